Source: an optimization exercise on an open RTL-to-GDS flow (aim: small area). Production flows keep margins and buffers that such runs may drop. Where RTL was checked, it was by simulation tests only, not by an equivalence proof against the original. Order is by start time. A run may have started before the one above it ended, and the first run may already hold edits. The series may have gaps, and a smaller design here may also do less where the tests do not look. Function not checked in run 1: the RTL went through the layout flow alone. Power and IR drop assume default switching activity.

$ cat flow/run.sh
#!/bin/bash
# synth_recipe.tcl (not shown) runs the flow's synth.tcl, then flattens the netlist and writes it again
# the make line also repeats each setting of config.mk as NAME=value (left out here)
make -C /OpenROAD-flow-scripts/flow DESIGN_CONFIG=/design/flow/config.mk WORK_HOME=/design/flow/orfs CLKGATE_MAP_FILE= SYNTH_SCRIPT=/design/flow/synth_recipe.tcl finish
$ cat flow/config.mk
export PLATFORM = sky130hd
export DESIGN_NAME = victim_writeback_buffer
export DESIGN_NICKNAME = victim_writeback_buffer
export VERILOG_FILES = /design/flow/design.v
export SDC_FILE = /design/flow/constraint.sdc
export NUM_CORES = 4
export LEC_CHECK = 0
export CAP_MARGIN = 20
export CORE_MARGIN = 2
export CORE_UTILIZATION = 40
export SLEW_MARGIN = 20
$ cat flow/constraint.sdc
create_clock -name core_clock -period 5.0 [get_ports {clk}]
set_input_delay 1.0000 -clock core_clock [delete_from_list [all_inputs] [get_ports {clk}]]
set_output_delay 1.0000 -clock core_clock [all_outputs]
set_load 0.01 [all_outputs]
$ cat flow/design.v
module victim_writeback_buffer #(
  parameter int DEPTH   = 4,
  parameter int ADDR_W  = 50,
  parameter int BLOCK_W = 512
) (
  input  logic                     clk,
  input  logic                     reset,
  input  logic                     evict_valid,
  input  logic [ADDR_W-1:0]        evict_addr,
  input  logic [BLOCK_W-1:0]       evict_block,
  output logic                     evict_ready,
  output logic                     mem_valid,
  output logic [ADDR_W-1:0]        mem_addr,
  output logic [BLOCK_W-1:0]       mem_block,
  input  logic                     mem_ready,
  input  logic                     snoop_en,
  input  logic [ADDR_W-1:0]        snoop_addr,
  output logic                     snoop_hit,
  output logic [BLOCK_W-1:0]       snoop_block,
  output logic [$clog2(DEPTH):0]   count,
  output logic                     full,
  output logic                     empty
);
  localparam int PTR_W = $clog2(DEPTH);
  localparam int CNT_W = PTR_W + 1;
  logic [ADDR_W-1:0]  addr_q  [DEPTH];
  logic [BLOCK_W-1:0] block_q [DEPTH];
  logic [DEPTH-1:0]   valid_q;
  logic [PTR_W-1:0]   head_q, tail_q;
  logic [CNT_W-1:0]   count_q;
  logic               snoop_hit_q;
  logic [BLOCK_W-1:0] snoop_block_q;
  logic               push_en, pop_en, coalesce, alloc;
  logic [DEPTH-1:0]   evict_match, snoop_match;
  logic [PTR_W-1:0]   match_idx;
  logic               snoop_any;
  logic [BLOCK_W-1:0] snoop_data;
  assign full    = (count_q == CNT_W'(DEPTH));
  assign empty   = (count_q == '0);
  assign pop_en  = !empty && mem_ready;
  assign push_en = evict_valid && !full;
  assign alloc   = push_en && !coalesce;
  assign evict_ready = !full;
  assign mem_valid   = !empty;
  assign mem_addr    = addr_q[head_q];
  assign mem_block   = block_q[head_q];
  assign count       = count_q;
  assign snoop_hit   = snoop_hit_q;
  assign snoop_block = snoop_block_q;
  always_comb begin
    coalesce   = 1'b0;
    match_idx  = '0;
    snoop_any  = 1'b0;
    snoop_data = '0;
    for (int i = 0; i < DEPTH; i++) begin
      evict_match[i] = valid_q[i] && (addr_q[i] == evict_addr) &&
                       !(pop_en && (head_q == PTR_W'(i)));
      snoop_match[i] = valid_q[i] && (addr_q[i] == snoop_addr);
      if (evict_match[i]) begin
        coalesce  = 1'b1;
        match_idx = PTR_W'(i);
      end
      if (snoop_match[i]) begin
        snoop_any  = 1'b1;
        snoop_data = snoop_data | block_q[i];
      end
    end
  end
  always_ff @(posedge clk) begin
    if (!reset && push_en) begin
      if (coalesce) begin
        block_q[match_idx] <= evict_block;
      end else begin
        addr_q[tail_q]  <= evict_addr;
        block_q[tail_q] <= evict_block;
      end
    end
  end
  always_ff @(posedge clk) begin
    if (reset) begin
      valid_q       <= '0;
      head_q        <= '0;
      tail_q        <= '0;
      count_q       <= '0;
      snoop_hit_q   <= 1'b0;
      snoop_block_q <= '0;
    end else begin
      snoop_hit_q   <= snoop_en && snoop_any;
      snoop_block_q <= snoop_en ? snoop_data : '0;
      if (pop_en) begin
        valid_q[head_q] <= 1'b0;
        head_q          <= head_q + PTR_W'(1);
      end
      if (alloc) begin
        valid_q[tail_q] <= 1'b1;
        tail_q          <= tail_q + PTR_W'(1);
      end
      if (alloc && !pop_en)      count_q <= count_q + CNT_W'(1);
      else if (!alloc && pop_en) count_q <= count_q - CNT_W'(1);
    end
  end
endmodule
==> flow_summary.ini, run 1 <==
[cts]
clock_path_buffers = 4
cts_tree = built
numCtsBuffers = 310
cts_resized = 0
root_buffer = clkbuf_16
htreeDepth = 5
clk_pin_slew_worst_paths_ns = 0.06
post_cts_buffers = 0
clk_latency_ns = 0.99
cts_hold_buf = 0
clock_sinks = 2774

[route]
vias = 72900
wl_per_cell_um = 39.0
drc = 0
wirelength_um = 467000
drtAntennaViolNets = 0
firstDrtPassIters = 7
first_iter_violations = 9205
vias_per_cell = 6.09

[sta]
min_period_ns = 4.73
fmax_mhz = 211
holdWs_ns = 0.478
hold_viol = 0
setup_ws_ns = 0.272
grt_setup_unrepaired = no
drv_slew = 0
timing.final.crit_share_pct = 94.6
setup_violations = 0
slew_headroom_pct = 37.0
tns_ns = 0
tightest_slew_ns = 0.936
finClkSkew_ns = 0.130

[global_routing]
grt_pass1_vias = 71700
grt_max_degree = 94
grt_usage_pct = 33.1
grt_first_pass_wirelength_um = 619000
overflow = 0
antenna_found_initial = 156

[cells_and_area]
utilization_pct = 53.9
layout_common_cells = edfxtp_1 (2248), clkdlybuf4s50_1 (1698), a22oi_1 (1028)
n_fill_cell = 21400
area_growth_syn_to_layout_pct = 33.9
drive_gt1_share_pct = 19.0
final_common_cell = edfxtp_1
fin_cells = 12000
nNetsFinal = 8723

[run]
cap_violations = 0

[run_status]
outcome = finished clean

[floorplan]
core_um2 = 268000
rows = 190
fp.dieArea_um2 = 274000
ioPinCount = 1699
die_x_um = 523
dieHeight_um = 523
start_util_pct = 40.2

[critical_path]
worstSetupEndpointType = output pin
worstPathArrival_ns = 3.73
critPathKind = reg2out
start_kind = flip-flop
critPathMaxFanout = 26
worstPathRequired_ns = 4.00

[logic_synthesis]
synthTopCellsByArea = edfxtp_1 (63%), mux4_2 (12%), dfxtp_1 (9.8%)
ys.flop_type = edfxtp_1
synth-seq-cells = 2774
async_flop_share_pct = 0
synth_seq_area_share_pct = 72.3
synth_edf_count = 2248
synth_top_area_share_pct = 62.6
postSynthCellCount = 5977
syn_area_per_cell_um2 = 18.1
yosysWarnings = 1
yosysUniqueCellTypes = 59
synth_fp_nets = 6610
synth_top_area_cell = edfxtp_1
syn_area_um2 = 108000

[placed_design]
hpwl_um = 351000
dp_slack_ns = -0.286
place.gp.congestion = 1.02
io_buffers = 1698
dp_cells = 11300

[power]
ir_worst_vdd_uv = 354
power_density_nw_per_um2 = 443
leakage_nw = 45.0

[hold_path]
hold_class = reg2reg
[report_power, final]
part / internal, mW / switching (mW) / total, mW
Combinational: 7.07 / 7.54 / 14.6
Clock: 13.5 / 9.31 / 22.8
Sequential: 26.0 / 0.657 / 26.7
Total: 46.5 / 17.5 / 64.0
[cell usage after synthesis (5+ instances only)]
| cell type | number |
|---|---|
| clkbuf_1 | 187 |
| nor2b_1 | 7 |
| nor3_1 | 8 |
| xor2_1 | 202 |
| a22oi_1 | 1028 |
| nor2_1 | 18 |
| o2111ai_1 | 5 |
| xnor2_1 | 142 |
| nand2_1 | 8 |
| o2bb2ai_1 | 9 |
| a22o_1 | 5 |
| buf_1 | 96 |
| buf_2 | 140 |
| o22ai_1 | 11 |
| nand4_1 | 47 |
| inv_1 | 55 |
| nand3_1 | 7 |
| o21ai_0 | 6 |
| ha_1 | 15 |
| o221ai_1 | 5 |
| dfxtp_1 | 526 |
| nand2b_1 | 7 |
| mux4_2 | 562 |
| buf_4 | 5 |
| a221oi_1 | 5 |
| nor4_1 | 58 |
| a21oi_1 | 520 |
| edfxtp_1 | 2248 |
[final timing paths]
kind | startpoint | endpoint | slack (ns) | cells after the start
max | flip-flop | mem_block[212] | 0.27 | 4
min | block_q[1][504]$_DFFE_PP_ | snoop_block_q[504]$_SDFF_PP0_ | 0.48 | 2
max reg2reg | addr_q[0][21]$_DFFE_PP_ | block_q[0][297]$_DFFE_PP_ | 0.70 | 12
min reg2reg | block_q[1][504]$_DFFE_PP_ | snoop_block_q[504]$_SDFF_PP0_ | 0.48 | 2
[final cells by class]
type / count / area (um^2) / share of cell area (%)
antenna: 88 / 220 / 0.152
clock buffer: 416 / 8660 / 6.00
clock inverter: 131 / 1400 / 0.972
inverter: 57 / 214 / 0.148
multi-input combinational: 2718 / 28000 / 19.4
sequential: 2774 / 78000 / 54.0
tap: 3552 / 4440 / 3.08
timing repair buffer: 2229 / 23500 / 16.3
[cells by family after synthesis]
group                      synth area share, %
muxes                                     11.7
buffers and inverters                     1.87
DFF                                       72.3
AOI/OAI and AO/OA                         10.1
xor gates and xnor gates                  2.79
adders and majority gates                0.192
and+or+nand+nor                          0.993
[routing by layer]
layer  up-vias  routed length (um)  track usage (%)
met5         -                 566                0
met4        90               31700             21.2
met3      1005               51900             10.5
met2      4795              216000             50.6
met1     37900              167000             40.6
li1      29100                   -                -
[critical path, stage by stage, from the launching register on]
cell,delay (ns)
dfxtp_4,0.93
buf_12,0.27
buf_4,0.28
mux4_2,0.59
clkdlybuf4s50_1,0.69
[sequential cells by signal, summed over array words and instances, names as in the netlist, named ones only]
name / count
addr_q: 200
block_q: 2048
count_q: 3
head_q: 2
snoop_block_q: 512
snoop_hit_q: 1
tail_q: 2
valid_q: 4
[stage by stage]
stage	power [mW]	instance area (um^2)
floorplan	33.4	108000
global placement	41.7	134000
detailed placement	41.7	134000
CTS	64.3	144000
global route	65.6	144000
finish	64.0	144000
==> run 2, diff against run 1 <==
==> flow/design.v (replaced) <==
module victim_writeback_buffer #(
  parameter int DEPTH   = 4,
  parameter int ADDR_W  = 50,
  parameter int BLOCK_W = 512
) (
  input  logic                     clk,
  input  logic                     reset,
  input  logic                     evict_valid,
  input  logic [ADDR_W-1:0]        evict_addr,
  input  logic [BLOCK_W-1:0]       evict_block,
  output logic                     evict_ready,
  output logic                     mem_valid,
  output logic [ADDR_W-1:0]        mem_addr,
  output logic [BLOCK_W-1:0]       mem_block,
  input  logic                     mem_ready,
  input  logic                     snoop_en,
  input  logic [ADDR_W-1:0]        snoop_addr,
  output logic                     snoop_hit,
  output logic [BLOCK_W-1:0]       snoop_block,
  output logic [$clog2(DEPTH):0]   count,
  output logic                     full,
  output logic                     empty
);
  localparam int PTR_W = $clog2(DEPTH);
  localparam int CNT_W = PTR_W + 1;
  logic [ADDR_W-1:0]  addr_q  [DEPTH];
  logic [BLOCK_W-1:0] block_q [DEPTH];
  logic [DEPTH-1:0]   valid_q;             
  logic [PTR_W-1:0]   ord_q   [DEPTH];     
  logic [CNT_W-1:0]   count_q;
  logic [DEPTH-1:0]   ssel_q;              
  logic [DEPTH-1:0]   head_q;              
  logic               push_en, pop_en, coalesce, alloc;
  logic [DEPTH-1:0]   evict_match, snoop_match, head_oh, free_oh;
  logic [PTR_W-1:0]   match_idx, free_idx;
  logic [PTR_W-1:0]   ord_m [DEPTH];
  logic [PTR_W-1:0]   ord_n [DEPTH];
  logic [CNT_W-1:0]   app_pos;
  assign full    = (count_q == CNT_W'(DEPTH));
  assign empty   = (count_q == '0);
  assign pop_en  = !empty && mem_ready;
  assign push_en = evict_valid && !full;
  assign alloc   = push_en && !coalesce;
  assign head_oh = head_q;
  assign evict_ready = !full;
  assign mem_valid   = !empty;
  assign count       = count_q;
  assign snoop_hit   = |ssel_q;
  always_comb begin
    mem_addr    = '0;
    mem_block   = '0;
    snoop_block = '0;
    for (int i = 0; i < DEPTH; i++) begin
      if (head_oh[i]) begin
        mem_addr  = mem_addr  | addr_q[i];
        mem_block = mem_block | block_q[i];
      end
      if (ssel_q[i]) snoop_block = snoop_block | block_q[i];
    end
  end
  always_comb begin
    coalesce  = 1'b0;
    match_idx = '0;
    free_idx  = '0;
    free_oh   = '0;
    for (int i = DEPTH - 1; i >= 0; i--) begin
      evict_match[i] = push_en && valid_q[i] && (addr_q[i] == evict_addr) &&
                       !(pop_en && head_oh[i]);
      snoop_match[i] = valid_q[i] && (addr_q[i] == snoop_addr);
      if (evict_match[i]) begin
        coalesce  = 1'b1;
        match_idx = PTR_W'(i);
      end
      if (!valid_q[i]) free_idx = PTR_W'(i);
    end
    for (int i = 0; i < DEPTH; i++) free_oh[i] = (free_idx == PTR_W'(i));
  end
  always_comb begin
    app_pos = count_q - CNT_W'(pop_en);
    for (int j = 0; j < DEPTH; j++)
      ord_m[j] = (coalesce && ord_q[j] == match_idx) ? free_idx : ord_q[j];
    for (int j = 0; j < DEPTH; j++) begin
      if (pop_en && j < DEPTH - 1) ord_n[j] = ord_m[j+1];
      else                         ord_n[j] = ord_m[j];
      if (alloc && app_pos == CNT_W'(j)) ord_n[j] = free_idx;
    end
  end
  always_ff @(posedge clk) begin
    for (int i = 0; i < DEPTH; i++) begin
      if (!reset && push_en && free_oh[i]) begin
        addr_q[i]  <= evict_addr;
        block_q[i] <= evict_block;
      end
    end
  end
  always_ff @(posedge clk) begin
    for (int j = 0; j < DEPTH; j++) ord_q[j] <= ord_n[j];
    for (int i = 0; i < DEPTH; i++) head_q[i] <= (ord_n[0] == PTR_W'(i));
  end
  always_ff @(posedge clk) begin
    if (reset) begin
      valid_q <= '0;
      count_q <= '0;
      ssel_q  <= '0;
    end else begin
      ssel_q <= snoop_en ? snoop_match : '0;
      for (int i = 0; i < DEPTH; i++) begin
        if ((pop_en && head_oh[i]) || (coalesce && match_idx == PTR_W'(i)))
          valid_q[i] <= 1'b0;
        if (push_en && free_oh[i])
          valid_q[i] <= 1'b1;
      end
      if (alloc && !pop_en)      count_q <= count_q + CNT_W'(1);
      else if (!alloc && pop_en) count_q <= count_q - CNT_W'(1);
    end
  end
endmodule
==> flow_summary.ini, run 2 <==
[run_status]
outcome = finished clean

[logic_synthesis]
synth.most_common_cell = edfxtp_1
synth-seq-cells = 2271
synthTopCellsByCount = edfxtp_1 (2248), a22oi_1 (2149), nand2_1 (1105), clkbuf_1 (483), xor2_1 (209)
syn_area_um2 = 96200
yosysWarnings = 6
synthTopCellsByArea = edfxtp_1 (70%), a22oi_1 (17%), nand2_1 (4.3%)
synth_seq_area_share_pct = 70.7
ys.flop_type = edfxtp_1
synth-simple-area-share_pct = 6.23
synth-compound-area-share_pct = 17.2
postSynthCellCount = 6818
synth_top_area_share_pct = 70.2
synthAdderAreaFrac_pct = 0.0598
synthMuxAreaShare_pct = 0.155
synth_xor_area_share_pct = 3.58
synth_comb_area_leader = compound AO/OA/AOI/OAI gates
synth_edf_count = 2248
syn_area_per_cell_um2 = 14.1
async_flop_share_pct = 0
yosysUniqueCellTypes = 73
synth_top_area_cell = edfxtp_1
synth_fp_nets = 7439

[sta]
timing.final.crit_share_pct = 97.9
finClkSkew_ns = 0.106
fmax_mhz = 204
setup_violations = 0
grt_setup_unrepaired = no
drv_slew = 0
tns_ns = 0
min_period_ns = 4.90
holdWs_ns = 0.610
hold_viol = 0
tightest_slew_ns = 1.14
slew_headroom_pct = 24.0

[power]
swShare_pct = 33.2
seqPwrFrac_pct = 39.4
combPwrFrac_pct = 30.8
power_density_nw_per_um2 = 459
leakage_nw = 43.0
finalPower_mw = 58.1
power.internal_mw = 38.8
p_sw_mw = 19.3
ir_worst_vdd_uv = 349
power_frac_clock_pct = 29.9

[cts]
clock_sinks = 2271
clock_path_buffers = 3
clk_latency_ns = 0.91
post_cts_buffers = 0
clk_pin_slew_worst_paths_ns = 0.07
htreeDepth = 4
root_buffer = clkbuf_16
cts_resized = 0
cts_tree = built
numCtsBuffers = 236
cts_hold_buf = 0

[cells_and_area]
area_growth_syn_to_layout_pct = 31.8
multi_input_area_um2 = 26200
largest-register = block_q
drive_gt1_share_pct = 7.66
nNetsFinal = 9160
final_common_cell = edfxtp_1
top_regs = block_q: 2048 flops, addr_q: 200 flops, ord_q: 8 flops
regArea_um2 = 68000
largest_register_ffs = 2048
layout_common_cells = edfxtp_1 (2248), a22oi_1 (2149), clkdlybuf4s50_1 (1698)
n_fill_cell = 20000

[floorplan]
start_util_pct = 40.1
die_x_um = 494
ioPinCount = 1699
rows = 180
core_um2 = 240000
dieHeight_um = 494
fp.dieArea_um2 = 244000

[route]
wl_per_cell_um = 39.4
firstDrtPassIters = 13
vias = 75900
first_iter_violations = 10400
vias_per_cell = 6.31
drc = 0
drtAntennaViolNets = 0
wirelength_um = 474000

[placed_design]
hpwl_um = 346000
place.gp.congestion = 1.10
io_buffers = 1698

[critical_path]
worstPathRequired_ns = 4.00
critPathMaxFanout = 33
worstPathArrival_ns = 3.90
worstSetupEndpointType = output pin
critPathKind = reg2out
start_kind = flip-flop
critPathLaunch = ssel_q[0]$_SDFF_PP0_
regToRegSetupSlack_ns = 0.94
r2r-start = count_q[0]$_SDFFE_PP0P_

[global_routing]
overflow = 0
grt_pass1_vias = 71800
grt_first_pass_wirelength_um = 625000
grt_max_degree = 152
grt_usage_pct = 37.2
antenna_found_initial = 173

[run]
cap_violations = 0

[hold_path]
hold_class = reg2reg
min-delay-start = ord_q[3][0]$_DFF_P_
run 2: final timing paths:
kind	to	depth (start not counted)
max	snoop_block[474]	5
min	ord_q[3][0]$_DFF_P_	1
max reg2reg	count_q[2]$_SDFFE_PP0P_	14
min reg2reg	ord_q[3][0]$_DFF_P_	1
run 2: kinds of logic (layout without fill, tap and decap cells):
logic type                 Yosys count  after routing
and+or+nand+nor                   1392           1392
other                                0             97
AOI/OAI and AO/OA                 2206           2206
DFF                               2271           2271
buffers and inverters              539           2467
muxes                               13             13
xor gates and xnor gates           393            393
adders and majority gates            4              4
run 2: layer usage:
layer | up-vias | GRT usage [%] | wire length (um)
met3 | 1173 | 14.4 | 58000
li1 | 30900 | - | -
met2 | 5172 | 54.1 | 206000
met1 | 38500 | 45.3 | 170000
met4 | 100 | 26.3 | 39400
met5 | - | 0 | 770
run 2: cell type report:
cell class                      count  area share [%]
Sequential cell                  2271            53.6
Multi-Input combinational cell   4008            20.7
Timing Repair Buffer             1998            16.3
Clock buffer                      293            4.84
Tap cell                         3185            3.14
Clock inverter                    152            1.15
Antenna cell                       97           0.191
Inverter                           24          0.0711
run 2: per-stage QoR:
stage | util (%) | setup WS [ns] | std cells | area [um^2]
finish | 52.8 | 0.103 | 12000 | 127000
global route | 52.8 | 0.0863 | 12000 | 127000
CTS | 52.7 | 0.0976 | 11900 | 127000
detailed placement | 49.6 | 0.138 | 11500 | 119000
global placement | 49.6 | -0.0191 | 11500 | 119000
floorplan | - | -14.75 | 6818 | 96300
run 2: critical path, cell delays in order (launching register included):
cell	delay, ns
dfxtp_4	1.02
buf_4	0.56
buf_4	0.40
a22oi_1	0.15
nand2_1	0.10
clkdlybuf4s50_1	0.69
run 2: power by group through the flow:
stage	clock network (mW)	logic [mW]	registers, mW
after floorplan	0	6.80	23.6
after global placement	0	17.5	23.2
after detailed placement	0	17.5	23.3
after CTS	17.5	17.6	22.9
after global routing	18.2	18.3	23.0
final	17.4	17.9	22.9
==> run 3, diff against run 2 <==
--- a/flow/design.v
+++ b/flow/design.v
@@ -87,7 +87,7 @@
   end
   always_ff @(posedge clk) begin
     for (int i = 0; i < DEPTH; i++) begin
-      if (!reset && push_en && free_oh[i]) begin
+      if (!valid_q[i]) begin
         addr_q[i]  <= evict_addr;
         block_q[i] <= evict_block;
       end
==> flow/flow/run.sh (new file) <==
#!/bin/bash
# Standard ORFS layout with two changes: port buffers use the smallest buffer
# cell, and the clock tree uses clkbuf_8 sink clusters without dummy loads.
set -euo pipefail
bash standard.sh \
  "BUFFER_PORTS_ARGS=-buffer_cell sky130_fd_sc_hd__buf_1" \
  "CTS_ARGS=-sink_clustering_enable -repair_clock_nets -dont_use_dummy_load -buf_list {sky130_fd_sc_hd__clkbuf_4 sky130_fd_sc_hd__clkbuf_8} -sink_clustering_size 30 -sink_clustering_max_diameter 80" \
  finish > flow_make.log 2>&1
==> flow/standard.sh (new file) <==
#!/bin/bash
# synth_recipe.tcl (not shown) runs the flow's synth.tcl, then flattens the netlist and writes it again
# the make line also repeats each setting of config.mk as NAME=value (left out here)
make -C /OpenROAD-flow-scripts/flow DESIGN_CONFIG=/design/flow/config.mk WORK_HOME=/design/flow/orfs CLKGATE_MAP_FILE= SYNTH_SCRIPT=/design/flow/synth_recipe.tcl "${@:-finish}"
--- a/flow/config.mk
+++ b/flow/config.mk
@@ -7,5 +7,5 @@
 export LEC_CHECK = 0
 export CAP_MARGIN = 20
 export CORE_MARGIN = 2
-export CORE_UTILIZATION = 40
+export CORE_UTILIZATION = 65
 export SLEW_MARGIN = 20
removed: flow/run.sh
==> flow_summary.ini, run 3 <==
[logic_synthesis]
yosysUniqueCellTypes = 93
synth_edf_count = 2248
synth_xor_area_share_pct = 3.35
synth_top_area_cell = edfxtp_1
synthTopCellsByArea = edfxtp_1 (70%), a22oi_1 (17%), nand2_1 (4.3%)
ys.flop_type = edfxtp_1
synth.most_common_cell = edfxtp_1
syn_area_per_cell_um2 = 14.0
async_flop_share_pct = 0
synth_fp_nets = 7505
synth-compound-area-share_pct = 17.4
synth-simple-area-share_pct = 6.59
synth-seq-cells = 2271
synthMuxAreaShare_pct = 0.0803
synth_seq_area_share_pct = 70.3
synthAdderAreaFrac_pct = 0.0595
synth_top_area_share_pct = 69.8
synth_comb_area_leader = compound AO/OA/AOI/OAI gates
yosysWarnings = 6
postSynthCellCount = 6884
syn_area_um2 = 96700
synthTopCellsByCount = edfxtp_1 (2248), a22oi_1 (2150), nand2_1 (1114), clkbuf_1 (463), xor2_1 (247)

[run_status]
outcome = did not finish
tool.error = [ERROR PPL-0024] Number of IO pins (1699) exceeds maximum number of available positions (1410). Increase the die perimeter from 1558.48um to 2310.64um.
stop_stage = I/O pin placement (3_2_place_iop)

[floorplan]
dieHeight_um = 390
start_util_pct = 65.5
die_x_um = 390
rows = 141
-- run 3: kinds of logic after synthesis --
| logic type | count (synthesis) |
|---|---|
| AOI/OAI and AO/OA | 2234 |
| xor gates and xnor gates | 369 |
| adders and majority gates | 4 |
| buffers and inverters | 548 |
| DFF | 2271 |
| muxes | 7 |
| and+or+nand+nor | 1451 |
==> run 4, diff against run 3 <==
==> flow/flow/run.sh (replaced) <==
#!/bin/bash
# Standard ORFS layout with two changes: port buffers use the smallest buffer
# cell, the clock tree uses clkbuf_8 sink clusters without dummy loads, and
# pins may sit on adjacent routing tracks so a denser die still fits them.
set -euo pipefail
bash standard.sh \
  "BUFFER_PORTS_ARGS=-buffer_cell sky130_fd_sc_hd__buf_1" \
  "CTS_ARGS=-sink_clustering_enable -repair_clock_nets -dont_use_dummy_load -buf_list {sky130_fd_sc_hd__clkbuf_4 sky130_fd_sc_hd__clkbuf_8} -sink_clustering_size 30 -sink_clustering_max_diameter 80" \
  "PLACE_PINS_ARGS=-min_distance 1 -min_distance_in_tracks" \
  finish > flow_make.log 2>&1
==> flow_summary.ini, run 4 <==
[run_status]
outcome = did not finish
stop_stage = global routing (5_1_grt)
tool.error = [ERROR GRT-0116] Global routing finished with congestion. Check the congestion regions in the DRC Viewer.

[logic_synthesis]
syn_area_per_cell_um2 = 14.0
synth_top_area_cell = edfxtp_1
synth.most_common_cell = edfxtp_1
synthTopCellsByCount = edfxtp_1 (2248), a22oi_1 (2150), nand2_1 (1114), clkbuf_1 (463), xor2_1 (247)
synth_edf_count = 2248
synth_fp_nets = 7505
synth_seq_area_share_pct = 70.3
yosysWarnings = 6
async_flop_share_pct = 0
yosysUniqueCellTypes = 93
synthTopCellsByArea = edfxtp_1 (70%), a22oi_1 (17%), nand2_1 (4.3%)
synth-seq-cells = 2271
syn_area_um2 = 96700
ys.flop_type = edfxtp_1
synth_top_area_share_pct = 69.8
postSynthCellCount = 6884

[cts]
htreeDepth = 3
cts_hold_buf = 0
clock_path_buffers = 3
post_cts_buffers = 0
numCtsBuffers = 102
clock_sinks = 2271
cts_resized = 0
root_buffer = clkbuf_8

[placed_design]
io_buffers = 1698
place.gp.congestion = 1.13
placed_cell_area_um2 = 105000
hpwl_um = 246000

[floorplan]
dieHeight_um = 390
ioPinCount = 1699
die_x_um = 390
start_util_pct = 65.5
rows = 141

[global_routing]
grt_pass1_vias = 76300
overflow = 38
grt_first_pass_wirelength_um = 543000
grt_max_degree = 170
grt_usage_pct = 50.7
## run 4: kinds of logic after synthesis
group           Yosys count  share of synthesized area [%]
compound gates         2234                           17.4
xor+xnor                369                           3.35
fa+ha+maj                 4                         0.0596
buf+inv                 548                           2.18
flops                  2271                           70.3
mux                       7                         0.0803
simple gates           1451                           6.59
## run 4: routing by layer
metal	overflow	track usage, %
met2	26	71.5
met4	12	25.6
met3	0	29.0
met5	0	3.96
met1	0	61.9
## run 4: power groups by stage
| stage | sequential (mW) | clock (mW) | combinational [mW] |
|---|---|---|---|
| after floorplan | 25.3 | 0 | 6.72 |
| after global placement | 25.2 | 0 | 12.6 |
| after detailed placement | 25.4 | 0 | 12.7 |
| after CTS | 25.0 | 7.02 | 12.7 |
## run 4: worst min-delay path by stage
stage	start	to	slack, ns	depth (start not counted)
2_1_floorplan	count_q[2]$_SDFFE_PP0P_	count_q[2]$_SDFFE_PP0P_	0.55	2
3_3_place_gp	count_q[2]$_SDFFE_PP0P_	count_q[2]$_SDFFE_PP0P_	0.61	2
3_5_place_dp	count_q[2]$_SDFFE_PP0P_	count_q[2]$_SDFFE_PP0P_	0.60	2
4_1_cts	evict_block[106]	block_q[2][106]$_DFFE_PN_	0.22	1
## run 4: metrics by stage
stage | TNS [ns] | setup slack (ns) | std cells
2_1_floorplan | -9619.22 | -4.97 | 6884
3_3_place_gp | 0 | 0.448 | 10200
3_5_place_dp | 0 | 0.483 | 10200
4_1_cts | 0 | 0.719 | 10300
==> run 5, diff against run 4 <==
==> flow/flow/run.sh (replaced) <==
#!/bin/bash
# Standard ORFS layout with two changes: port buffers use the smallest buffer
# cell, and the clock tree uses clkbuf_8 sink clusters without dummy loads.
set -euo pipefail
bash standard.sh \
  "BUFFER_PORTS_ARGS=-buffer_cell sky130_fd_sc_hd__buf_1" \
  "CTS_ARGS=-sink_clustering_enable -repair_clock_nets -dont_use_dummy_load -buf_list sky130_fd_sc_hd__clkbuf_8 -sink_clustering_size 16 -sink_clustering_max_diameter 50" \
  finish > flow_make.log 2>&1
--- a/flow/config.mk
+++ b/flow/config.mk
@@ -7,5 +7,5 @@
 export LEC_CHECK = 0
 export CAP_MARGIN = 20
 export CORE_MARGIN = 2
-export CORE_UTILIZATION = 65
+export CORE_UTILIZATION = 40
 export SLEW_MARGIN = 20
==> flow_summary.ini, run 5 <==
[run_status]
outcome = finished clean

[logic_synthesis]
syn_area_per_cell_um2 = 14.0
yosysUniqueCellTypes = 93
synth_seq_area_share_pct = 70.3
synth_top_area_share_pct = 69.8
synth-seq-cells = 2271
synth.most_common_cell = edfxtp_1
synth_edf_count = 2248
synth-compound-area-share_pct = 17.4
synthMuxAreaShare_pct = 0.0803
synth_comb_area_leader = compound AO/OA/AOI/OAI gates
synthTopCellsByArea = edfxtp_1 (70%), a22oi_1 (17%), nand2_1 (4.3%)
postSynthCellCount = 6884
synth_xor_area_share_pct = 3.35
syn_area_um2 = 96700
synthTopCellsByCount = edfxtp_1 (2248), a22oi_1 (2150), nand2_1 (1114), clkbuf_1 (463), xor2_1 (247)
synth_fp_nets = 7505
synth-simple-area-share_pct = 6.59
ys.flop_type = edfxtp_1
synthAdderAreaFrac_pct = 0.0595
async_flop_share_pct = 0
synth_top_area_cell = edfxtp_1
yosysWarnings = 6

[floorplan]
rows = 180
dieHeight_um = 496
ioPinCount = 1699
die_x_um = 496
core_um2 = 240000
fp.dieArea_um2 = 246000
start_util_pct = 40.2

[cells_and_area]
utilization_pct = 46.3
top_regs = block_q: 2048 flops, addr_q: 200 flops, ord_q: 8 flops
final_common_cell = edfxtp_1
largest_register_ffs = 2048
nNetsFinal = 9181
area_growth_syn_to_layout_pct = 15.0
regArea_um2 = 68000
final_cell_area_um2 = 111000
layout_common_cells = edfxtp_1 (2248), a22oi_1 (2150), buf_1 (1698)
n_fill_cell = 21700
multi_input_area_um2 = 26600
fin_cells = 11800
largest-register = block_q
drive_gt1_share_pct = 6.40

[critical_path]
crit_chain = buf_4 -> a22oi_1 -> nand2_1 -> buf_1
regToRegSetupSlack_ns = 1.13
critPathMaxFanout = 42
cpPeakStageDelay_ns = 0.97
critPathKind = reg2out
worstPathRequired_ns = 4.00
r2r-start = count_q[0]$_SDFFE_PP0P_
worst_r2r_path_depth = 9
worstPathArrival_ns = 3.43
path_buf_inv = 2
rr_endpoint = head_q[2]$_DFF_P_
slowest_stage = dfxtp_4
worstSetupEndpointType = output pin
cp_top_family = buffers and inverters
start_kind = flip-flop

[route]
first_iter_violations = 10600
wl_per_cell_um = 39.5
drtAntennaViolNets = 0
wirelength_um = 468000
vias_per_cell = 6.43
vias = 76100
firstDrtPassIters = 9
drc = 0

[cts]
clk_latency_ns = 1.00
clk_pin_slew_worst_paths_ns = 0.10
clock_path_buffers = 3
cts_hold_buf = 0
cts_resized = 0
post_cts_buffers = 0
root_buffer = clkbuf_8
numCtsBuffers = 228
htreeDepth = 4
cts_tree = built
clock_sinks = 2271

[sta]
slew_headroom_pct = 23.1
tightest_slew_ns = 1.14
setup_ws_ns = 0.573
setup_violations = 0
grt_setup_unrepaired = no
hold_viol = 0
drv_slew = 0
timing.final.crit_share_pct = 88.5
fmax_mhz = 226
min_period_ns = 4.43
finClkSkew_ns = 0.165

[global_routing]
grt_pass1_vias = 71700
antenna_found_initial = 175
grt_max_degree = 139
grt_first_pass_wirelength_um = 615000
overflow = 0
grt_usage_pct = 36.4

[placed_design]
io_buffers = 1698
hpwl_um = 340000
dp_cells = 11500
placed_cell_area_um2 = 108000
dp_slack_ns = 0.393
place.gp.congestion = 1.03

[power]
power_density_nw_per_um2 = 446
leakage_nw = 39.6
finalPower_mw = 49.6
ir_worst_vdd_uv = 414

[run]
cap_violations = 0

[hold_path]
min-delay-start = evict_block[458]
hold_class = in2reg
whs_path_depth = 1
hold_end = block_q[1][458]$_DFFE_PN_
==> run 5: cell counts after synthesis <==
No cell type changed its count.
==> run 5: worst max-delay path by stage <==
stage	start	end	depth (start not counted)
3_3_place_gp	evict_addr[17]	count_q[2]$_SDFFE_PP0P_	14
2_1_floorplan	valid_q[2]$_SDFFE_PP0P_	head_q[0]$_DFF_P_	9
3_5_place_dp	evict_addr[43]	ord_q[3][0]$_DFF_P_	12
4_1_cts	ssel_q[2]$_SDFF_PP0_	snoop_block[124]	5
5_1_grt	ssel_q[1]$_SDFF_PP0_	snoop_block[84]	4
6_report	ssel_q[3]$_SDFF_PP0_	snoop_block[15]	4
==> run 5: per-layer routing <==
| metal | up-vias | GRT usage, % | wire [um] |
|---|---|---|---|
| met3 | 1225 | 14.0 | 59000 |
| met1 | 38600 | 44.8 | 168000 |
| met5 | - | 0 | 718 |
| met2 | 5311 | 53.5 | 205000 |
| met4 | 108 | 23.7 | 35700 |
| li1 | 30800 | - | - |
==> run 5: stage by stage <==
stage | setup TNS (ns) | hold WS, ns
after floorplan | -9619.22 | 0.554
after global placement | 0 | 0.663
after detailed placement | 0 | 0.660
after CTS | 0 | 0.0873
after global routing | 0 | 0.138
final | 0 | 0.177
==> run 5: area by class of cell <==
class	count	share of cell area [%]
multi-input cells	4065	23.9
clock buffers	228	2.82
diodes	94	0.212
flip-flops and latches	2271	61.2
inverters	32	0.122
repair buffers	1962	8.17
well taps	3185	3.58
==> run 5: cell families after synthesis <==
family	count (synthesis)
xor+xnor	369
compound gates	2234
flops	2271
simple gates	1451
buf+inv	548
fa+ha+maj	4
mux	7
==> run 5: worst reg2reg max path, stage by stage (launching register included) <==
cell and delay (ns):
dfxtp_1 0.58, or3b_1 0.40, nand2_2 0.29, or4_1 0.66, nor3_1 0.21, o2111ai_1 0.26, or4_1 0.55, and4bb_1 0.24
a211o_2 0.33, o211a_1 0.20
==> run 5: where the power goes <==
group	internal (mW)	leakage, nW	switching (mW)
combinational	3.55	14.2	10.8
clock	4.00	1.64	6.11
sequential	23.5	23.7	1.63
==> run 6, diff against run 5 <==
--- a/flow/design.v
+++ b/flow/design.v
@@ -26,6 +26,8 @@
   logic [ADDR_W-1:0]  addr_q  [DEPTH];
   logic [BLOCK_W-1:0] block_q [DEPTH];
   logic [DEPTH-1:0]   valid_q;             
+  logic [DEPTH-1:0]   free_q;              
+  logic [DEPTH-1:0]   valid_n;
   logic [PTR_W-1:0]   ord_q   [DEPTH];     
   logic [CNT_W-1:0]   count_q;
   logic [DEPTH-1:0]   ssel_q;              
@@ -87,29 +89,33 @@
   end
   always_ff @(posedge clk) begin
     for (int i = 0; i < DEPTH; i++) begin
-      if (!valid_q[i]) begin
-        addr_q[i]  <= evict_addr;
-        block_q[i] <= evict_block;
-      end
+      addr_q[i]  <= ({ADDR_W{free_q[i]}}  & evict_addr)  | ({ADDR_W{valid_q[i]}}  & addr_q[i]);
+      block_q[i] <= ({BLOCK_W{free_q[i]}} & evict_block) | ({BLOCK_W{valid_q[i]}} & block_q[i]);
     end
   end
   always_ff @(posedge clk) begin
     for (int j = 0; j < DEPTH; j++) ord_q[j] <= ord_n[j];
     for (int i = 0; i < DEPTH; i++) head_q[i] <= (ord_n[0] == PTR_W'(i));
   end
+  always_comb begin
+    valid_n = valid_q;
+    for (int i = 0; i < DEPTH; i++) begin
+      if ((pop_en && head_oh[i]) || (coalesce && match_idx == PTR_W'(i)))
+        valid_n[i] = 1'b0;
+      if (push_en && free_oh[i])
+        valid_n[i] = 1'b1;
+    end
+  end
   always_ff @(posedge clk) begin
     if (reset) begin
       valid_q <= '0;
+      free_q  <= '1;
       count_q <= '0;
       ssel_q  <= '0;
     end else begin
-      ssel_q <= snoop_en ? snoop_match : '0;
-      for (int i = 0; i < DEPTH; i++) begin
-        if ((pop_en && head_oh[i]) || (coalesce && match_idx == PTR_W'(i)))
-          valid_q[i] <= 1'b0;
-        if (push_en && free_oh[i])
-          valid_q[i] <= 1'b1;
-      end
+      ssel_q  <= snoop_en ? snoop_match : '0;
+      valid_q <= valid_n;
+      free_q  <= ~valid_n;
       if (alloc && !pop_en)      count_q <= count_q + CNT_W'(1);
       else if (!alloc && pop_en) count_q <= count_q - CNT_W'(1);
     end
==> flow_summary.ini, run 6 <==
[cts]
htreeDepth = 5
clk_latency_ns = 1.07
cts_tree = built
post_cts_buffers = 0
root_buffer = clkbuf_8
clock_sinks = 2275
cts_hold_buf = 0
clock_path_buffers = 4
clk_pin_slew_worst_paths_ns = 0.09
cts_resized = 0
numCtsBuffers = 284

[critical_path]
worstPathArrival_ns = 3.86
start_kind = flip-flop
rr_endpoint = count_q[2]$_SDFFE_PP0P_
critPathLaunch = head_q[3]$_DFF_P_
worstPathRequired_ns = 4.00
regToRegSetupSlack_ns = 1.24
r2r-start = count_q[2]$_SDFFE_PP0P_
critPathMaxFanout = 64
worstSetupEndpointType = output pin
worst_r2r_path_depth = 13
endpoint = mem_block[18]
critPathKind = reg2out

[logic_synthesis]
synth_seq_area_share_pct = 47.9
synth_top_area_share_pct = 47.9
postSynthCellCount = 9556
synth_top_area_cell = dfxtp_1
syn_area_per_cell_um2 = 9.95
synth.most_common_cell = dfxtp_1
yosysUniqueCellTypes = 68
yosysWarnings = 6
ys.flop_type = dfxtp_1
syn_area_um2 = 95100
synthTopCellsByCount = dfxtp_1 (2275), a22o_1 (2241), a22oi_1 (2149), nand2_1 (1101), clkbuf_1 (923)
synthTopCellsByArea = dfxtp_1 (48%), a22o_1 (21%), a22oi_1 (17%)
synth_fp_nets = 10200
synth-seq-cells = 2275
async_flop_share_pct = 0
synth_edf_count = 0

[placed_design]
dp_slack_ns = 0.564
hpwl_um = 336000
io_buffers = 1698
place.gp.congestion = 1.02

[cells_and_area]
layout_common_cells = dfxtp_1 (2259), a22o_1 (2241), a22oi_1 (2149)
largest-register = block_q
largest_register_ffs = 2048
utilization_pct = 45.9
final_common_cell = dfxtp_1
area_growth_syn_to_layout_pct = 13.8
nNetsFinal = 11300
drive_gt1_share_pct = 5.09
top_regs = block_q: 2048 flops, addr_q: 200 flops, ord_q: 8 flops

[global_routing]
grt_max_degree = 182
antenna_found_initial = 147
grt_first_pass_wirelength_um = 703000
overflow = 0
grt_pass1_vias = 88100
grt_usage_pct = 39.8

[route]
firstDrtPassIters = 7
first_iter_violations = 12100
dr_wl_met2_um = 212000
wl_met3_um = 56600
wirelength_um = 512000
met1_length_um = 191000
drc = 0
vias = 94600
vias_per_cell = 6.77
drtAntennaViolNets = 0
top_layer = met5
wl_per_cell_um = 36.7

[floorplan]
dieHeight_um = 492
fp.dieArea_um2 = 242000
core_um2 = 236000
rows = 178
start_util_pct = 40.3
ioPinCount = 1699
die_x_um = 492

[sta]
setup_ws_ns = 0.137
holdWs_ns = 0.214
min_period_ns = 4.86
hold_viol = 0
slew_headroom_pct = 12.1
tightest_slew_ns = 1.32
tns_ns = 0
setup_violations = 0
grt_setup_unrepaired = no
timing.final.crit_share_pct = 97.3
finClkSkew_ns = 0.116
fmax_mhz = 206
drv_slew = 0

[power]
ir_worst_vdd_uv = 505
power_density_nw_per_um2 = 537
leakage_nw = 47.8

[run]
cap_violations = 0

[hold_path]
hold_class = in2reg

[run_status]
outcome = finished clean
[run 6: changes by cell type in the layout (fill, tap and decap cells not counted), sizes merged, moves of 15 or more]
cell    before   now
dfxtp       23  2275
edfxtp    2248     0
a22o         1  2241
clkbuf     228   284
buf       1962  1921
nand2b      40    17
nand4       60    41
nor4        91    72
o21ai        8    24
inv         28    43
xnor2      122   107
[run 6: layout make-up]
cell class,instances,area (um^2)
Sequential cell,2275,45600
Timing Repair Buffer,1921,8950
Antenna cell,90,225
Fill cell,22600,128000
Clock buffer,284,3910
Inverter,44,165
Multi-Input combinational cell,6197,45400
Tap cell,3150,3940
[run 6: metal layers]
metal | up-vias | GRT usage, %
met5 | - | 0
met4 | 110 | 35.3
met3 | 1394 | 12.1
met2 | 6271 | 55.9
met1 | 47300 | 48.8
li1 | 39500 | -
[run 6: where the power goes]
group	total (mW)	internal (mW)	switching, mW
clock network	11.8	5.05	6.76
logic	22.8	6.76	16.1
registers	23.5	20.8	2.65
[run 6: cells by family after synthesis]
group | Yosys count | share of synthesized area, %
fa+ha+maj | 4 | 0.0605
simple gates | 1344 | 5.97
flops | 2275 | 47.9
xor+xnor | 362 | 3.33
mux | 5 | 0.0553
compound gates | 4482 | 38.3
buf+inv | 1084 | 4.34
[run 6: how the worst min path moves through the flow]
stage                            startpoint                      end  slack (ns)  depth (start not counted)
floorplan           block_q[1][511]$_DFF_P_  block_q[1][511]$_DFF_P_        0.46                          1
global placement    block_q[0][511]$_DFF_P_  block_q[0][511]$_DFF_P_        0.48                          1
detailed placement  block_q[1][511]$_DFF_P_  block_q[1][511]$_DFF_P_        0.48                          1
CTS                        evict_block[301]  block_q[0][301]$_DFF_P_        0.11                          2
global route               evict_block[495]  block_q[3][495]$_DFF_P_        0.17                          2
finish                     evict_block[492]  block_q[1][492]$_DFF_P_        0.21                          2
[run 6: per-stage QoR]
| step | total power, mW | cell area, um^2 | std cells |
|---|---|---|---|
| global placement | 45.6 | 104000 | 13600 |
| CTS | 57.4 | 108000 | 13900 |
| detailed placement | 45.8 | 104000 | 13600 |
| finish | 58.1 | 108000 | 14000 |
| floorplan | 35.0 | 95100 | 9556 |
| global route | 59.8 | 108000 | 13900 |
[run 6: critical path: stages (launching register included)]
cell and delay, ns:
dfxtp_4 0.49, buf_4 0.77, buf_4 0.64, a22oi_1 0.16, nand2_1 0.23, buf_1 0.36
==> run 7, diff against run 6 <==
--- a/flow/config.mk
+++ b/flow/config.mk
@@ -8,4 +8,5 @@
 export CAP_MARGIN = 20
 export CORE_MARGIN = 2
 export CORE_UTILIZATION = 40
+export PLACE_DENSITY = 0.8
 export SLEW_MARGIN = 20
==> flow_summary.ini, run 7 <==
[sta]
timing.final.crit_share_pct = 90.0
holdWs_ns = 0.214
fmax_mhz = 222
grt_setup_unrepaired = no
min_period_ns = 4.50
slew_headroom_pct = 14.3
tightest_slew_ns = 1.29
setup_violations = 0
finClkSkew_ns = 0.215
hold_viol = 0
drv_slew = 0
setup_ws_ns = 0.498
tns_ns = 0

[global_routing]
overflow = 0
grt_pass1_vias = 85500
antenna_found_initial = 127
grt_first_pass_wirelength_um = 645000
grt_usage_pct = 35.6
grt_max_degree = 180

[cells_and_area]
drive_gt1_share_pct = 4.12
area_growth_syn_to_layout_pct = 12.4
largest_register_ffs = 2048
largest-register = block_q
final_common_cell = dfxtp_1
nNetsFinal = 11200
layout_common_cells = dfxtp_1 (2259), a22o_1 (2241), a22oi_1 (2149)
top_regs = block_q: 2048 flops, addr_q: 200 flops, ord_q: 8 flops

[logic_synthesis]
syn_area_um2 = 95100
synth_top_area_cell = dfxtp_1
synth_top_area_share_pct = 47.9
ys.flop_type = dfxtp_1
yosysWarnings = 6
async_flop_share_pct = 0
synth_seq_area_share_pct = 47.9
synth_edf_count = 0
postSynthCellCount = 9556
yosysUniqueCellTypes = 68
synth_fp_nets = 10200
syn_area_per_cell_um2 = 9.95
synth-seq-cells = 2275
synthTopCellsByCount = dfxtp_1 (2275), a22o_1 (2241), a22oi_1 (2149), nand2_1 (1101), clkbuf_1 (923)
synthTopCellsByArea = dfxtp_1 (48%), a22o_1 (21%), a22oi_1 (17%)
synth.most_common_cell = dfxtp_1

[floorplan]
fp.dieArea_um2 = 242000
ioPinCount = 1699
rows = 178
die_x_um = 492
dieHeight_um = 492
core_um2 = 236000
start_util_pct = 40.3

[cts]
root_buffer = clkbuf_8
clk_latency_ns = 1.08
clock_path_buffers = 3
clock_sinks = 2275
htreeDepth = 4
clk_pin_slew_worst_paths_ns = 0.10
cts_hold_buf = 0
cts_tree = built
numCtsBuffers = 213
cts_resized = 0
post_cts_buffers = 0

[critical_path]
critPathLaunch = head_q[0]$_DFF_P_
endpoint = mem_block[150]
r2r-start = count_q[0]$_SDFFE_PP0P_
rr_endpoint = count_q[2]$_SDFFE_PP0P_
worstPathRequired_ns = 4.00
start_kind = flip-flop
worstPathArrival_ns = 3.50
worstSetupEndpointType = output pin
critPathMaxFanout = 148
worst_r2r_path_depth = 12
regToRegSetupSlack_ns = 1.17
critPathKind = reg2out

[power]
leakage_nw = 47.0
p_sw_mw = 23.9
power_frac_clock_pct = 18.0
seqPwrFrac_pct = 42.7
power_density_nw_per_um2 = 517
ir_worst_vdd_uv = 544
power.internal_mw = 31.3
swShare_pct = 43.3
combPwrFrac_pct = 39.2

[route]
drtAntennaViolNets = 0
vias_per_cell = 6.83
wirelength_um = 462000
wl_per_cell_um = 33.3
first_iter_violations = 15800
drc = 0
vias = 94700
firstDrtPassIters = 9

[hold_path]
hold_class = in2reg
min-delay-start = evict_block[507]

[run]
cap_violations = 0

[placed_design]
place.gp.congestion = 1.07
dp_slack_ns = 0.517
hpwl_um = 311000
io_buffers = 1698

[run_status]
outcome = finished clean
-- run 7: cell counts after synthesis --
Identical to the previous run, type by type.
-- run 7: how the worst min path moves through the flow --
stage,endpoint,depth (start not counted)
after floorplan,block_q[1][511]$_DFF_P_,1
after global routing,block_q[3][504]$_DFF_P_,2
after global placement,block_q[0][511]$_DFF_P_,1
after detailed placement,block_q[3][101]$_DFF_P_,1
after CTS,block_q[1][467]$_DFF_P_,2
final,block_q[0][507]$_DFF_P_,2
-- run 7: worst max-delay path: stages, from the launching register on --
cell and delay [ns]:
dfxtp_4 0.55, buf_12 0.45, buf_4 0.60, a22oi_1 0.16, nand2_1 0.17, buf_1 0.18
-- run 7: per-layer routing --
metal  vias to the layer above  global-route usage, %  part of all wire [%]
li1                      39300                      -                     -
met1                     45800                   44.2                    35
met2                      7853                   47.8                    39
met3                      1620                   13.2                    14
met4                        76                   31.3                    11
met5                         -                  0.694                  0.15
-- run 7: stage by stage --
stage          util [%]  cell area [um^2]  std cells  total power [mW]
6_report           45.3            107000      13900              55.2
5_1_grt            45.2            107000      13800              56.7
4_1_cts            45.2            107000      13800              54.1
3_5_place_dp       43.9            104000      13500              44.6
3_3_place_gp       43.9            104000      13500              44.4
2_1_floorplan         -             95100       9556              35.0
-- run 7: cell type report --
| class | instances | area, um^2 |
|---|---|---|
| fill | 22500 | 129000 |
| sequential | 2275 | 45600 |
| antenna | 103 | 258 |
| tap | 3150 | 3940 |
| inverter | 44 | 165 |
| timing repair buffer | 1881 | 8540 |
| multi-input combinational | 6197 | 45400 |
| clock buffer | 213 | 2930 |
-- run 7: cells by family after synthesis --
| group | count (synthesis) | synth area share (%) |
|---|---|---|
| simple gates | 1344 | 5.97 |
| fa+ha+maj | 4 | 0.0605 |
| xor+xnor | 362 | 3.33 |
| flops | 2275 | 47.9 |
| buf+inv | 1084 | 4.34 |
| mux | 5 | 0.0553 |
| compound gates | 4482 | 38.3 |
-- run 7: power by group through the flow --
stage | logic [mW] | registers (mW) | clock network [mW]
global placement | 20.6 | 23.8 | 0
floorplan | 12.2 | 22.8 | 0
finish | 21.7 | 23.6 | 9.96
CTS | 20.8 | 23.5 | 9.89
global route | 22.3 | 23.9 | 10.5
detailed placement | 20.7 | 23.9 | 0
==> run 8, diff against run 7 <==
--- a/flow/config.mk
+++ b/flow/config.mk
@@ -8,5 +8,5 @@
 export CAP_MARGIN = 20
 export CORE_MARGIN = 2
 export CORE_UTILIZATION = 40
-export PLACE_DENSITY = 0.8
+export PLACE_DENSITY = 0.9
 export SLEW_MARGIN = 20
==> flow_summary.ini, run 8 <==
[cts]
root_buffer = clkbuf_8
clock_sinks = 2275
clock_path_buffers = 3
clk_pin_slew_worst_paths_ns = 0.10
post_cts_buffers = 0
cts_hold_buf = 0
htreeDepth = 4
cts_resized = 0
numCtsBuffers = 209
clk_latency_ns = 1.05
cts_tree = built

[sta]
hold_viol = 0
grt_setup_unrepaired = no
setup_violations = 0
timing.final.crit_share_pct = 88.5
fmax_mhz = 226
tns_ns = 0
slew_headroom_pct = 14.2
min_period_ns = 4.43
tightest_slew_ns = 1.29
finClkSkew_ns = 0.209
drv_slew = 0

[run_status]
outcome = finished clean

[logic_synthesis]
synth-seq-cells = 2275
synth_top_area_cell = dfxtp_1
synth_seq_area_share_pct = 47.9
synth_edf_count = 0
ys.flop_type = dfxtp_1
async_flop_share_pct = 0
synthTopCellsByArea = dfxtp_1 (48%), a22o_1 (21%), a22oi_1 (17%)
postSynthCellCount = 9556
syn_area_per_cell_um2 = 9.95
yosysWarnings = 6
synth.most_common_cell = dfxtp_1
synthTopCellsByCount = dfxtp_1 (2275), a22o_1 (2241), a22oi_1 (2149), nand2_1 (1101), clkbuf_1 (923)
syn_area_um2 = 95100
synth_top_area_share_pct = 47.9
synth_fp_nets = 10200
yosysUniqueCellTypes = 68

[global_routing]
overflow = 0
grt_max_degree = 160
grt_pass1_vias = 87200
antenna_found_initial = 137
grt_usage_pct = 36.5
grt_first_pass_wirelength_um = 658000

[critical_path]
worstPathRequired_ns = 4.00
start_kind = flip-flop
worst_r2r_path_depth = 12
worstPathArrival_ns = 3.43
regToRegSetupSlack_ns = 1.32
critPathMaxFanout = 53
critPathKind = reg2out
rr_endpoint = count_q[2]$_SDFFE_PP0P_
r2r-start = count_q[2]$_SDFFE_PP0P_
worstSetupEndpointType = output pin

[cells_and_area]
layout_common_cells = dfxtp_1 (2259), a22o_1 (2241), a22oi_1 (2149)
area_growth_syn_to_layout_pct = 13.0
top_regs = block_q: 2048 flops, addr_q: 200 flops, ord_q: 8 flops
largest-register = block_q
largest_register_ffs = 2048
nNetsFinal = 11300
drive_gt1_share_pct = 4.94
final_common_cell = dfxtp_1

[floorplan]
start_util_pct = 40.3
dieHeight_um = 492
rows = 178
core_um2 = 236000
fp.dieArea_um2 = 242000
ioPinCount = 1699
die_x_um = 492

[route]
wirelength_um = 474000
vias_per_cell = 6.99
vias = 97400
wl_per_cell_um = 34.0
firstDrtPassIters = 10
drc = 0
drtAntennaViolNets = 0
first_iter_violations = 16800

[power]
finalPower_mw = 55.6
power_density_nw_per_um2 = 517
ir_worst_vdd_uv = 382
leakage_nw = 47.5

[placed_design]
hpwl_um = 330000
io_buffers = 1698
place.gp.congestion = 1.08

[run]
cap_violations = 0

[hold_path]
min-delay-start = evict_block[463]
hold_class = in2reg
whs_path_depth = 2
hold_end = block_q[2][463]$_DFF_P_
-- run 8: cell counts after synthesis --
No cell type changed its count.
-- run 8: worst max-delay path by stage --
| stage | start | endpoint | depth (start not counted) | slack [ns] |
|---|---|---|---|---|
| final | ssel_q[0]$_SDFF_PP0_ | snoop_block[495] | 6 | 0.57 |
| after global routing | ssel_q[0]$_SDFF_PP0_ | snoop_block[496] | 6 | 0.53 |
| after CTS | ssel_q[0]$_SDFF_PP0_ | snoop_block[4] | 6 | 0.63 |
| after detailed placement | evict_addr[25] | count_q[2]$_SDFFE_PP0P_ | 14 | 0.53 |
| after global placement | evict_addr[25] | count_q[2]$_SDFFE_PP0P_ | 14 | 0.56 |
| after floorplan | evict_addr[21] | count_q[2]$_SDFFE_PP0P_ | 13 | 1.32 |
-- run 8: cells by family (layout without fill, tap and decap cells) --
group           count (synthesis)  in the layout  synth area share, %
other cells                     0            100                    0
fa+ha+maj                       4              4               0.0605
simple gates                 1344           1344                 5.97
xor+xnor                      362            362                 3.33
buf+inv                      1084           2226                 4.34
flops                        2275           2275                 47.9
compound gates               4482           4482                 38.3
mux                             5              5               0.0553
-- run 8: area by class of cell --
class / count / area [um^2]
diodes: 100 / 250
fillers: 22000 / 128000
well taps: 3150 / 3940
flip-flops and latches: 2275 / 45600
repair buffers: 1973 / 9230
multi-input cells: 6197 / 45400
inverters: 44 / 165
clock buffers: 209 / 2880
-- run 8: critical path, stage by stage, from the launching register on --
cell	delay, ns
dfxtp_4	0.59
buf_12	0.32
buf_4	0.41
buf_4	0.45
a22oi_1	0.16
nand2_1	0.16
buf_1	0.29
-- run 8: power breakdown --
part,internal [mW],leakage [nW],switching [mW]
sequential,20.8,19.2,2.96
combinational,6.89,26.8,15.1
clock,3.69,1.50,6.14
-- run 8: layer usage --
metal	up-vias	routed length [um]	track usage [%]
met5	-	699	0
met4	102	53400	32.2
met3	2066	75000	15.2
met2	9223	184000	48.8
met1	46600	161000	44.3
li1	39500	-	-
-- run 8: through the flow --
stage	setup slack, ns	utilization (%)	cells	hold slack (ns)	area [um^2]
after CTS	0.625	45.5	13800	0.160	107000
final	0.573	45.6	13900	0.255	107000
after global routing	0.532	45.5	13900	0.196	107000
after detailed placement	0.532	44.2	13600	0.487	104000
after global placement	0.564	44.2	13600	0.477	104000
after floorplan	1.32	-	9556	0.463	95100
==> run 9, diff against run 8 <==
==> flow/design.v (replaced) <==
module victim_writeback_buffer #(
  parameter int DEPTH   = 4,    
  parameter int ADDR_W  = 50,
  parameter int BLOCK_W = 512
) (
  input  logic                     clk,
  input  logic                     reset,
  input  logic                     evict_valid,
  input  logic [ADDR_W-1:0]        evict_addr,
  input  logic [BLOCK_W-1:0]       evict_block,
  output logic                     evict_ready,
  output logic                     mem_valid,
  output logic [ADDR_W-1:0]        mem_addr,
  output logic [BLOCK_W-1:0]       mem_block,
  input  logic                     mem_ready,
  input  logic                     snoop_en,
  input  logic [ADDR_W-1:0]        snoop_addr,
  output logic                     snoop_hit,
  output logic [BLOCK_W-1:0]       snoop_block,
  output logic [$clog2(DEPTH):0]   count,
  output logic                     full,
  output logic                     empty
);
  localparam int PTR_W = $clog2(DEPTH);
  localparam int CNT_W = PTR_W + 1;
  logic [ADDR_W-1:0]  addr_q  [DEPTH];     
  logic [BLOCK_W-1:0] block_q [DEPTH];     
  logic [DEPTH-1:0]   valid_q;             
  logic [DEPTH-1:0]   free_q;              
  logic [DEPTH-1:0]   valid_n;
  logic [PTR_W-1:0]   ord_q   [DEPTH];     
  logic [DEPTH-1:0]   ssel_q;              
  logic [DEPTH-1:0]   head_q;              
  logic               ssel3_n_q;           
  logic               head3_n_q;           
  logic               push_en, pop_en, coalesce, alloc;
  logic [DEPTH-1:0]   evict_match, snoop_match, free_oh;
  logic [PTR_W-1:0]   match_idx, free_idx;
  logic [PTR_W-1:0]   ord_m [DEPTH];
  logic [PTR_W-1:0]   ord_n [DEPTH];
  logic [CNT_W-1:0]   cnt, app_pos;
  logic [ADDR_W-1:0]  slot_addr [DEPTH];   
  always_comb begin
    cnt = '0;
    for (int i = 0; i < DEPTH; i++) cnt = cnt + CNT_W'(valid_q[i]);
  end
  assign full    = &valid_q;
  assign empty   = ~|valid_q;
  assign pop_en  = !empty && mem_ready;
  assign push_en = evict_valid && !full;
  assign alloc   = push_en && !coalesce;
  assign evict_ready = !full;
  assign mem_valid   = !empty;
  assign count       = cnt;
  assign snoop_hit   = |ssel_q;
  logic [ADDR_W-1:0]  mad_n;
  logic [BLOCK_W-1:0] mem_n, snp_n;
  vwb_aoi3 #(.W(ADDR_W)) u_mad (
    .s0(head_q[0]), .s1(head_q[1]), .s2(head_q[2]),
    .d0(addr_q[0]), .d1(addr_q[1]), .d2(addr_q[2]), .y_n(mad_n));
  vwb_aoi3 #(.W(BLOCK_W)) u_mem (
    .s0(head_q[0]),  .s1(head_q[1]),  .s2(head_q[2]),
    .d0(block_q[0]), .d1(block_q[1]), .d2(block_q[2]), .y_n(mem_n));
  vwb_aoi3 #(.W(BLOCK_W)) u_snp (
    .s0(ssel_q[0]),  .s1(ssel_q[1]),  .s2(ssel_q[2]),
    .d0(block_q[0]), .d1(block_q[1]), .d2(block_q[2]), .y_n(snp_n));
  vwb_oai21 #(.W(ADDR_W)) u_mad3 (
    .a1({ADDR_W{head3_n_q}}), .a2(addr_q[3]), .b(mad_n), .y(mem_addr));
  vwb_oai21 #(.W(BLOCK_W)) u_mem3 (
    .a1({BLOCK_W{head3_n_q}}), .a2(block_q[3]), .b(mem_n), .y(mem_block));
  vwb_oai21 #(.W(BLOCK_W)) u_snp3 (
    .a1({BLOCK_W{ssel3_n_q}}), .a2(block_q[3]), .b(snp_n), .y(snoop_block));
  always_comb begin
    for (int i = 0; i < DEPTH - 1; i++) slot_addr[i] = addr_q[i];
    slot_addr[DEPTH-1] = ~addr_q[DEPTH-1];
  end
  always_comb begin
    coalesce  = 1'b0;
    match_idx = '0;
    free_idx  = '0;
    free_oh   = '0;
    for (int i = DEPTH - 1; i >= 0; i--) begin
      evict_match[i] = push_en && valid_q[i] && (slot_addr[i] == evict_addr) &&
                       !(pop_en && head_q[i]);
      snoop_match[i] = valid_q[i] && (slot_addr[i] == snoop_addr);
      if (evict_match[i]) begin
        coalesce  = 1'b1;
        match_idx = PTR_W'(i);
      end
      if (!valid_q[i]) free_idx = PTR_W'(i);
    end
    for (int i = 0; i < DEPTH; i++) free_oh[i] = (free_idx == PTR_W'(i));
  end
  always_comb begin
    app_pos = cnt - CNT_W'(pop_en);
    for (int j = 0; j < DEPTH; j++)
      ord_m[j] = (coalesce && ord_q[j] == match_idx) ? free_idx : ord_q[j];
    for (int j = 0; j < DEPTH; j++) begin
      if (pop_en && j < DEPTH - 1) ord_n[j] = ord_m[j+1];
      else                         ord_n[j] = ord_m[j];
      if (alloc && app_pos == CNT_W'(j)) ord_n[j] = free_idx;
    end
  end
  logic [ADDR_W-1:0]  addr3_d;
  logic [BLOCK_W-1:0] block3_d;
  vwb_hold_inv #(.W(ADDR_W)) u_addr3 (
    .v(valid_q[DEPTH-1]), .q(addr_q[DEPTH-1]), .e(evict_addr), .d(addr3_d));
  vwb_hold_inv #(.W(BLOCK_W)) u_block3 (
    .v(valid_q[DEPTH-1]), .q(block_q[DEPTH-1]), .e(evict_block), .d(block3_d));
  always_ff @(posedge clk) begin
    for (int i = 0; i < DEPTH - 1; i++) begin
      addr_q[i]  <= ({ADDR_W{free_q[i]}}  & evict_addr)  | ({ADDR_W{valid_q[i]}}  & addr_q[i]);
      block_q[i] <= ({BLOCK_W{free_q[i]}} & evict_block) | ({BLOCK_W{valid_q[i]}} & block_q[i]);
    end
    addr_q[DEPTH-1]  <= addr3_d;
    block_q[DEPTH-1] <= block3_d;
  end
  always_ff @(posedge clk) begin
    for (int j = 0; j < DEPTH; j++) ord_q[j] <= ord_n[j];
    for (int i = 0; i < DEPTH; i++) head_q[i] <= (ord_n[0] == PTR_W'(i));
    head3_n_q <= (ord_n[0] != PTR_W'(DEPTH - 1));
  end
  always_comb begin
    valid_n = valid_q;
    for (int i = 0; i < DEPTH; i++) begin
      if ((pop_en && head_q[i]) || (coalesce && match_idx == PTR_W'(i)))
        valid_n[i] = 1'b0;
      if (push_en && free_oh[i])
        valid_n[i] = 1'b1;
    end
  end
  always_ff @(posedge clk) begin
    if (reset) begin
      valid_q   <= '0;
      free_q    <= '1;
      ssel_q    <= '0;
      ssel3_n_q <= 1'b1;
    end else begin
      ssel_q    <= snoop_en ? snoop_match : '0;
      ssel3_n_q <= !(snoop_en && snoop_match[DEPTH-1]);
      valid_q   <= valid_n;
      free_q    <= ~valid_n;
    end
  end
endmodule
module vwb_aoi3 #(
  parameter int W = 1
) (
  input  logic         s0, s1, s2,
  input  logic [W-1:0] d0, d1, d2,
  output logic [W-1:0] y_n
);
  assign y_n = ~(({W{s0}} & d0) | ({W{s1}} & d1) | ({W{s2}} & d2));
endmodule
module vwb_oai21 #(
  parameter int W = 1
) (
  input  logic [W-1:0] a1, a2, b,
  output logic [W-1:0] y
);
  assign y = ~((a1 | a2) & b);
endmodule
module vwb_hold_inv #(
  parameter int W = 1
) (
  input  logic         v,
  input  logic [W-1:0] q, e,
  output logic [W-1:0] d
);
  assign d = ({W{v}} & q) | ~({W{v}} | e);
endmodule
--- a/flow/config.mk
+++ b/flow/config.mk
@@ -5,8 +5,9 @@
 export SDC_FILE = /design/flow/constraint.sdc
 export NUM_CORES = 4
 export LEC_CHECK = 0
-export CAP_MARGIN = 20
+export CAP_MARGIN = 40
 export CORE_MARGIN = 2
 export CORE_UTILIZATION = 40
-export PLACE_DENSITY = 0.9
-export SLEW_MARGIN = 20
+export PLACE_DENSITY = 0.8
+export SLEW_MARGIN = 40
+export SYNTH_HIERARCHICAL = 1
==> flow_summary.ini, run 9 <==
[logic_synthesis]
ys.flop_type = dfxtp_1
synth_top_area_share_pct = 49.2
yosysWarnings = 19
synth_edf_count = 0
synth_seq_area_share_pct = 49.2
synthTopCellsByCount = dfxtp_1 (2273), a22o_1 (1685), o21ai_0 (1426), a222oi_1 (1074), nand2_1 (585)
async_flop_share_pct = 0
synthTopCellsByArea = dfxtp_1 (49%), a22o_1 (16%), a222oi_1 (12%)
postSynthCellCount = 8870
synth.most_common_cell = dfxtp_1
synth_fp_nets = 9494
syn_area_per_cell_um2 = 10.4
synth_top_area_cell = dfxtp_1
synth-seq-cells = 2273
syn_area_um2 = 92600
yosysUniqueCellTypes = 66

[power]
leakage_nw = 36.7
ir_worst_vdd_uv = 335
power_density_nw_per_um2 = 459
finalPower_mw = 47.4

[sta]
min_period_ns = 4.51
setup_violations = 0
grt_setup_unrepaired = no
finClkSkew_ns = 0.171
drv_slew = 0
fmax_mhz = 221
timing.final.crit_share_pct = 90.3
hold_viol = 0
slew_headroom_pct = 26.3
tns_ns = 0
tightest_slew_ns = 1.09

[cells_and_area]
nNetsFinal = 10700
top_regs = block_q: 2048 flops, addr_q: 200 flops, ord_q: 8 flops
area_growth_syn_to_layout_pct = 11.5
layout_common_cells = dfxtp_1 (2258), a22o_1 (1685), buf_1 (1684)
largest_register_ffs = 2048
largest-register = block_q
drive_gt1_share_pct = 5.15
final_common_cell = dfxtp_1

[placed_design]
hpwl_um = 314000
io_buffers = 1698
place.gp.congestion = 1.13

[global_routing]
grt_usage_pct = 35.7
overflow = 0
antenna_found_initial = 147
grt_first_pass_wirelength_um = 625000
grt_pass1_vias = 82700
grt_max_degree = 207

[cts]
clk_latency_ns = 0.98
htreeDepth = 4
post_cts_buffers = 0
cts_resized = 0
cts_tree = built
clock_sinks = 2273
clock_path_buffers = 3
numCtsBuffers = 206
root_buffer = clkbuf_8
clk_pin_slew_worst_paths_ns = 0.10
cts_hold_buf = 0

[critical_path]
slowest_stage = dfxtp_4
crit_chain = buf_4 -> a222oi_1 -> o21ai_0 -> buf_1
worstPathArrival_ns = 3.51
cpPeakStageDelay_ns = 0.94
worstPathRequired_ns = 4.00
critPathMaxFanout = 47
critPathKind = reg2out
worstSetupEndpointType = output pin
path_buf_inv = 2
start_kind = flip-flop
r2r-start = valid_q[0]$_SDFF_PP0_
cp_top_family = buffers and inverters
critPathLaunch = head_q[0]$_DFF_P_

[floorplan]
start_util_pct = 40.2
ioPinCount = 1699
fp.dieArea_um2 = 235000
die_x_um = 485
rows = 176
core_um2 = 230000
dieHeight_um = 485

[hold_path]
hold_class = in2reg
min-delay-start = evict_block[91]

[run]
cap_violations = 0

[route]
wl_per_cell_um = 34.1
wirelength_um = 453000
vias = 93700
firstDrtPassIters = 15
drtAntennaViolNets = 0
drc = 0
vias_per_cell = 7.05
first_iter_violations = 21300

[run_status]
outcome = finished clean
[run 9: cell types whose count changed after synthesis, moves of 49 or more]
cell,before,now
buf_2,28,136
xnor2_1,107,170
o21ai_0,22,1426
xor2_1,255,206
nand2_1,1101,585
clkbuf_1,923,467
a222oi_1,0,1074
a22o_1,2241,1685
buf_6,2,278
buf_1,84,22
o21ai_1,2,224
a22oi_1,2149,3
[run 9: power by group]
part	leakage (nW)	internal, mW	switching, mW
clock network	1.48	3.64	6.10
logic	16.1	4.97	10.9
registers	19.2	19.9	1.90
[run 9: layout make-up]
class / instances / area [um^2]
repair buffers: 1962 / 9420
multi-input cells: 5653 / 41200
inverters: 29 / 109
fillers: 22000 / 127000
clock buffers: 206 / 2840
diodes: 129 / 323
flip-flops and latches: 2273 / 45600
well taps: 3026 / 3790
[run 9: path summary, 6_finish.rpt]
path / to / slack [ns] / cells past startpoint
hold / removal: block_q[3][91]$_DFF_P_ / 0.26 / 2
hold reg to reg: block_q[3][308]$_DFF_P_ / 0.47 / 2
setup / recovery: mem_block[432] / 0.49 / 4
setup reg to reg: head_q[3]$_DFF_P_ / 1.20 / 13
[run 9: metal layers]
metal / wire length, um / track usage [%] / vias to the layer above
li1: - / - / 38200
met4: 43600 / 27.7 / 58
met2: 175000 / 47.6 / 8726
met3: 77600 / 16.7 / 1730
met1: 155000 / 43.7 / 44900
met5: 1030 / 2.25 / -
[run 9: cells by family (layout without fill, tap and decap cells)]
logic type / count (synthesis) / in the layout / synth area share, %
AND/OR/NAND/NOR: 798 / 798 / 3.78
XOR/XNOR: 376 / 376 / 3.56
adder cells (fa/ha/maj): 7 / 7 / 0.103
flip-flops: 2273 / 2273 / 49.2
buffers and inverters: 944 / 2197 / 6.36
AO/OA/AOI/OAI: 4465 / 4465 / 37.0
multiplexers: 7 / 7 / 0.0798
other: 0 / 129 / 0
[run 9: worst reg2reg max path, cell delays in order, from the launching register on]
cell       delay (ns)
dfxtp_4          0.47
inv_1            0.21
ha_1             0.16
or3b_1           0.43
nand2_2          0.22
inv_2            0.12
a21oi_1          0.36
and3_1           0.27
a2bb2oi_1        0.10
a311o_1          0.42
a221o_1          0.33
and2_1           0.16
o221a_4          0.28
and2_1           0.13
[run 9: metrics by stage]
step | std cells | worst slack (ns) | hold WS [ns] | utilization [%] | cell area, um^2
2_1_floorplan | 8870 | 1.13 | 0.436 | - | 92600
3_3_place_gp | 12900 | 0.503 | 0.449 | 43.3 | 99600
3_5_place_dp | 12900 | 0.530 | 0.456 | 43.4 | 99800
4_1_cts | 13100 | 0.331 | 0.124 | 44.6 | 103000
5_1_grt | 13200 | 0.453 | 0.164 | 44.8 | 103000
6_report | 13300 | 0.485 | 0.263 | 44.9 | 103000
==> run 10, diff against run 9 <==
--- a/flow/config.mk
+++ b/flow/config.mk
@@ -5,9 +5,9 @@
 export SDC_FILE = /design/flow/constraint.sdc
 export NUM_CORES = 4
 export LEC_CHECK = 0
-export CAP_MARGIN = 40
+export CAP_MARGIN = 30
 export CORE_MARGIN = 2
 export CORE_UTILIZATION = 40
 export PLACE_DENSITY = 0.8
-export SLEW_MARGIN = 40
+export SLEW_MARGIN = 30
 export SYNTH_HIERARCHICAL = 1
==> flow_summary.ini, run 10 <==
[run_status]
outcome = finished clean

[cts]
root_buffer = clkbuf_8
cts_hold_buf = 0
clk_pin_slew_worst_paths_ns = 0.10
cts_resized = 0
numCtsBuffers = 204
htreeDepth = 4
clk_latency_ns = 1.00
post_cts_buffers = 0
clock_sinks = 2273
clock_path_buffers = 3
cts_tree = built

[critical_path]
critPathMaxFanout = 47
cpPeakStageDelay_ns = 0.94
worstPathRequired_ns = 4.00
crit_chain = buf_4 -> a222oi_1 -> o21ai_0 -> buf_1
start_kind = flip-flop
cp_top_family = buffers and inverters
r2r-start = valid_q[1]$_SDFF_PP0_
worstSetupEndpointType = output pin
worstPathArrival_ns = 3.52
critPathKind = reg2out
critPathLaunch = head_q[0]$_DFF_P_
slowest_stage = dfxtp_4
path_buf_inv = 2

[logic_synthesis]
yosysUniqueCellTypes = 66
synth_edf_count = 0
ys.flop_type = dfxtp_1
synthTopCellsByCount = dfxtp_1 (2273), a22o_1 (1685), o21ai_0 (1426), a222oi_1 (1074), nand2_1 (585)
postSynthCellCount = 8870
async_flop_share_pct = 0
synth_top_area_cell = dfxtp_1
syn_area_per_cell_um2 = 10.4
synth_top_area_share_pct = 49.2
synth.most_common_cell = dfxtp_1
yosysWarnings = 19
synth_fp_nets = 9494
synth_seq_area_share_pct = 49.2
synthTopCellsByArea = dfxtp_1 (49%), a22o_1 (16%), a222oi_1 (12%)
syn_area_um2 = 92600
synth-seq-cells = 2273

[global_routing]
grt_first_pass_wirelength_um = 626000
grt_usage_pct = 35.7
antenna_found_initial = 151
grt_max_degree = 207
grt_pass1_vias = 83100
overflow = 0

[sta]
grt_setup_unrepaired = no
fmax_mhz = 221
tns_ns = 0
setup_violations = 0
finClkSkew_ns = 0.178
hold_viol = 0
tightest_slew_ns = 1.36
timing.final.crit_share_pct = 90.5
slew_headroom_pct = 8.05
drv_slew = 0
min_period_ns = 4.52

[power]
power_frac_clock_pct = 20.6
p_sw_mw = 18.9
power_density_nw_per_um2 = 460
power.internal_mw = 28.4
ir_worst_vdd_uv = 370
leakage_nw = 36.6
combPwrFrac_pct = 33.4
swShare_pct = 39.9
seqPwrFrac_pct = 46.0

[cells_and_area]
largest_register_ffs = 2048
final_common_cell = dfxtp_1
largest-register = block_q
area_growth_syn_to_layout_pct = 11.2
utilization_pct = 44.7
top_regs = block_q: 2048 flops, addr_q: 200 flops, ord_q: 8 flops
nNetsFinal = 10700
drive_gt1_share_pct = 4.94
layout_common_cells = dfxtp_1 (2258), buf_1 (1691), a22o_1 (1685)

[hold_path]
min-delay-start = evict_block[202]
hold_class = in2reg

[floorplan]
ioPinCount = 1699
die_x_um = 485
rows = 176
core_um2 = 230000
dieHeight_um = 485
start_util_pct = 40.2
fp.dieArea_um2 = 235000

[run]
cap_violations = 0

[route]
drtAntennaViolNets = 0
vias_per_cell = 7.06
drc = 0
firstDrtPassIters = 19
wl_per_cell_um = 34.1
wirelength_um = 452000
first_iter_violations = 21400
vias = 93700

[placed_design]
place.gp.congestion = 1.13
hpwl_um = 313000
io_buffers = 1698
[run 10: cell counts after synthesis]
No cell type changed its count.
[run 10: logic make-up after synthesis]
kind of cell / Yosys count / synth area share [%]
DFF: 2273 / 49.2
adders and majority gates: 7 / 0.103
AOI/OAI and AO/OA: 4465 / 37.0
and+or+nand+nor: 798 / 3.78
xor gates and xnor gates: 376 / 3.56
buffers and inverters: 944 / 6.36
muxes: 7 / 0.0798
[run 10: worst paths after layout]
kind | endpoint | slack [ns] | depth (start not counted)
worst max-delay path | mem_block[432] | 0.48 | 4
worst min-delay path | block_q[3][202]$_DFF_P_ | 0.26 | 2
worst max register to register | ord_q[1][1]$_DFF_P_ | 0.96 | 14
worst min register to register | block_q[3][308]$_DFF_P_ | 0.46 | 2
[run 10: per-stage QoR]
step	instances	worst slack [ns]	instance area, um^2	power (mW)	hold WS, ns
global placement	12900	0.503	99600	36.9	0.449
detailed placement	12900	0.484	99700	37.0	0.456
global route	13200	0.308	103000	48.3	0.178
finish	13300	0.476	103000	47.3	0.263
floorplan	8870	1.13	92600	30.3	0.436
CTS	13100	0.343	102000	46.4	0.142
[run 10: worst reg2reg max path: cells and delay by family (launching register included)]
kind,cells,cell delay (ns)
and+or+nand+nor,5,0.93
buffers and inverters,3,0.92
DFF,1,0.40
adders and majority gates,4,1.26
AOI/OAI and AO/OA,1,0.05
xor gates and xnor gates,1,0.30
[run 10: layout make-up]
class | count | area [um^2]
fillers | 22100 | 127000
flip-flops and latches | 2273 | 45600
multi-input cells | 5653 | 41200
repair buffers | 1952 | 9120
well taps | 3026 | 3790
clock buffers | 204 | 2810
diodes | 143 | 358
inverters | 29 | 109
[run 10: layer usage]
layer | up-vias | part of all wire, % | GRT usage [%]
met3 | 1686 | 17 | 16.2
met4 | 56 | 9.4 | 27.6
met2 | 8917 | 39 | 47.5
li1 | 38300 | - | -
met1 | 44800 | 34 | 44.3
met5 | - | 0.12 | 0.551
[run 10: power by group through the flow]
| stage | Sequential, mW | Clock, mW | Combinational (mW) |
|---|---|---|---|
| final | 21.8 | 9.74 | 15.8 |
| after global routing | 22.0 | 10.3 | 16.0 |
| after CTS | 21.7 | 9.69 | 15.0 |
| after detailed placement | 22.1 | 0 | 15.0 |
| after global placement | 22.1 | 0 | 14.8 |
| after floorplan | 21.5 | 0 | 8.73 |

-- separate check: timing with driven ports --
In the flow no input, the clock included, has a driving cell. The finished layouts below were timed again as built, in two steps.
Step 1 assumes that a clkbuf_16 drives the clock port and a buf_2 every other input.
Step 2 times the ports against the registers' clock, not the clock port: input delays grow and output delays shrink by t, the midpoint of the rising clock arrivals with the driver on.
Slacks: no drivers / after step 1 / after step 2; pairs: no drivers / after step 1.
run	t (ns)	setup slack, ns	worst register clock-pin slew, ns	cell pins on the clock port's net
run 1	1.028	0.272 / 0.164 / -0.389	0.08 / 0.08	1
run 2	0.968	0.103 / -0.007 / -0.071	0.08 / 0.08	1
run 5	1.055	0.573 / 0.471 / 0.352	0.10 / 0.10	1
run 6	1.125	0.137 / 0.037 / 0.396	0.11 / 0.11	1
run 7	1.084	0.498 / 0.402 / 0.295	0.11 / 0.11	1
run 8	1.032	0.573 / 0.481 / 0.276	0.11 / 0.11	1
run 9	1.007	0.485 / 0.391 / 0.195	0.11 / 0.11	1
run 10	0.998	0.476 / 0.378 / 0.234	0.11 / 0.11	1
With both steps, setup timing fails in run 1 and run 2, where it was met with ideal ports. For run 1, which loses most, drivers alone change the setup slack by -0.108 ns; drivers and shift together by -0.661 ns.
